Background: an optimization exercise with open tools, aiming at small area and a short achievable clock period. Do not read the settings as production practice. At most, simulation tests tie the RTL to the original design; equivalence was not proved. Runs are listed by start time; runs that overlapped did not see each other's results, and the first one shown may already differ from the original design. Some runs may be left out. An edit can pass the tests and still lose a function that they never use. No functional check of the RTL was part of runs 2 and 5.

===== flow/config.mk =====
export PLATFORM = sky130hd
export DESIGN_NAME = mem_unit
export DESIGN_NICKNAME = mem_unit
export VERILOG_FILES = /design/flow/design.v
export SDC_FILE = /design/flow/constraint.sdc
export NUM_CORES = 4
export LEC_CHECK = 0
export CAP_MARGIN = 20
export CORE_MARGIN = 2
export CORE_UTILIZATION = 45
export SLEW_MARGIN = 20

===== flow/constraint.sdc =====
create_clock -name core_clock -period 6.5 [get_ports {clk}]
set_input_delay 1.3000 -clock core_clock [delete_from_list [all_inputs] [get_ports {clk}]]
set_output_delay 1.3000 -clock core_clock [all_outputs]
set_load 0.01 [all_outputs]

===== flow/design.v =====
module mem_unit #(
  parameter int unsigned DATA_WIDTH = 16,
  parameter int unsigned ADDR_WIDTH = 8,
  parameter int unsigned LATENCY    = 2
) (
  input  logic                  clk,
  input  logic                  reset,
  input  logic                  MEM_EN,
  input  logic                  MEM_RW,
  input  logic [ADDR_WIDTH-1:0] mem_addr,
  input  logic [DATA_WIDTH-1:0] mem_data_in,
  output logic [DATA_WIDTH-1:0] mem_data_out,
  output logic                  MFC,
  output logic                  busy
);
  localparam int unsigned DEPTH   = 1 << ADDR_WIDTH;
  localparam int unsigned CNT_W   = (LATENCY > 1) ? $clog2(LATENCY) : 1;
  typedef enum logic {
    IDLE = 1'b0,
    BUSY = 1'b1
  } state_t;
  state_t                state;
  logic [CNT_W-1:0]      cnt;
  logic [ADDR_WIDTH-1:0] addr_q;
  logic [DATA_WIDTH-1:0] wdata_q;
  logic                  rw_q;
  logic [ADDR_WIDTH-1:0] addr_p  [0:LATENCY-1];
  logic [DATA_WIDTH-1:0] wdata_p [0:LATENCY-1];
  logic                  rw_p    [0:LATENCY-1];
  logic [DATA_WIDTH-1:0] rdata_q;
  logic                  mfc_q;
  logic                  busy_q;
  logic [DATA_WIDTH-1:0] mem [0:DEPTH-1];
  logic done_c;
  logic wr_en_c;
  always_ff @(posedge clk) begin
    addr_p[0]  <= mem_addr;
    wdata_p[0] <= mem_data_in;
    rw_p[0]    <= MEM_RW;
    for (int i = 1; i < LATENCY; i++) begin
      addr_p[i]  <= addr_p[i-1];
      wdata_p[i] <= wdata_p[i-1];
      rw_p[i]    <= rw_p[i-1];
    end
  end
  assign addr_q  = addr_p[LATENCY-1];
  assign wdata_q = wdata_p[LATENCY-1];
  assign rw_q    = rw_p[LATENCY-1];
  assign done_c  = (state == BUSY) && (cnt == '0);
  assign wr_en_c = done_c && !rw_q && reset;
  always_ff @(posedge clk) begin
    if (wr_en_c) begin
      mem[addr_q] <= wdata_q;
    end
  end
  always_ff @(posedge clk) begin
    if (!reset) begin
      state   <= IDLE;
      cnt     <= '0;
      rdata_q <= '0;
      mfc_q   <= 1'b0;
      busy_q  <= 1'b0;
    end else if (state == IDLE) begin
      if (MEM_EN) begin
        cnt     <= CNT_W'(LATENCY - 1);
        mfc_q   <= 1'b1;
        busy_q  <= 1'b1;
        state   <= BUSY;
      end
    end else begin
      if (cnt != '0) begin
        cnt <= cnt - CNT_W'(1);
      end else begin
        if (rw_q) begin
          rdata_q <= mem[addr_q];
        end
        mfc_q  <= 1'b0;
        busy_q <= 1'b0;
        state  <= IDLE;
      end
    end
  end
  assign mem_data_out = rdata_q;
  assign MFC          = mfc_q;
  assign busy         = busy_q;
endmodule

===== flow/run.sh =====
#!/bin/bash
# synth_recipe.tcl (not shown) runs the flow's synth.tcl, then flattens the netlist and writes it again
# the make line also repeats each setting of config.mk as NAME=value (left out here)
make -C /OpenROAD-flow-scripts/flow DESIGN_CONFIG=/design/flow/config.mk WORK_HOME=/design/flow/orfs CLKGATE_MAP_FILE= SYNTH_SCRIPT=/design/flow/synth_recipe.tcl finish

==> impl_metrics.toml, run 1 <==
[global_route]
gr-usage-met1 = 0.365
grt-ovfl-total = 0
grt_use_total = 0.253
grt_pass1_vias = 79800
antenna_found_initial = 32
busiest_layer = "met2"
grt_max_degree = 221
grt_util_met2 = 0.387
use_met3 = 0.0497
grt_pass1_wl_um = 636000

[synthesis]
synth_flop_cell = "edfxtp_1"
synth_compound_area_frac = 0.0264
synth-warning-count = 4
synth_edf_count = 4096
synth_fa_ha_area_frac = 0
avgSynthCellArea_um2 = 21.5
yosysUniqueCellTypes = 67
syn-num-nets = 7431
syn_area_mm2 = 0.159
yosys-top-cells-area = "edfxtp_1 (77%), mux4_2 (13%), mux2i_1 (2.5%)"
synth_top_area_cell = "edfxtp_1"
async_reset_ff_frac = 0
synthXorXnorAreaFrac = 0
ys_seq_area_frac = 0.780
postSynthCellCount = 7403
synth_comb_area_leader = "multiplexers"
ys_seq_elements = 4165
synth_top_area_frac = 0.771
synthSimpleGateAreaFrac = 0.0246
synthMuxAreaShare = 0.153

[worst_setup_path]
arrival_ps = 5660
cp-end-kind = "register"
r2r_cells = 8
path_buf_inv = 1
worst-path-stages = 8
startpoint_type = "register"
cp.required_ps = 7360
cpPeakStageDelay_ps = 930
crit_type = "register to register"
worstPathMaxFanout = 23
crit_family = "simple AND/OR/NAND/NOR gates"
cp_common_cell = "o22ai_1"
cpMaxStageDelayCell = "dfxtp_4"
rrSetupSlack_ps = 1690
critical_path.cell_chain = "buf_4 > mux2i_1 > o22ai_1 > nor4_1 > o22ai_1 > or4_1 > a2111oi_2 > a31oi_1"

[cts]
numCtsBuffers = 424
numClockSinks = 4165
cts_buffer_depth = 4
cts_resized = 0
cts_setup_buffers = 0
h-tree-depth = 5
worstSkewPairLatency_ps = 980
cts_tree = "done"
cts_root_buffer = "clkbuf_16"
cts_hold_buf = 0
clk_pin_slew_ps = 60

[sta]
relSlewSlack = 0.204
fin_crit_ps = 4810
finClkSkew_ps = 52.1
max_freq_ghz = 0.208
worst_slew_pin_slew_ps = 1180
grt_setup_unrepaired = "false"
holdWs_ps = 325
slew_viol_final = 0
timing.final.hold_violations = 0
finalSetupViolations = 0
setup_tns_ps = 0
period_share = 0.740

[layout]
regArea_mm2 = 0.124
fillCellCount = 27400
mostFrequentLayoutCell = "edfxtp_1"
final_cell_mix = "edfxtp_1 (4096), mux4_2 (898), buf_4 (435)"
layout-drive-gt1-share = 0.253
multi_input_comb_area_mm2 = 0.0329
nets = 7937
syn_to_final_growth_pct = 13.6

[floorplan]
dieArea_mm2 = 0.359
fp.dieH_um = 599
coreArea_mm2 = 0.353
initial_core_util = 0.452
rows = 218
die_w_um = 599
io-pin-count = 46

[detailed_routing]
final_antenna_net_count = 0
viasPerCell = 6.22
wire_per_inst_um = 35.0
drtIter0Drc = 12300
vias = 80900
first_pass_iters = 6
wirelength_um = 456000
drc = 0

[place]
portBuffers = 45
post-dp-hpwl_um = 275000
gp_congestion = 0.958

[min_path]
min_path_cells = 0
holdCritPathClass = "register to register"

[flow_run]
drv_cap = 0

[status]
status = "complete, no violations"
-- stage by stage --
| stage | cell area (um^2) | worst slack, ps | cells | util |
|---|---|---|---|---|
| floorplan | 159000 | 2140 | 7403 | - |
| global placement | 168000 | 1030 | 12200 | 0.475 |
| detailed placement | 168000 | 1260 | 12200 | 0.475 |
| CTS | 181000 | 1740 | 13000 | 0.513 |
| global route | 181000 | 1590 | 13000 | 0.514 |
| finish | 181000 | 1690 | 13000 | 0.514 |
-- state kept, by name, indices dropped and copies added (netlist names) --
register / count
cnt: 1
addr_p: 16
mem: 4096
rdata_q: 16
rw_p: 2
busy_q: 1
state: 1
wdata_p: 32
-- per-layer routing --
metal | share of wire | routed length (um)
met1 | 0.40 | 181000
met2 | 0.46 | 209000
met3 | 0.10 | 46900
met4 | 0.040 | 18400
met5 | 0.000029 | 13
-- worst reg2reg max path: stages, from the launching register on --
cell and delay (ps):
dfxtp_4 930, buf_4 680, mux2i_1 920, o22ai_1 140
nor4_1 890, o22ai_1 220, or4_1 530, a2111oi_2 270
a31oi_1 130
-- cells in the mapped netlist (5+ instances only) --
library cell,number
o21bai_1,5
a31oi_1,38
clkbuf_1,170
and2_1,9
nor3b_1,6
edfxtp_1,4096
o2111ai_1,8
inv_1,5
nor2_1,309
o21ai_0,69
nand4bb_1,5
a22oi_1,68
nand2_1,293
o211ai_1,15
dfxtp_1,69
a32oi_1,59
nor4_1,27
o221ai_1,14
nand4_1,10
nand3_1,88
nor3_1,32
buf_6,47
buf_1,24
nand3b_1,5
nand2b_1,9
and3_1,14
a211oi_1,48
buf_4,86
o22ai_1,174
buf_2,103
a2111oi_0,5
mux4_2,898
a21oi_1,47
mux2_2,11
a221oi_1,18
a311oi_1,5
or4_1,9
nor2b_1,34
mux2i_1,400
-- final cells by class --
| cell class | instances | area share |
|---|---|---|
| inverter | 7 | 0.000214 |
| clock inverter | 243 | 0.0118 |
| multi-input combinational | 2794 | 0.182 |
| tap | 4730 | 0.0327 |
| antenna | 12 | 0.000166 |
| clock buffer | 536 | 0.0619 |
| sequential | 4165 | 0.687 |
| timing repair buffer | 517 | 0.0245 |
-- final timing paths --
check	startpoint	endpoint
min reg2reg	wdata_p[0][14]	wdata_p[1][14]
max reg2reg	addr_p[1][0]	rdata_q[5]
max	addr_p[1][0]	rdata_q[5]
min	wdata_p[0][14]	wdata_p[1][14]
-- cell families (layout without fill, tap and decap cells) --
| logic type | Yosys count | after routing |
|---|---|---|
| DFF | 4165 | 4165 |
| buffers and inverters | 444 | 1303 |
| muxes | 1309 | 1309 |
| other | 0 | 12 |
| and+or+nand+nor | 875 | 875 |
| AOI/OAI and AO/OA | 610 | 610 |
Power of run 1 is not shown: the default activity estimate is doubtful for this run.
==> run 2: changes to the inputs <==
==> flow/design.v (replaced) <==
module mem_unit #(
  parameter int unsigned DATA_WIDTH = 16,
  parameter int unsigned ADDR_WIDTH = 8,
  parameter int unsigned LATENCY    = 2
) (
  input  logic                  clk,
  input  logic                  reset,
  input  logic                  MEM_EN,
  input  logic                  MEM_RW,
  input  logic [ADDR_WIDTH-1:0] mem_addr,
  input  logic [DATA_WIDTH-1:0] mem_data_in,
  output logic [DATA_WIDTH-1:0] mem_data_out,
  output logic                  MFC,
  output logic                  busy
);
  localparam int unsigned DEPTH = 1 << ADDR_WIDTH;
  localparam int unsigned HALF  = ADDR_WIDTH / 2;
  localparam int unsigned NHI   = 1 << (ADDR_WIDTH - HALF);
  localparam int unsigned NLO   = 1 << HALF;
  function automatic logic pol(input integer s);
    pol = ((s / 3) % 2) == 1;
  endfunction
  logic st_q;    
  logic ph_q;    
  logic out_q;   
  logic done_c;
  logic [ADDR_WIDTH-1:0] a_addr_q;
  logic [DATA_WIDTH-1:0] a_data_q;
  logic                  a_rw_q;
  logic [ADDR_WIDTH-1:0] b_addr_q;
  logic [DATA_WIDTH-1:0] b_data_q;
  logic [DATA_WIDTH-1:0] b_data_n;
  logic                  commit_c;
  logic                  pend1_q, pend2_q;
  logic                  ins_en_c;
  logic                  fwd_c;
  logic [ADDR_WIDTH-1:0] rot_q;
  logic [ADDR_WIDTH-1:0] pos_c;
  logic [NHI-1:0]        phi_q, whi_q, phi_d;
  logic [NLO-1:0]        plo_q, wlo_q, plo_d;
  logic [DEPTH-1:0]      wsel_c;
  logic [DEPTH-1:0]      tsel_q;
  logic [DATA_WIDTH-1:0] ring [0:DEPTH-1];
  logic [DATA_WIDTH-1:0] tap_c;
  logic [DATA_WIDTH-1:0] cap_q;
  logic [DATA_WIDTH-1:0] rdata_q;
  assign done_c   = st_q && ph_q;
  assign commit_c = done_c && !a_rw_q && reset;
  always_ff @(posedge clk) begin
    if (!reset) begin
      st_q  <= 1'b0;
      ph_q  <= 1'b0;
      out_q <= 1'b0;
    end else if (!st_q) begin
      st_q  <= MEM_EN;
      ph_q  <= 1'b0;
      out_q <= MEM_EN;
    end else begin
      st_q  <= !ph_q;
      ph_q  <= !ph_q;
      out_q <= !ph_q;
    end
  end
  always_ff @(posedge clk) begin
    if (!st_q) begin
      a_addr_q <= mem_addr;
      a_data_q <= mem_data_in;
      a_rw_q   <= MEM_RW;
    end
    b_addr_q <= a_addr_q;
    b_data_q <= a_data_q;
    b_data_n <= ~a_data_q;
    pend1_q  <= commit_c;
    pend2_q  <= pend1_q;
    rot_q    <= rot_q + 1'b1;
  end
  assign pos_c = mem_addr + rot_q;
  always_comb begin
    if (!st_q) begin
      for (int i = 0; i < NHI; i++) phi_d[i] = (pos_c[ADDR_WIDTH-1:HALF] == i);
      for (int j = 0; j < NLO; j++) plo_d[j] = (pos_c[HALF-1:0] == j);
    end else begin
      phi_d = plo_q[NLO-1] ? {phi_q[NHI-2:0], phi_q[NHI-1]} : phi_q;
      plo_d = {plo_q[NLO-2:0], plo_q[NLO-1]};
    end
  end
  always_ff @(posedge clk) begin
    phi_q <= phi_d;
    plo_q <= plo_d;
    whi_q <= plo_q[NLO-1] ? {phi_q[NHI-2:0], phi_q[NHI-1]} : phi_q;
    wlo_q <= {plo_q[NLO-2:0], plo_q[NLO-1]};
    for (int s = 0; s < DEPTH; s += 2)
      tsel_q[s] <= pol(s) ^ (phi_d[s / NLO] && plo_d[s % NLO]);
  end
  always_comb begin
    for (int s = 0; s < DEPTH; s++) wsel_c[s] = whi_q[s / NLO] && wlo_q[s % NLO];
  end
  assign ins_en_c = commit_c || pend1_q || pend2_q;
  logic [DATA_WIDTH-1:0] ring_d [0:DEPTH-1];
  for (genvar s = 0; s < DEPTH; s++) begin : g_slot
    localparam int unsigned PREV = (s + DEPTH - 1) % DEPTH;
    if (s % 3 == 0) begin : g_ins
      logic ins;
      assign ins = ins_en_c && wsel_c[PREV];
      for (genvar b = 0; b < DATA_WIDTH; b++) begin : g_bit
        mu_mux2i u_mux (
          .a0(ring[PREV][b]),
          .a1(pol(s) ? b_data_q[b] : b_data_n[b]),
          .s (ins),
          .y (ring_d[s][b])
        );
      end
    end else begin : g_pass
      assign ring_d[s] = ring[PREV];
    end
  end
  always_ff @(posedge clk) begin
    for (int s = 0; s < DEPTH; s++) ring[s] <= ring_d[s];
  end
  localparam int unsigned NT0 = 86;   
  localparam int unsigned NT1 = 42;   
  localparam int unsigned NG0 = (NT0 + 2) / 3;
  localparam int unsigned NG1 = NT1 / 2;
  localparam logic [687:0] T0 = {8'd254, 8'd252, 8'd248, 8'd246, 8'd242, 8'd240, 8'd236, 8'd234, 8'd230, 8'd228, 8'd224, 8'd222, 8'd218, 8'd216, 8'd212, 8'd210, 8'd206, 8'd204, 8'd200, 8'd198, 8'd194, 8'd192, 8'd188, 8'd186, 8'd182, 8'd180, 8'd176, 8'd174, 8'd170, 8'd168, 8'd164, 8'd162, 8'd158, 8'd156, 8'd152, 8'd150, 8'd146, 8'd144, 8'd140, 8'd138, 8'd134, 8'd132, 8'd128, 8'd126, 8'd122, 8'd120, 8'd116, 8'd114, 8'd110, 8'd108, 8'd104, 8'd102, 8'd98, 8'd96, 8'd92, 8'd90, 8'd86, 8'd84, 8'd80, 8'd78, 8'd74, 8'd72, 8'd68, 8'd66, 8'd62, 8'd60, 8'd56, 8'd54, 8'd50, 8'd48, 8'd44, 8'd42, 8'd38, 8'd36, 8'd32, 8'd30, 8'd26, 8'd24, 8'd20, 8'd18, 8'd14, 8'd12, 8'd8, 8'd6, 8'd2, 8'd0};
  localparam logic [335:0] T1 = {8'd250, 8'd244, 8'd238, 8'd232, 8'd226, 8'd220, 8'd214, 8'd208, 8'd202, 8'd196, 8'd190, 8'd184, 8'd178, 8'd172, 8'd166, 8'd160, 8'd154, 8'd148, 8'd142, 8'd136, 8'd130, 8'd124, 8'd118, 8'd112, 8'd106, 8'd100, 8'd94, 8'd88, 8'd82, 8'd76, 8'd70, 8'd64, 8'd58, 8'd52, 8'd46, 8'd40, 8'd34, 8'd28, 8'd22, 8'd16, 8'd10, 8'd4};
  for (genvar b = 0; b < DATA_WIDTH; b++) begin : g_bit
    logic [NG0-1:0] lo_n;
    logic [NG1-1:0] hi_p;
    for (genvar k = 0; k < NG0; k++) begin : g_t0
      localparam int unsigned S0 = T0[8 * (3 * k) +: 8];
      localparam int unsigned S1 = (3 * k + 1 < NT0) ? T0[8 * (3 * k + 1) +: 8] : S0;
      localparam int unsigned S2 = (3 * k + 2 < NT0) ? T0[8 * (3 * k + 2) +: 8] : S0;
      mu_aoi222 u_aoi (
        .a1(tsel_q[S0]), .a2(ring[S0][b]),
        .b1(tsel_q[S1]), .b2(ring[S1][b]),
        .c1(tsel_q[S2]), .c2(ring[S2][b]),
        .y (lo_n[k])
      );
    end
    for (genvar k = 0; k < NG1; k++) begin : g_t1
      localparam int unsigned S0 = T1[8 * (2 * k) +: 8];
      localparam int unsigned S1 = T1[8 * (2 * k + 1) +: 8];
      mu_oai22 u_oai (
        .a1(tsel_q[S0]), .a2(ring[S0][b]),
        .b1(tsel_q[S1]), .b2(ring[S1][b]),
        .y (hi_p[k])
      );
    end
    assign tap_c[b] = (|hi_p) | ~(&lo_n);
  end
  assign fwd_c = pend2_q && (a_addr_q == b_addr_q);
  always_ff @(posedge clk) begin
    cap_q <= fwd_c ? b_data_q : tap_c;
  end
  always_ff @(posedge clk) begin
    if (!reset)
      rdata_q <= '0;
    else if (done_c && a_rw_q)
      rdata_q <= cap_q | tap_c;
  end
  assign mem_data_out = rdata_q;
  assign MFC          = out_q;
  assign busy         = out_q;
endmodule
module mu_aoi222 (
  input  logic a1, a2, b1, b2, c1, c2,
  output logic y
);
  assign y = ~((a1 & a2) | (b1 & b2) | (c1 & c2));
endmodule
module mu_oai22 (
  input  logic a1, a2, b1, b2,
  output logic y
);
  assign y = ~((a1 | a2) & (b1 | b2));
endmodule
module mu_mux2i (
  input  logic a0, a1, s,
  output logic y
);
  assign y = ~(s ? a1 : a0);
endmodule
--- a/flow/config.mk
+++ b/flow/config.mk
@@ -9,3 +9,8 @@
 export CORE_MARGIN = 2
-export CORE_UTILIZATION = 45
+export CORE_UTILIZATION = 55
+export CTS_BUF_LIST = sky130_fd_sc_hd__clkbuf_16
+export CTS_CLUSTER_DIAMETER = 60
+export CTS_CLUSTER_SIZE = 30
+export SETUP_SLACK_MARGIN = 3.9
 export SLEW_MARGIN = 20
+export SYNTH_HIERARCHICAL = 1
==> run 2 against run 1 <==
  * Still clean
  * Sequential share of layout area down 1.0 points
  * Critical path depth down 1
  * Wire length down 16%
  * Die area is 41% lower
  * Critical path type unchanged
  * Critical endpoint is now rdata_q[15]
  * Largest cell class unchanged
==> impl_metrics.toml, run 2 <==
[layout]
nets = 7952
mostFrequentLayoutCell = "dfxtp_1"
largest_reg_flops = 4096
syn_to_final_growth_pct = 14.4
final_cell_mix = "dfxtp_1 (4294), mux2i_1 (1375), a222oi_1 (465)"
layout-drive-gt1-share = 0.134
regMostFlops = "ring"

[worst_setup_path]
cp-end-kind = "register"
cp.required_ps = 7280
startpoint_type = "register"
crit_type = "register to register"
worstPathMaxFanout = 9
arrival_ps = 4410

[cts]
cts_root_buffer = "clkbuf_16"
h-tree-depth = 4
worstSkewPairLatency_ps = 890
numClockSinks = 4397
cts_tree = "done"
clk_pin_slew_ps = 110
cts_buffer_depth = 3
numCtsBuffers = 202
cts_hold_buf = 0

[detailed_routing]
vias = 65700
first_pass_iters = 10
wirelength_um = 381000
viasPerCell = 6.09
final_antenna_net_count = 0
wire_per_inst_um = 35.3
drtIter0Drc = 9011
drc = 0

[synthesis]
synth-warning-count = 11
yosys-top-cells-area = "dfxtp_1 (77%), mux2i_1 (12%), a222oi_1 (4.1%)"
syn_area_mm2 = 0.114
synthMostInstantiatedCell = "dfxtp_1"
synth_top_area_frac = 0.766
ys_seq_area_frac = 0.772
postSynthCellCount = 7359
synth_common_cells = "dfxtp_1 (4372), mux2i_1 (1376), a222oi_1 (465), o22ai_1 (336), nand4_1 (115)"
async_reset_ff_frac = 0
ys_seq_elements = 4397
avgSynthCellArea_um2 = 15.5
syn-num-nets = 7396
yosysUniqueCellTypes = 65
synth_flop_cell = "dfxtp_1"
synth_edf_count = 25
synth_top_area_cell = "dfxtp_1"

[sta]
max_freq_ghz = 0.275
worst_slew_pin_slew_ps = 1320
relSlewSlack = 0.117
finClkSkew_ps = 42.6
grt_setup_unrepaired = "true"
setup_tns_ps = 0
fin_crit_ps = 3640
finalSetupViolations = 0
period_share = 0.559
timing.final.hold_violations = 0
slew_viol_final = 0

[global_route]
grt-ovfl-total = 0
grt_max_degree = 45
grt_pass1_vias = 64200
antenna_found_initial = 29
grt_use_total = 0.354
grt_pass1_wl_um = 519000

[floorplan]
die_w_um = 460
io-pin-count = 46
coreArea_mm2 = 0.207
initial_core_util = 0.553
fp.dieH_um = 460
dieArea_mm2 = 0.212
rows = 167

[flow_run]
drv_cap = 0

[place]
post-dp-hpwl_um = 251000
portBuffers = 45
gp_congestion = 0.907

[min_path]
holdCritPathClass = "register to register"

[status]
status = "complete, no violations"
==> run 2: worst paths after layout <==
| kind | from | end | slack, ps | depth (start not counted) |
|---|---|---|---|---|
| worst min-delay path | ring[249][3] | ring[250][3] | 310 | 0 |
| worst max-delay path | tsel_q[242] | rdata_q[15] | 2860 | 7 |
| worst min register to register | ring[249][3] | ring[250][3] | 310 | 0 |
| worst max register to register | tsel_q[242] | rdata_q[15] | 2860 | 7 |
==> run 2: repair_timing <==
action | 4_1_cts | 5_1_grt
setup buffers | 125 | 37
gates cloned | 10 | 4
pin swaps | 101 | 79
gates resized for setup | 277 | 69
hold endpoints to repair | 0 | 0
endpoints found under the setup margin | 1586 | 422
==> run 2: cell type report <==
class	instances	area, um^2
flip-flops and latches	4397	88500
fillers	15400	76100
multi-input cells	2899	27600
clock buffers	209	5230
repair buffers	388	4130
well taps	2704	3380
clock inverters	151	1780
inverters	27	103
diodes	15	37.5
==> run 2: worst max-delay path, cell delays in order, from the launching register on <==
cell and delay (ps):
dfxtp_2 360, buf_12 150, buf_4 150, a222oi_1 800, nand4_1 750, nor4_4 780, nand3_1 180, o31a_1 310
==> run 2: cell families after synthesis <==
group | after synthesis | synth area share
xor+xnor | 21 | 0.00184
fa+ha+maj | 9 | 0.00105
buf+inv | 73 | 0.00321
simple gates | 433 | 0.0240
mux | 1408 | 0.124
flops | 4397 | 0.772
compound gates | 1018 | 0.0742
==> run 2: layer usage <==
layer / GRT usage / vias up / wire [um]
met2: 0.545 / 2714 / 170000
met4: 0.184 / 10 / 22900
met1: 0.480 / 33800 / 160000
met5: 0 / - / 61
li1: - / 28600 / -
met3: 0.0612 / 582 / 28300
==> run 2: per-stage QoR <==
stage / utilization / cells / cell area, um^2 / setup WS (ps) / hold WS, ps
2_1_floorplan: - / 7359 / 115000 / 3260 / 310
3_3_place_gp: 0.581 / 10200 / 120000 / 1910 / 310
3_5_place_dp: 0.582 / 10200 / 120000 / 1940 / 312
4_1_cts: 0.628 / 10700 / 130000 / 2900 / 312
5_1_grt: 0.632 / 10800 / 131000 / 2960 / 311
6_report: 0.632 / 10800 / 131000 / 2860 / 309
==> run 2: per-module statistics from Yosys, one instance, submodules excluded <==
module	flip-flops and latches	area, um^2	times used	cells
mu_oai22	0	6.26	336	1
mu_mux2i	0	10.0	1376	1
mu_aoi222	0	10.0	464	1
mem_unit	4397	93800	1	5183
Power of run 2 is not shown: the default activity estimate is doubtful for this run.
==> run 3: changes to the inputs <==
==> flow/design.v (replaced) <==
module mem_unit #(
  parameter int unsigned DATA_WIDTH = 16,
  parameter int unsigned ADDR_WIDTH = 8,
  parameter int unsigned LATENCY    = 2
) (
  input  logic                  clk,
  input  logic                  reset,
  input  logic                  MEM_EN,
  input  logic                  MEM_RW,
  input  logic [ADDR_WIDTH-1:0] mem_addr,
  input  logic [DATA_WIDTH-1:0] mem_data_in,
  output logic [DATA_WIDTH-1:0] mem_data_out,
  output logic                  MFC,
  output logic                  busy
);
  localparam int unsigned DEPTH = 1 << ADDR_WIDTH;
  localparam int unsigned HALF  = ADDR_WIDTH / 2;
  localparam int unsigned NHI   = 1 << (ADDR_WIDTH - HALF);
  localparam int unsigned NLO   = 1 << HALF;
  logic st_q;    
  logic ph_q;    
  logic done_c;
  logic [ADDR_WIDTH-1:0] a_addr_q;
  logic [DATA_WIDTH-1:0] a_data_q;
  logic                  a_rw_q;
  logic [ADDR_WIDTH-1:0] b_addr_q;
  logic [DATA_WIDTH-1:0] b_data_q;
  logic                  commit_c;
  logic                  pend1_q, pend2_q;
  logic                  ins_en_c;
  logic                  fwd_c;
  logic [ADDR_WIDTH-1:0] rot_q;
  logic [ADDR_WIDTH-1:0] pos_c;
  logic [NHI-1:0]        phi_q, whi_q;
  logic [NLO-1:0]        plo_q, wlo_q;
  logic [DEPTH-1:0]      psel_c, wsel_c;
  logic [DATA_WIDTH-1:0] ring [0:DEPTH-1];
  logic [DATA_WIDTH-1:0] tap_c;
  logic [DATA_WIDTH-1:0] cap_q;
  logic [DATA_WIDTH-1:0] rdata_q;
  assign done_c   = st_q && ph_q;
  assign commit_c = done_c && !a_rw_q && reset;
  always_ff @(posedge clk) begin
    if (!reset) begin
      st_q <= 1'b0;
      ph_q <= 1'b0;
    end else if (!st_q) begin
      st_q <= MEM_EN;
      ph_q <= 1'b0;
    end else begin
      st_q <= !ph_q;
      ph_q <= !ph_q;
    end
  end
  always_ff @(posedge clk) begin
    if (!st_q) begin
      a_addr_q <= mem_addr;
      a_data_q <= mem_data_in;
      a_rw_q   <= MEM_RW;
    end
    b_addr_q <= a_addr_q;
    b_data_q <= a_data_q;
    pend1_q  <= commit_c;
    pend2_q  <= pend1_q;
    rot_q    <= rot_q + 1'b1;
  end
  assign pos_c = mem_addr + rot_q;
  always_ff @(posedge clk) begin
    if (!st_q) begin
      for (int i = 0; i < NHI; i++) phi_q[i] <= (pos_c[ADDR_WIDTH-1:HALF] == i);
      for (int j = 0; j < NLO; j++) plo_q[j] <= (pos_c[HALF-1:0] == j);
    end else begin
      phi_q <= plo_q[NLO-1] ? {phi_q[NHI-2:0], phi_q[NHI-1]} : phi_q;
      plo_q <= {plo_q[NLO-2:0], plo_q[NLO-1]};
    end
    whi_q <= plo_q[NLO-1] ? {phi_q[NHI-2:0], phi_q[NHI-1]} : phi_q;
    wlo_q <= {plo_q[NLO-2:0], plo_q[NLO-1]};
  end
  always_comb begin
    for (int s = 0; s < DEPTH; s++) begin
      psel_c[s] = phi_q[s / NLO] && plo_q[s % NLO];
      wsel_c[s] = whi_q[s / NLO] && wlo_q[s % NLO];
    end
  end
  assign ins_en_c = commit_c || pend1_q || pend2_q;
  always_ff @(posedge clk) begin
    for (int s = 0; s < DEPTH; s++) begin
      if ((s % 3 == 0) && ins_en_c && wsel_c[(s + DEPTH - 1) % DEPTH])
        ring[s] <= b_data_q;
      else
        ring[s] <= ring[(s + DEPTH - 1) % DEPTH];
    end
  end
  localparam int unsigned NTAP = DEPTH / 2;
  localparam int unsigned NGRP = (NTAP + 2) / 3;
  logic [NGRP-1:0] grp_n [0:DATA_WIDTH-1];
  for (genvar b = 0; b < DATA_WIDTH; b++) begin : g_bit
    for (genvar k = 0; k < NGRP; k++) begin : g_grp
      localparam int unsigned T0 = 3 * k;
      localparam int unsigned T1 = (3 * k + 1 < NTAP) ? 3 * k + 1 : T0;
      localparam int unsigned T2 = (3 * k + 2 < NTAP) ? 3 * k + 2 : T0;
      mu_aoi222 u_aoi (
        .a1(psel_c[2 * T0]), .a2(ring[2 * T0][b]),
        .b1(psel_c[2 * T1]), .b2(ring[2 * T1][b]),
        .c1(psel_c[2 * T2]), .c2(ring[2 * T2][b]),
        .y (grp_n[b][k])
      );
    end
    assign tap_c[b] = ~&grp_n[b];
  end
  assign fwd_c = pend2_q && (a_addr_q == b_addr_q);
  always_ff @(posedge clk) begin
    cap_q <= fwd_c ? b_data_q : tap_c;
  end
  always_ff @(posedge clk) begin
    if (!reset)
      rdata_q <= '0;
    else if (done_c && a_rw_q)
      rdata_q <= cap_q | tap_c;
  end
  assign mem_data_out = rdata_q;
  assign MFC          = st_q;
  assign busy         = st_q;
endmodule
module mu_aoi222 (
  input  logic a1, a2, b1, b2, c1, c2,
  output logic y
);
  assign y = ~((a1 & a2) | (b1 & b2) | (c1 & c2));
endmodule
--- a/flow/config.mk
+++ b/flow/config.mk
@@ -10,6 +10,3 @@
 export CORE_UTILIZATION = 55
-export CTS_BUF_LIST = sky130_fd_sc_hd__clkbuf_16
-export CTS_CLUSTER_DIAMETER = 60
-export CTS_CLUSTER_SIZE = 30
-export SETUP_SLACK_MARGIN = 3.9
+export SETUP_SLACK_MARGIN = 3.7
 export SLEW_MARGIN = 20
==> run 3 against run 2 <==
  * Wire length shrank 15%
  * Clock skew grew 3.9 ps
  * Synthesized cell count decreased by 1.3%
  * Sequential share of layout area down 4.8 points
  * Global-route usage decreased by 6.1 points
  * Still clean
  * Critical endpoint is now rdata_q[7]
  * Critical path type unchanged
==> impl_metrics.toml, run 3 <==
[status]
status = "complete, no violations"

[synthesis]
async_reset_ff_frac = 0
synth_compound_area_frac = 0.0637
synthMostInstantiatedCell = "dfxtp_1"
synth_fa_ha_area_frac = 0.00103
synth_top_area_cell = "dfxtp_1"
postSynthCellCount = 7260
synth_common_cells = "dfxtp_1 (4228), mux2_2 (898), a222oi_1 (688), mux2_4 (510), clkbuf_1 (165)"
synth_edf_count = 25
synth_top_area_frac = 0.725
synthMuxAreaShare = 0.152
yosysUniqueCellTypes = 43
avgSynthCellArea_um2 = 16.1
synthXorXnorAreaFrac = 0.00203
ys_seq_elements = 4253
synthSimpleGateAreaFrac = 0.0322
synth_comb_area_leader = "multiplexers"
yosys-top-cells-area = "dfxtp_1 (73%), mux2_2 (8.7%), mux2_4 (6.6%)"
synth-warning-count = 10
ys_seq_area_frac = 0.732
syn-num-nets = 7297
synth_flop_cell = "dfxtp_1"
syn_area_mm2 = 0.117

[layout]
nets = 7695
mostFrequentLayoutCell = "dfxtp_1"
final_cell_mix = "dfxtp_1 (4182), mux2_2 (893), a222oi_1 (688)"
syn_to_final_growth_pct = 16.6
regMostFlops = "ring"
largest_reg_flops = 4096
final_util = 0.644
layout-drive-gt1-share = 0.326

[floorplan]
fp.dieH_um = 465
io-pin-count = 46
die_w_um = 465
rows = 169
dieArea_mm2 = 0.216
initial_core_util = 0.552
coreArea_mm2 = 0.211

[min_path]
holdCritPathClass = "register to register"
hp-start = "ring[69][11]"
min_path_cells = 0
min_to = "ring[70][11]"

[cts]
worstSkewPairLatency_ps = 990
h-tree-depth = 5
cts_hold_buf = 0
cts_buffer_depth = 4
numClockSinks = 4253
numCtsBuffers = 408
clk_pin_slew_ps = 60
cts_root_buffer = "clkbuf_16"
cts_tree = "done"

[sta]
worst_slew_pin_slew_ps = 1230
finalSetupViolations = 0
grt_setup_unrepaired = "true"
fin_crit_ps = 3440
relSlewSlack = 0.176
slew_viol_final = 0
setup_tns_ps = 0
holdWs_ps = 302
timing.final.hold_violations = 0
max_freq_ghz = 0.291
finClkSkew_ps = 46.6
period_share = 0.529

[detailed_routing]
viasPerCell = 5.83
wirelength_um = 323000
final_antenna_net_count = 0
drtIter0Drc = 7480
vias = 62900
drc = 0
wire_per_inst_um = 29.9
first_pass_iters = 10

[flow_run]
drv_cap = 0

[worst_setup_path]
r2r_cells = 9
cp.required_ps = 7360
startpoint_type = "register"
crit_type = "register to register"
cp-end-kind = "register"
arrival_ps = 4300
r2r_start = "phi_q[4]"
rrSetupSlack_ps = 3060
worstPathMaxFanout = 4
r2r-end = "rdata_q[7]"

[place]
portBuffers = 45
gp_congestion = 0.909
post-dp-hpwl_um = 207000

[global_route]
grt_max_degree = 64
grt_pass1_wl_um = 459000
grt-ovfl-total = 0
antenna_found_initial = 8
grt_pass1_vias = 63200
grt_use_total = 0.293
## run 3: how the worst max path moves through the flow
stage	from	to	slack [ps]
CTS	phi_q[4]	rdata_q[7]	3080
floorplan	reset	ring[147][10]	3600
global placement	reset	ring[129][13]	1430
finish	phi_q[4]	rdata_q[7]	3060
detailed placement	reset	ring[129][8]	1350
global route	phi_q[4]	rdata_q[7]	3060
## run 3: repair_timing
| item | 4_1_cts | 5_1_grt |
|---|---|---|
| endpoints found under the setup margin | 1442 | 62 |
| setup buffers | 81 | 33 |
| gates resized for setup | 406 | 73 |
| endpoints found under the hold margin | 0 | 0 |
| pin swaps | 173 | 80 |
| cloned | 7 | 1 |
## run 3: cell families after synthesis
logic type,after synthesis
and+or+nand+nor,511
buffers and inverters,296
DFF,4253
AOI/OAI and AO/OA,756
xor gates and xnor gates,27
muxes,1408
adders and majority gates,9
## run 3: per-stage QoR
step	worst slack [ps]	instance area, um^2	cells
final	3060	136000	10800
after global routing	3060	136000	10800
after CTS	3080	135000	10700
after detailed placement	1350	120000	9947
after global placement	1430	120000	9946
after floorplan	3600	117000	7260
## run 3: critical path, stage by stage (launching register included)
cell	delay [ps]
dfxtp_4	370
and2_4	170
buf_8	120
a222oi_1	820
nand4_1	590
nor4_2	440
buf_4	260
nand3_4	100
nor3_4	330
nor2_1	90
## run 3: modules after synthesis, one instance, submodules excluded
module	copies in the design	cells inside
mem_unit	1	6572
mu_aoi222	688	1
## run 3: area by class of cell
type | count | area, um^2
Timing Repair Buffer | 279 | 2920
Antenna cell | 7 | 17.5
Tap cell | 2821 | 3530
Inverter | 3 | 11.3
Clock buffer | 584 | 12000
Sequential cell | 4253 | 85500
Multi-Input combinational cell | 2713 | 30600
Clock inverter | 123 | 1550
Fill cell | 15400 | 75400
## run 3: routing by layer
metal  GRT usage  share of wire  vias to the layer above
met5           0              0                        -
met4       0.146          0.052                        0
met2       0.471           0.47                     2237
met1       0.384           0.42                    32300
li1            -              -                    27800
met3      0.0473          0.058                      547
Power of run 3 is not shown: the default activity estimate is doubtful for this run.
==> run 4: changes to the inputs <==
==> flow/design.v (replaced) <==
module mem_unit #(
  parameter int unsigned DATA_WIDTH = 16,
  parameter int unsigned ADDR_WIDTH = 8,
  parameter int unsigned LATENCY    = 2
) (
  input  logic                  clk,
  input  logic                  reset,
  input  logic                  MEM_EN,
  input  logic                  MEM_RW,
  input  logic [ADDR_WIDTH-1:0] mem_addr,
  input  logic [DATA_WIDTH-1:0] mem_data_in,
  output logic [DATA_WIDTH-1:0] mem_data_out,
  output logic                  MFC,
  output logic                  busy
);
  localparam int unsigned DEPTH = 1 << ADDR_WIDTH;
  localparam int unsigned HALF  = ADDR_WIDTH / 2;
  localparam int unsigned NHI   = 1 << (ADDR_WIDTH - HALF);
  localparam int unsigned NLO   = 1 << HALF;
  function automatic logic pol(input integer s);
    pol = ((s / 3) % 2) == 1;
  endfunction
  logic idle_q;  
  logic ph_q;    
  logic out_q;   
  logic done_c;
  logic [ADDR_WIDTH-1:0] a_addr_q;
  logic [DATA_WIDTH-1:0] a_data_q;
  logic                  a_rw_q;
  logic [ADDR_WIDTH-1:0] b_addr_q;
  logic [DATA_WIDTH-1:0] b_data_q;
  logic [DATA_WIDTH-1:0] b_data_n;
  logic                  commit_c;
  logic                  pend1_q, pend2_q;
  logic                  w1_c;
  logic                  ins_ok_c;
  logic                  fwd_c;
  logic [ADDR_WIDTH-1:0] rot_q;
  logic [HALF:0]         pos_lo_c;     
  logic [ADDR_WIDTH-HALF-1:0] pos_hi_c;  
  logic [NHI-1:0]        hi0_c;
  logic [NHI-1:0]        phi_q, phi_d;
  logic [NLO-1:0]        plo_q, plo_d;
  logic [DEPTH-1:0]      ins_q;
  logic [DEPTH-1:0]      tsel_q;
  logic [DATA_WIDTH-1:0] ring [0:DEPTH-1];
  logic [DATA_WIDTH-1:0] tap_c;
  logic [DATA_WIDTH-1:0] cap_q;
  logic [DATA_WIDTH-1:0] rdata_q;
  assign done_c   = !idle_q && ph_q;
  assign commit_c = done_c && !a_rw_q && reset;
  always_ff @(posedge clk) begin
    if (!reset) begin
      idle_q <= 1'b1;
      ph_q   <= 1'b0;
      out_q  <= 1'b0;
    end else if (idle_q) begin
      idle_q <= !MEM_EN;
      ph_q   <= 1'b0;
      out_q  <= MEM_EN;
    end else begin
      idle_q <= ph_q;
      ph_q   <= !ph_q;
      out_q  <= !ph_q;
    end
  end
  always_ff @(posedge clk) begin
    if (idle_q) begin
      a_addr_q <= mem_addr;
      a_data_q <= mem_data_in;
      a_rw_q   <= MEM_RW;
    end
    b_addr_q <= a_addr_q;
    b_data_q <= a_data_q;
    b_data_n <= ~a_data_q;
    pend1_q  <= commit_c;
    pend2_q  <= pend1_q;
    rot_q    <= rot_q + 1'b1;
  end
  assign pos_lo_c = mem_addr[HALF-1:0] + rot_q[HALF-1:0];
  assign pos_hi_c = mem_addr[ADDR_WIDTH-1:HALF] + rot_q[ADDR_WIDTH-1:HALF];
  always_comb for (int i = 0; i < NHI; i++) hi0_c[i] = (pos_hi_c == i);
  always_comb begin
    if (idle_q) begin
      phi_d = pos_lo_c[HALF] ? {hi0_c[NHI-2:0], hi0_c[NHI-1]} : hi0_c;
      for (int j = 0; j < NLO; j++) plo_d[j] = (pos_lo_c[HALF-1:0] == j);
    end else begin
      phi_d = plo_q[NLO-1] ? {phi_q[NHI-2:0], phi_q[NHI-1]} : phi_q;
      plo_d = {plo_q[NLO-2:0], plo_q[NLO-1]};
    end
  end
  always_ff @(posedge clk) begin
    phi_q <= phi_d;
    plo_q <= plo_d;
    for (int s = 0; s < DEPTH; s += 3)
      ins_q[s] <= (w1_c || commit_c || pend1_q) &&
                  phi_q[((s + DEPTH - 2) % DEPTH) / NLO] && plo_q[((s + DEPTH - 2) % DEPTH) % NLO];
    for (int s = 0; s < DEPTH; s += 2)
      tsel_q[s] <= pol(s) ^ (phi_d[s / NLO] && plo_d[s % NLO]);
  end
  assign w1_c = reset && !idle_q && !ph_q && !a_rw_q;
  assign ins_ok_c = reset || !done_c;
  logic [DATA_WIDTH-1:0] ring_d [0:DEPTH-1];
  for (genvar s = 0; s < DEPTH; s++) begin : g_slot
    localparam int unsigned PREV = (s + DEPTH - 1) % DEPTH;
    if (s % 3 == 0) begin : g_ins
      logic ins;
      assign ins = ins_q[s] && ins_ok_c;
      for (genvar b = 0; b < DATA_WIDTH; b++) begin : g_bit
        mu_mux2i u_mux (
          .a0(ring[PREV][b]),
          .a1(pol(s) ? b_data_q[b] : b_data_n[b]),
          .s (ins),
          .y (ring_d[s][b])
        );
      end
    end else begin : g_pass
      assign ring_d[s] = ring[PREV];
    end
  end
  always_ff @(posedge clk) begin
    for (int s = 0; s < DEPTH; s++) ring[s] <= ring_d[s];
  end
  localparam int unsigned NT0 = 86;   
  localparam int unsigned NT1 = 42;   
  localparam int unsigned NG0 = (NT0 + 2) / 3;
  localparam int unsigned NG1 = NT1 / 2;
  localparam logic [687:0] T0 = {8'd254, 8'd252, 8'd248, 8'd246, 8'd242, 8'd240, 8'd236, 8'd234, 8'd230, 8'd228, 8'd224, 8'd222, 8'd218, 8'd216, 8'd212, 8'd210, 8'd206, 8'd204, 8'd200, 8'd198, 8'd194, 8'd192, 8'd188, 8'd186, 8'd182, 8'd180, 8'd176, 8'd174, 8'd170, 8'd168, 8'd164, 8'd162, 8'd158, 8'd156, 8'd152, 8'd150, 8'd146, 8'd144, 8'd140, 8'd138, 8'd134, 8'd132, 8'd128, 8'd126, 8'd122, 8'd120, 8'd116, 8'd114, 8'd110, 8'd108, 8'd104, 8'd102, 8'd98, 8'd96, 8'd92, 8'd90, 8'd86, 8'd84, 8'd80, 8'd78, 8'd74, 8'd72, 8'd68, 8'd66, 8'd62, 8'd60, 8'd56, 8'd54, 8'd50, 8'd48, 8'd44, 8'd42, 8'd38, 8'd36, 8'd32, 8'd30, 8'd26, 8'd24, 8'd20, 8'd18, 8'd14, 8'd12, 8'd8, 8'd6, 8'd2, 8'd0};
  localparam logic [335:0] T1 = {8'd250, 8'd244, 8'd238, 8'd232, 8'd226, 8'd220, 8'd214, 8'd208, 8'd202, 8'd196, 8'd190, 8'd184, 8'd178, 8'd172, 8'd166, 8'd160, 8'd154, 8'd148, 8'd142, 8'd136, 8'd130, 8'd124, 8'd118, 8'd112, 8'd106, 8'd100, 8'd94, 8'd88, 8'd82, 8'd76, 8'd70, 8'd64, 8'd58, 8'd52, 8'd46, 8'd40, 8'd34, 8'd28, 8'd22, 8'd16, 8'd10, 8'd4};
  for (genvar b = 0; b < DATA_WIDTH; b++) begin : g_bit
    logic [NG0-1:0] lo_n;
    logic [NG1-1:0] hi_p;
    for (genvar k = 0; k < NG0; k++) begin : g_t0
      localparam int unsigned S0 = T0[8 * (3 * k) +: 8];
      localparam int unsigned S1 = (3 * k + 1 < NT0) ? T0[8 * (3 * k + 1) +: 8] : S0;
      localparam int unsigned S2 = (3 * k + 2 < NT0) ? T0[8 * (3 * k + 2) +: 8] : S0;
      mu_aoi222 u_aoi (
        .a1(tsel_q[S0]), .a2(ring[S0][b]),
        .b1(tsel_q[S1]), .b2(ring[S1][b]),
        .c1(tsel_q[S2]), .c2(ring[S2][b]),
        .y (lo_n[k])
      );
    end
    for (genvar k = 0; k < NG1; k++) begin : g_t1
      localparam int unsigned S0 = T1[8 * (2 * k) +: 8];
      localparam int unsigned S1 = T1[8 * (2 * k + 1) +: 8];
      mu_oai22 u_oai (
        .a1(tsel_q[S0]), .a2(ring[S0][b]),
        .b1(tsel_q[S1]), .b2(ring[S1][b]),
        .y (hi_p[k])
      );
    end
    assign tap_c[b] = (|hi_p) | ~(&lo_n);
  end
  assign fwd_c = pend2_q && (a_addr_q == b_addr_q);
  always_ff @(posedge clk) begin
    cap_q <= fwd_c ? b_data_q : tap_c;
  end
  always_ff @(posedge clk) begin
    if (!reset)
      rdata_q <= '0;
    else if (done_c && a_rw_q)
      rdata_q <= cap_q | tap_c;
  end
  assign mem_data_out = rdata_q;
  assign MFC          = out_q;
  assign busy         = out_q;
endmodule
module mu_aoi222 (
  input  logic a1, a2, b1, b2, c1, c2,
  output logic y
);
  assign y = ~((a1 & a2) | (b1 & b2) | (c1 & c2));
endmodule
module mu_oai22 (
  input  logic a1, a2, b1, b2,
  output logic y
);
  assign y = ~((a1 | a2) & (b1 | b2));
endmodule
module mu_mux2i (
  input  logic a0, a1, s,
  output logic y
);
  assign y = ~(s ? a1 : a0);
endmodule
==> flow/flow/run.sh (new file) <==
#!/bin/bash
# Standard ORFS layout, with the storage ring pre-placed after floorplanning
# (flow/place_ring.tcl), wider clock-tree clusters without dummy loads, and
# resizing not tied to cell footprints. Each step logs to its own file here.
set -euo pipefail
HERE=$(pwd)
ARGS=(MATCH_CELL_FOOTPRINT=0
  "CTS_ARGS=-sink_clustering_enable -repair_clock_nets -dont_use_dummy_load -buf_list sky130_fd_sc_hd__clkbuf_16 -sink_clustering_size 30 -sink_clustering_max_diameter 60")
bash standard.sh "${ARGS[@]}" floorplan > "$HERE/run_floorplan.log" 2>&1
export BPG=2
RING_ODB=$(ls -d "$HERE"/orfs/results/*/mem_unit/base)/2_floorplan.odb
export RING_ODB
openroad -no_init -exit "$HERE/flow/place_ring.tcl" > "$HERE/run_place_ring.log" 2>&1
bash standard.sh "${ARGS[@]}" finish > "$HERE/run_finish.log" 2>&1
==> flow/flow/place_ring.tcl (new file) <==
# Pre-place the storage ring: the data bits' ring flip-flops go into blocks
# of a grid over the core (BPG bits per block), in serpentine slot order, and
# are fixed there. Global placement then puts the rest of the logic around
# them, so each bit's read tree stays inside its block.
read_db $::env(RING_ODB)
set block [ord::get_db_block]
set db [ord::get_db]

set rows {}
foreach row [$block getRows] {
  set o [$row getOrigin]
  set site [$row getSite]
  lappend rows [list [lindex $o 1] [lindex $o 0] [$site getWidth] [$row getSiteCount] [$row getOrient] [$site getHeight]]
}
set rows [lsort -integer -index 0 $rows]
set x0 1e12; set x1 0
foreach r $rows {
  lassign $r y x sw sc orient sh
  if {$x < $x0} { set x0 $x }
  if {$x + $sw * $sc > $x1} { set x1 [expr {$x + $sw * $sc}] }
}
set y0 [lindex [lindex $rows 0] 0]
set lastrow [lindex $rows end]
set y1 [expr {[lindex $lastrow 0] + [lindex $lastrow 5]}]
puts "core $x0 $y0 $x1 $y1 rows [llength $rows]"

# occupied intervals per row y (already placed cells: tap cells)
array set occ {}
foreach inst [$block getInsts] {
  if {[$inst getPlacementStatus] ne "NONE" && [$inst getPlacementStatus] ne "UNPLACED"} {
    set bb [$inst getBBox]
    lappend occ([$bb yMin]) [list [$bb xMin] [$bb xMax]]
  }
}

# ring flops by bit and slot
array set ff {}
foreach inst [$block getInsts] {
  set n [$inst getName]
  if {[regexp {^ring\\?\[(\d+)\\?\]\\?\[(\d+)\\?\]} $n -> s b]} {
    set ff($b,$s) $inst
  }
}
puts "ring flops [array size ff]"

# Bits are grouped BPG to a block; within a block the BPG bits of a slot sit
# side by side and slots follow each other in serpentine order.
set bpg [expr {[info exists ::env(BPG)] ? $::env(BPG) : 1}]
set nblk [expr {16 / $bpg}]
switch $nblk { 16 {set nbx 4; set nby 4} 8 {set nbx 4; set nby 2} 4 {set nbx 2; set nby 2} 2 {set nbx 2; set nby 1} 1 {set nbx 1; set nby 1} }
set nslot 256
set bw [expr {($x1 - $x0) / $nbx}]
set bh [expr {($y1 - $y0) / $nby}]
for {set g 0} {$g < $nblk} {incr g} {
  set bx [expr {$g % $nbx}]; set by [expr {$g / $nbx}]
  set xb0 [expr {$x0 + $bx * $bw}]; set xb1 [expr {$xb0 + $bw}]
  set yb0 [expr {$y0 + $by * $bh}]; set yb1 [expr {$yb0 + $bh}]
  set brows {}
  foreach r $rows { if {[lindex $r 0] >= $yb0 && [lindex $r 0] + [lindex $r 5] <= $yb1} { lappend brows $r } }
  set nr [llength $brows]
  set nq [expr {$nslot * $bpg}]
  set k [expr {($nq + $nr - 1) / $nr}]
  set pitch [expr {$bw / $k}]
  for {set q 0} {$q < $nq} {incr q} {
    set s [expr {$q / $bpg}]; set b [expr {$g * $bpg + $q % $bpg}]
    set inst $ff($b,$s)
    set w [[$inst getMaster] getWidth]
    set ri [expr {$q / $k}]; set i [expr {$q % $k}]
    if {$ri % 2} { set i [expr {$k - 1 - $i}] }
    lassign [lindex $brows $ri] y rx sw sc orient sh
    set x [expr {$xb0 + $i * $pitch + ($pitch - $w) / 2}]
    set x [expr {$rx + (($x - $rx) / $sw) * $sw}]
    # slide right past any occupied interval in this row
    set moved 1
    while {$moved} {
      set moved 0
      if {[info exists occ($y)]} {
        foreach iv $occ($y) {
          lassign $iv a z
          if {$x < $z && $x + $w > $a} { set x [expr {$rx + (($z - $rx + $sw - 1) / $sw) * $sw}]; set moved 1 }
        }
      }
    }
    if {$x + $w > $rx + $sw * $sc} { error "ring flop $b,$s falls off row" }
    $inst setOrient $orient
    $inst setLocation $x $y
    $inst setPlacementStatus FIRM
    lappend occ($y) [list $x [expr {$x + $w}]]
  }
}
write_db $::env(RING_ODB)
puts "placed ring"
==> flow/standard.sh (new file) <==
#!/bin/bash
# synth_recipe.tcl (not shown) runs the flow's synth.tcl, then flattens the netlist and writes it again
# the make line also repeats each setting of config.mk as NAME=value (left out here)
make -C /OpenROAD-flow-scripts/flow DESIGN_CONFIG=/design/flow/config.mk WORK_HOME=/design/flow/orfs CLKGATE_MAP_FILE= SYNTH_SCRIPT=/design/flow/synth_recipe.tcl "${@:-finish}"
--- a/flow/config.mk
+++ b/flow/config.mk
@@ -10,3 +10,3 @@
 export CORE_UTILIZATION = 55
-export SETUP_SLACK_MARGIN = 3.7
+export SETUP_SLACK_MARGIN = 3.9
 export SLEW_MARGIN = 20
removed: flow/run.sh
==> run 4 against run 3 <==
  * Still clean on timing, DRC and antenna
  * Register-to-register slack better by 630 ps
  * Cell area down 4.2%
  * Synthesized cell count up 3.0%
  * Die area down 1.1%
  * Wire length up 60%
  * Critical endpoint is now rdata_q[3]
  * Highest routed layer is now met5
==> impl_metrics.toml, run 4 <==
[cts]
numClockSinks = 4452
cts_hold_buf = 0
clk_pin_slew_ps = 100
worstSkewPairLatency_ps = 920
cts_root_buffer = "clkbuf_16"
numCtsBuffers = 193
h-tree-depth = 4
cts_buffer_depth = 3
cts_tree = "done"

[synthesis]
async_reset_ff_frac = 0
synth_comb_area_leader = "multiplexers"
synth_fa_ha_area_frac = 0.00121
synth_common_cells = "dfxtp_1 (4427), mux2i_1 (1390), a222oi_1 (464), o22ai_1 (336), nand4_1 (114)"
postSynthCellCount = 7476
yosys-top-cells-area = "dfxtp_1 (77%), mux2i_1 (12%), a222oi_1 (4.0%)"
synth_top_area_frac = 0.768
synthMuxAreaShare = 0.122
yosysUniqueCellTypes = 61
synth_edf_count = 25
syn-num-nets = 7514
ys_seq_area_frac = 0.775
syn_area_mm2 = 0.115
ys_seq_elements = 4452
avgSynthCellArea_um2 = 15.4
synthMostInstantiatedCell = "dfxtp_1"
synth_top_area_cell = "dfxtp_1"
synthSimpleGateAreaFrac = 0.0327
synth-warning-count = 11
synth_compound_area_frac = 0.0643
synth_flop_cell = "dfxtp_1"
synthXorXnorAreaFrac = 0.00159

[sta]
setup_tns_ps = 0
finalSetupViolations = 0
worst_slew_pin_slew_ps = 1340
period_share = 0.433
relSlewSlack = 0.106
grt_setup_unrepaired = "true"
max_freq_ghz = 0.356
timing.final.hold_violations = 0
slew_viol_final = 0
fin_crit_ps = 2810
finClkSkew_ps = 64.3

[place]
gp_congestion = 1.08
place_inst = 10400
post-dp-hpwl_um = 376000
portBuffers = 45

[layout]
nets = 8113
layout-drive-gt1-share = 0.130
syn_to_final_growth_pct = 13.0
final_cell_mix = "dfxtp_1 (4248), mux2i_1 (1388), a222oi_1 (464)"
largest_reg_flops = 4096
finalNonFillerCells = 10900
regMostFlops = "ring"
mostFrequentLayoutCell = "dfxtp_1"

[detailed_routing]
first_pass_iters = 14
wirelength_um = 515000
vias = 73300
drc = 0
drtIter0Drc = 13900
final_antenna_net_count = 0
wire_per_inst_um = 47.3
viasPerCell = 6.73

[floorplan]
coreArea_mm2 = 0.209
io-pin-count = 46
rows = 168
dieArea_mm2 = 0.213
fp.dieH_um = 462
die_w_um = 462
initial_core_util = 0.552

[status]
status = "complete, no violations"

[worst_setup_path]
startpoint_type = "register"
cpMaxStageDelayCell = "nor4_4"
path_buf_inv = 2
worstPathMaxFanout = 6
cp.required_ps = 7270
cpPeakStageDelay_ps = 510
critical_path.cell_chain = "buf_12 > buf_6 > o22ai_2 > nor4_4 > nand4_1 > nor4_2 > nand3_1 > o311a_1"
arrival_ps = 3590
cp-end-kind = "register"
crit_type = "register to register"
rrSetupSlack_ps = 3690
crit_family = "simple AND/OR/NAND/NOR gates"

[global_route]
grt_max_degree = 87
grt_util_met2 = 0.424
grt-ovfl-total = 0
busiest_layer = "met1"
grt_pass1_wl_um = 648000
antenna_found_initial = 12
grt_use_total = 0.475
use_met3 = 0.494
gr-usage-met1 = 0.658
grt_pass1_vias = 65400

[min_path]
holdCritPathClass = "register to register"

[flow_run]
drv_cap = 0
-- run 4: changes by cell type after synthesis, moves of 50 or more --
| cell | previous run | this run |
|---|---|---|
| mux2i_1 | 0 | 1390 |
| a222oi_1 | 688 | 464 |
| nor2b_1 | 0 | 86 |
| dfxtp_1 | 4228 | 4427 |
| and2_1 | 129 | 0 |
| nand3_4 | 50 | 0 |
| mux2_2 | 898 | 18 |
| clkbuf_1 | 165 | 24 |
| and3_1 | 3 | 88 |
| nor2_1 | 14 | 94 |
| o22ai_1 | 0 | 336 |
| mux2_4 | 510 | 0 |
| buf_8 | 50 | 0 |
-- run 4: metrics by stage --
| stage | cell area, um^2 | hold WS (ps) | setup WS, ps | utilization |
|---|---|---|---|---|
| after floorplan | 116000 | 310 | 3440 | - |
| after global placement | 121000 | 327 | 2150 | 0.579 |
| after detailed placement | 121000 | 327 | 2060 | 0.580 |
| after CTS | 129000 | 289 | 3750 | 0.617 |
| after global routing | 130000 | 280 | 3750 | 0.623 |
| final | 130000 | 291 | 3690 | 0.623 |
-- run 4: layout make-up --
type | instances | area [um^2]
fill | 15800 | 78800
multi-input combinational | 2938 | 27300
clock buffer | 193 | 4830
sequential | 4452 | 89800
tap | 2805 | 3510
timing repair buffer | 447 | 4720
antenna | 14 | 35.0
inverter | 43 | 193
-- run 4: logic make-up after synthesis --
family / after synthesis
AOI/OAI and AO/OA: 863
buffers and inverters: 86
muxes: 1408
adders and majority gates: 10
and+or+nand+nor: 636
xor gates and xnor gates: 21
DFF: 4452
-- run 4: routing by layer --
| layer | up-vias | wire, um |
|---|---|---|
| li1 | 28600 | - |
| met1 | 34500 | 211000 |
| met2 | 9290 | 142000 |
| met3 | 912 | 135000 |
| met4 | 81 | 23200 |
| met5 | - | 4070 |
-- run 4: final timing paths --
path / from / to / cells after the start
worst max-delay path: tsel_q[226] / rdata_q[3] / 8
worst min-delay path: ring[9][11] / ring[10][11] / 0
worst max register to register: tsel_q[226] / rdata_q[3] / 8
worst min register to register: ring[9][11] / ring[10][11] / 0
-- run 4: timing repair --
item,in CTS,in global routing
pin swaps,41,40
setup buffers,199,65
resized for setup,284,75
endpoints found under the setup margin,1559,212
-- run 4: Yosys stat by module, one instance, submodules excluded --
module | times used | cells inside | area (um^2)
mem_unit | 1 | 5300 | 94900
mu_aoi222 | 464 | 1 | 10.0
mu_oai22 | 336 | 1 | 6.26
mu_mux2i | 1376 | 1 | 10.0
Power of run 4 is not shown: the default activity estimate is doubtful for this run.
==> run 5: changes to the inputs <==
--- a/flow/design.v
+++ b/flow/design.v
@@ -44,3 +44,3 @@
   logic [DEPTH-1:0]      ins_q;
-  logic [DEPTH-1:0]      tsel_q;
+  logic [DEPTH-1:0]      tsel_q, tselh_q;
   logic [DATA_WIDTH-1:0] ring [0:DEPTH-1];
@@ -99,2 +99,4 @@
       tsel_q[s] <= pol(s) ^ (phi_d[s / NLO] && plo_d[s % NLO]);
+    for (int s = 0; s < DEPTH; s += 2)
+      tselh_q[s] <= pol(s) ^ (phi_d[s / NLO] && plo_d[s % NLO] && !(ph_q && !idle_q));
   end
@@ -132,2 +134,4 @@
     logic [NG1-1:0] hi_p;
+    logic [DEPTH-1:0] ts;
+    assign ts = (b < DATA_WIDTH / 2) ? tsel_q : tselh_q;
     for (genvar k = 0; k < NG0; k++) begin : g_t0
@@ -137,5 +141,5 @@
       mu_aoi222 u_aoi (
-        .a1(tsel_q[S0]), .a2(ring[S0][b]),
-        .b1(tsel_q[S1]), .b2(ring[S1][b]),
-        .c1(tsel_q[S2]), .c2(ring[S2][b]),
+        .a1(ts[S0]), .a2(ring[S0][b]),
+        .b1(ts[S1]), .b2(ring[S1][b]),
+        .c1(ts[S2]), .c2(ring[S2][b]),
         .y (lo_n[k])
@@ -147,4 +151,4 @@
       mu_oai22 u_oai (
-        .a1(tsel_q[S0]), .a2(ring[S0][b]),
-        .b1(tsel_q[S1]), .b2(ring[S1][b]),
+        .a1(ts[S0]), .a2(ring[S0][b]),
+        .b1(ts[S1]), .b2(ring[S1][b]),
         .y (hi_p[k])
==> run 5 against run 4 <==
  * Still clean
  * Register-to-register slack barely moved
  * Hold slack improved by 9.0 ps
  * Clock skew rose by 1.7 ps
  * Die area rose by 2.9%
  * Sequential cell count rose by 128
  * Wire length fell by 1.7%
  * Core utilization rose by 0.097 points
  * Worst setup slack improved by 11 ps
  * Non-clock buffer count fell by 17
  * Fmax rose by 0.38%
  * Final cell count rose by 2.9%
  * Clock-buffer cell count rose by 3
  * Critical path type unchanged
==> impl_metrics.toml, run 5 <==
[cts]
worstSkewPairLatency_ps = 910
cts_root_buffer = "clkbuf_16"
cts_tree = "done"
cts_buffer_depth = 3
cts_hold_buf = 0
numClockSinks = 4580
clk_pin_slew_ps = 100
numCtsBuffers = 196
h-tree-depth = 4

[synthesis]
yosys-top-cells-area = "dfxtp_1 (77%), mux2i_1 (12%), a222oi_1 (3.9%)"
synth_flop_cell = "dfxtp_1"
synth_top_area_cell = "dfxtp_1"
synth-warning-count = 11
yosysUniqueCellTypes = 56
syn_area_mm2 = 0.119
avgSynthCellArea_um2 = 15.2
synth_edf_count = 25
async_reset_ff_frac = 0
synth_common_cells = "dfxtp_1 (4555), mux2i_1 (1398), a222oi_1 (464), o22ai_1 (336), nor2_1 (178)"
syn-num-nets = 7852
ys_seq_area_frac = 0.774
postSynthCellCount = 7814
synth_top_area_frac = 0.768
synthMostInstantiatedCell = "dfxtp_1"
ys_seq_elements = 4580

[global_route]
grt_pass1_wl_um = 636000
grt_max_degree = 87
grt-ovfl-total = 0
antenna_found_initial = 16
grt_pass1_vias = 65900
grt_use_total = 0.449

[worst_setup_path]
worstPathMaxFanout = 8
r2r_cells = 4
r2r-end = "rdata_q[13]"
startpoint_type = "register"
cp.required_ps = 7290
r2r_start = "g_bit[10].ts[160]"
rrSetupSlack_ps = 3700
arrival_ps = 3590
cp-end-kind = "register"
crit_type = "register to register"

[detailed_routing]
drtIter0Drc = 17700
vias = 75500
drc = 0
wire_per_inst_um = 45.1
viasPerCell = 6.73
wirelength_um = 506000
first_pass_iters = 14
final_antenna_net_count = 0

[layout]
nets = 8400
fillCellCount = 15700
final_cell_area_mm2 = 0.134
final_cell_mix = "dfxtp_1 (4403), mux2i_1 (1392), a222oi_1 (464)"
syn_to_final_growth_pct = 12.8
largest_reg_flops = 4096
regMostFlops = "ring"
mostFrequentLayoutCell = "dfxtp_1"
layout-drive-gt1-share = 0.135

[sta]
relSlewSlack = 0.0571
max_freq_ghz = 0.357
grt_setup_unrepaired = "true"
fin_crit_ps = 2800
setup_ws_ps = 3700
setup_tns_ps = 0
worst_slew_pin_slew_ps = 1410
slew_viol_final = 0
period_share = 0.431
finalSetupViolations = 0
finClkSkew_ps = 66.0
timing.final.hold_violations = 0

[floorplan]
coreArea_mm2 = 0.215
io-pin-count = 46
fp.dieH_um = 469
rows = 170
initial_core_util = 0.553
dieArea_mm2 = 0.220
die_w_um = 469

[min_path]
holdCritPathClass = "register to register"
hp-start = "ring[9][11]"
min_path_cells = 0
min_to = "ring[10][11]"

[place]
gp_congestion = 1.10
portBuffers = 45
dp_slack_ps = 1380
post-dp-hpwl_um = 403000
place_area_mm2 = 0.125

[flow_run]
drv_cap = 0

[status]
status = "complete, no violations"
[run 5: critical path, stage by stage, from the launching register on]
cell and delay, ps:
dfxtp_1 1260, o22ai_1 350, nor4_1 480, nand3_2 200
o311a_1 370
[run 5: routing by layer]
metal / vias to the layer above / track usage / part of all wire
met5: - / 0.116 / 0.0085
met4: 96 / 0.120 / 0.032
met3: 872 / 0.478 / 0.27
met2: 9669 / 0.370 / 0.26
met1: 35300 / 0.661 / 0.43
li1: 29500 / - / -
[run 5: how the worst max path moves through the flow]
stage / start / end / slack [ps]
6_report: g_bit[10].ts[160] / rdata_q[13] / 3700
5_1_grt: mem_addr[0] / g_bit[10].ts[26] / 3710
4_1_cts: mem_addr[0] / g_bit[10].ts[232] / 3740
3_5_place_dp: mem_addr[0] / phi_q[9] / 1380
3_3_place_gp: mem_addr[0] / g_bit[0].ts[154] / 1360
2_1_floorplan: mem_addr[4] / g_bit[10].ts[4] / 3190
[run 5: cell type report]
| cell class | instances | area, um^2 | share of cell area |
|---|---|---|---|
| Antenna cell | 14 | 35.0 | 0.000261 |
| Clock buffer | 196 | 4900 | 0.0366 |
| Inverter | 44 | 244 | 0.00182 |
| Multi-Input combinational cell | 3108 | 28700 | 0.215 |
| Sequential cell | 4580 | 92200 | 0.688 |
| Tap cell | 2838 | 3550 | 0.0265 |
| Timing Repair Buffer | 430 | 4270 | 0.0319 |
| Timing Repair inverter | 2 | 15.0 | 0.000112 |
[run 5: cell families after synthesis]
kind of cell	Yosys count	share of synthesized area
xor+xnor	20	0.00154
fa+ha+maj	10	0.00118
buf+inv	126	0.00434
compound gates	863	0.0616
mux	1414	0.119
flops	4580	0.774
simple gates	801	0.0381
[run 5: what timing repair did]
item                                    4_1_cts  5_1_grt
resized for setup                           478      226
pin swaps                                    69       58
endpoints found under the setup margin     1649      359
setup buffers                               180       46
endpoints found under the hold margin         0        0
gates cloned                                  6        0
[run 5: Yosys stat by module (local to each module, per instance)]
module / cells inside / cell area (um^2) / flip-flops and latches / times used
mem_unit: 5638 / 98300 / 4580 / 1
mu_aoi222: 1 / 10.0 / 0 / 464
mu_mux2i: 1 / 10.0 / 0 / 1376
mu_oai22: 1 / 6.26 / 0 / 336
[run 5: stage by stage]
step           hold slack (ps)  instances  utilization
6_report                   300      11200        0.624
5_1_grt                    300      11200        0.624
4_1_cts                    295      11200        0.618
3_5_place_dp               326      10800        0.580
3_3_place_gp               326      10800        0.580
2_1_floorplan              310       7814            -
Power of run 5 is not shown: the default activity estimate is doubtful for this run.
==> run 6: changes to the inputs <==
--- a/flow/design.v
+++ b/flow/design.v
@@ -44,3 +44,3 @@
   logic [DEPTH-1:0]      ins_q;
-  logic [DEPTH-1:0]      tsel_q, tselh_q;
+  logic [DEPTH-1:0]      tsel_q;
   logic [DATA_WIDTH-1:0] ring [0:DEPTH-1];
@@ -99,4 +99,2 @@
       tsel_q[s] <= pol(s) ^ (phi_d[s / NLO] && plo_d[s % NLO]);
-    for (int s = 0; s < DEPTH; s += 2)
-      tselh_q[s] <= pol(s) ^ (phi_d[s / NLO] && plo_d[s % NLO] && !(ph_q && !idle_q));
   end
@@ -134,4 +132,2 @@
     logic [NG1-1:0] hi_p;
-    logic [DEPTH-1:0] ts;
-    assign ts = (b < DATA_WIDTH / 2) ? tsel_q : tselh_q;
     for (genvar k = 0; k < NG0; k++) begin : g_t0
@@ -141,5 +137,5 @@
       mu_aoi222 u_aoi (
-        .a1(ts[S0]), .a2(ring[S0][b]),
-        .b1(ts[S1]), .b2(ring[S1][b]),
-        .c1(ts[S2]), .c2(ring[S2][b]),
+        .a1(tsel_q[S0]), .a2(ring[S0][b]),
+        .b1(tsel_q[S1]), .b2(ring[S1][b]),
+        .c1(tsel_q[S2]), .c2(ring[S2][b]),
         .y (lo_n[k])
@@ -151,4 +147,4 @@
       mu_oai22 u_oai (
-        .a1(ts[S0]), .a2(ring[S0][b]),
-        .b1(ts[S1]), .b2(ring[S1][b]),
+        .a1(tsel_q[S0]), .a2(ring[S0][b]),
+        .b1(tsel_q[S1]), .b2(ring[S1][b]),
         .y (hi_p[k])
--- a/flow/config.mk
+++ b/flow/config.mk
@@ -10,3 +10,3 @@
 export CORE_UTILIZATION = 55
-export SETUP_SLACK_MARGIN = 3.9
+export SETUP_SLACK_MARGIN = 4.1
 export SLEW_MARGIN = 20
==> run 6 against run 5 <==
  * Clock skew is 2.6 ps higher
  * Worst setup slack improved by 11 ps
  * Die area down 2.9%
  * Sequential share of layout area is 0.62 points lower
  * Area after synthesis shrank 2.9%
  * Fmax rose by 0.38%
  * Register-to-register slack about the same
  * Critical endpoint is now rdata_q[5]
  * Core utilization rose by 0.56 points
  * Highest routed layer unchanged
  * Via count is 0.88% lower
  * Global-route usage up 2.2 points
==> impl_metrics.toml, run 6 <==
[status]
status = "complete, no violations"

[sta]
timing.final.hold_violations = 0
relSlewSlack = 0.0778
fin_crit_ps = 2790
setup_tns_ps = 0
period_share = 0.429
worst_slew_pin_slew_ps = 1380
finalSetupViolations = 0
slew_viol_final = 0
finClkSkew_ps = 68.6
max_freq_ghz = 0.358
grt_setup_unrepaired = "true"

[global_route]
grt_pass1_wl_um = 643000
gr-usage-met1 = 0.654
antenna_found_initial = 16
grt_util_met2 = 0.406
grt_pass1_vias = 65100
grt-ovfl-total = 0
busiest_layer = "met1"
use_met3 = 0.496
grt_use_total = 0.471
grt_max_degree = 45

[synthesis]
synth-warning-count = 11
ys_seq_area_frac = 0.775
postSynthCellCount = 7476
synth_common_cells = "dfxtp_1 (4427), mux2i_1 (1390), a222oi_1 (464), o22ai_1 (336), nand4_1 (114)"
synthMostInstantiatedCell = "dfxtp_1"
avgSynthCellArea_um2 = 15.4
yosysUniqueCellTypes = 61
synth_top_area_cell = "dfxtp_1"
syn-num-nets = 7514
synth_flop_cell = "dfxtp_1"
yosys-top-cells-area = "dfxtp_1 (77%), mux2i_1 (12%), a222oi_1 (4.0%)"
synth_edf_count = 25
ys_seq_elements = 4452
synth_top_area_frac = 0.768
syn_area_mm2 = 0.115
async_reset_ff_frac = 0

[floorplan]
io-pin-count = 46
rows = 168
die_w_um = 462
coreArea_mm2 = 0.209
dieArea_mm2 = 0.213
fp.dieH_um = 462
initial_core_util = 0.552

[place]
portBuffers = 45
gp_congestion = 1.11
post-dp-hpwl_um = 364000

[detailed_routing]
first_pass_iters = 15
wire_per_inst_um = 47.2
wirelength_um = 515000
drc = 0
viasPerCell = 6.86
final_antenna_net_count = 0
vias = 74800
drtIter0Drc = 15200

[cts]
cts_buffer_depth = 3
numCtsBuffers = 194
clk_pin_slew_ps = 110
worstSkewPairLatency_ps = 920
numClockSinks = 4452
cts_tree = "done"
h-tree-depth = 4
cts_root_buffer = "clkbuf_16"
cts_hold_buf = 0

[worst_setup_path]
crit_path_start = "tsel_q[188]"
r2r_start = "tsel_q[188]"
crit_type = "register to register"
rrSetupSlack_ps = 3710
cp-end-kind = "register"
r2r-end = "rdata_q[5]"
cp.required_ps = 7300
worstPathMaxFanout = 4
cpPeakStageDelay_ps = 670
startpoint_type = "register"
critical_path.cell_chain = "buf_6 > a222oi_1 > or4b_4 > nor4_4 > nand3_2 > o311a_1"
endpoint = "rdata_q[5]"
r2r_cells = 6
arrival_ps = 3590
cpMaxStageDelayCell = "a222oi_1"

[layout]
largest_reg_flops = 4096
fillCellCount = 15300
nets = 8126
mostFrequentLayoutCell = "dfxtp_1"
syn_to_final_growth_pct = 14.2
final_cell_mix = "dfxtp_1 (4247), mux2i_1 (1383), a222oi_1 (464)"
layout-drive-gt1-share = 0.145
regMostFlops = "ring"

[min_path]
holdCritPathClass = "register to register"

[flow_run]
drv_cap = 0
## run 6: cell types whose count changed after synthesis, sizes merged, moves of 8 or more
cell	previous run	this run
dfxtp	4555	4427
nor2	178	95
nand3	67	24
clkbuf	50	25
nor3	41	18
buf	32	18
a221oi	13	0
a32oi	0	8
mux2i	1398	1390
o32a	0	8
## run 6: per-module statistics from Yosys, one instance, submodules excluded
module / cells / flip-flops and latches
mu_mux2i: 1 / 0
mu_oai22: 1 / 0
mu_aoi222: 1 / 0
mem_unit: 5300 / 4452
## run 6: critical path: cells and delay by family, from the launching register on
kind | cells | cell delay [ps]
and+or+nand+nor | 3 | 1020
DFF | 1 | 440
buffers and inverters | 1 | 140
AOI/OAI and AO/OA | 2 | 1070
## run 6: stage by stage
step / utilization / worst slack [ps] / instances / instance area, um^2 / hold WS (ps)
after floorplan: - / 3440 / 7476 / 116000 / 310
after global placement: 0.579 / 2240 / 10400 / 121000 / 327
after detailed placement: 0.579 / 2270 / 10400 / 121000 / 327
after CTS: 0.623 / 3790 / 10800 / 130000 / 278
after global routing: 0.630 / 3780 / 10900 / 132000 / 278
final: 0.630 / 3710 / 10900 / 132000 / 277
## run 6: how the worst min path moves through the flow
stage | end | startpoint | slack [ps] | cells past startpoint
5_1_grt | ring[56][1] | ring[55][1] | 280 | 0
3_5_place_dp | ring[10][11] | ring[9][11] | 330 | 0
2_1_floorplan | ring[100][0] | ring[99][0] | 310 | 0
4_1_cts | ring[56][1] | ring[55][1] | 280 | 0
3_3_place_gp | ring[10][11] | ring[9][11] | 330 | 0
6_report | ring[56][1] | ring[55][1] | 280 | 0
## run 6: final cells by class
type | count | area [um^2] | area share
multi-input combinational | 2941 | 28000 | 0.213
tap | 2805 | 3510 | 0.0266
sequential | 4452 | 89900 | 0.682
timing repair buffer | 456 | 5190 | 0.0394
clock buffer | 194 | 4850 | 0.0368
antenna | 25 | 62.6 | 0.000475
inverter | 43 | 231 | 0.00176
## run 6: metal layers
layer / routed length (um) / share of wire
met1: 210000 / 0.41
met2: 136000 / 0.26
met3: 137000 / 0.27
met4: 29100 / 0.056
met5: 3620 / 0.0070
## run 6: what timing repair did
| item | 4_1_cts | 5_1_grt |
|---|---|---|
| endpoints found under the setup margin | 1654 | 580 |
| cloned | 6 | 0 |
| pin swaps | 92 | 53 |
| setup buffers | 234 | 48 |
| resized for setup | 435 | 151 |
## run 6: logic make-up after synthesis
kind of cell / count (synthesis) / synth area share
adder cells (fa/ha/maj): 10 / 0.00121
XOR/XNOR: 21 / 0.00159
buffers and inverters: 86 / 0.00311
multiplexers: 1408 / 0.122
AO/OA/AOI/OAI: 863 / 0.0643
flip-flops: 4452 / 0.775
AND/OR/NAND/NOR: 636 / 0.0327
Power of run 6 is not shown: the default activity estimate is doubtful for this run.
==> run 7: changes to the inputs <==
--- a/flow/config.mk
+++ b/flow/config.mk
@@ -9,4 +9,4 @@
 export CORE_MARGIN = 2
-export CORE_UTILIZATION = 55
-export SETUP_SLACK_MARGIN = 4.1
+export CORE_UTILIZATION = 50
+export SETUP_SLACK_MARGIN = 3.9
 export SLEW_MARGIN = 20
==> run 7 against run 6 <==
  * Area after synthesis is the same
  * Hold slack improved by 42 ps
  * First-iteration DRC count is 2.4% lower
  * Non-clock buffer count down 95
==> impl_metrics.toml, run 7 <==
[synthesis]
async_reset_ff_frac = 0
synth_common_cells = "dfxtp_1 (4427), mux2i_1 (1390), a222oi_1 (464), o22ai_1 (336), nand4_1 (114)"
postSynthCellCount = 7476
syn_area_mm2 = 0.115
synth_top_area_cell = "dfxtp_1"
ys_seq_area_frac = 0.775
synth_top_area_frac = 0.768
synthMostInstantiatedCell = "dfxtp_1"
synth_flop_cell = "dfxtp_1"
avgSynthCellArea_um2 = 15.4
yosysUniqueCellTypes = 61
synth_edf_count = 25
ys_seq_elements = 4452
yosys-top-cells-area = "dfxtp_1 (77%), mux2i_1 (12%), a222oi_1 (4.0%)"
synth-warning-count = 11
syn-num-nets = 7514

[place]
portBuffers = 45
place_area_mm2 = 0.122
post-dp-hpwl_um = 388000
gp_congestion = 1.03

[layout]
final_cell_mix = "dfxtp_1 (4279), mux2i_1 (1390), a222oi_1 (464)"
largest_reg_flops = 4096
regMostFlops = "ring"
mostFrequentLayoutCell = "dfxtp_1"
syn_to_final_growth_pct = 12.8
nets = 8036
layout-drive-gt1-share = 0.119
fillCellCount = 18100
final_util = 0.566
final_cell_area_mm2 = 0.130

[sta]
finalSetupViolations = 0
period_share = 0.423
finClkSkew_ps = 62.4
setup_tns_ps = 0
relSlewSlack = 0.144
grt_setup_unrepaired = "true"
slew_viol_final = 0
max_freq_ghz = 0.364
timing.final.hold_violations = 0
fin_crit_ps = 2750
holdWs_ps = 319
worst_slew_pin_slew_ps = 1280

[detailed_routing]
drtIter0Drc = 14900
first_pass_iters = 13
drc = 0
wirelength_um = 522000
vias = 69200
viasPerCell = 6.27
wire_per_inst_um = 47.3
final_antenna_net_count = 0

[global_route]
grt_pass1_vias = 61700
antenna_found_initial = 16
grt_use_total = 0.433
grt_max_degree = 45
grt-ovfl-total = 0
grt_pass1_wl_um = 643000

[worst_setup_path]
worstPathMaxFanout = 16
r2r-end = "rdata_q[2]"
crit_type = "register to register"
rrSetupSlack_ps = 3750
cp-end-kind = "register"
r2r_start = "tsel_q[8]"
cp.required_ps = 7280
arrival_ps = 3530
r2r_cells = 6
startpoint_type = "register"

[flow_run]
drv_cap = 0

[floorplan]
io-pin-count = 46
dieArea_mm2 = 0.235
fp.dieH_um = 484
rows = 176
coreArea_mm2 = 0.230
die_w_um = 484
initial_core_util = 0.502

[min_path]
min_to = "ring[134][0]"
hp-start = "ring[133][0]"
min_path_cells = 0
holdCritPathClass = "register to register"

[status]
status = "complete, no violations"

[cts]
numCtsBuffers = 202
numClockSinks = 4452
cts_tree = "done"
worstSkewPairLatency_ps = 920
h-tree-depth = 4
cts_root_buffer = "clkbuf_16"
clk_pin_slew_ps = 100
cts_buffer_depth = 3
[run 7: cell count changes in the layout (fill, tap and decap cells not counted), moves of 16 or more]
cell / delta
dfxtp_4: -43
nand2_1: +19
buf_12: -50
nor2_4: -19
nor2_2: -37
nand2_2: -18
dfxtp_1: +32
buf_6: +16
nor2_1: +56
buf_4: -63
[run 7: worst max-delay path: stages (launching register included)]
cell	delay [ps]
dfxtp_4	560
a222oi_1	670
and4b_2	460
nand4_1	140
nor4_2	220
nand3_2	170
o311a_1	390
[run 7: worst max-delay path by stage]
| stage | start | endpoint | slack, ps |
|---|---|---|---|
| floorplan | mem_addr[0] | tsel_q[178] | 3440 |
| global placement | mem_addr[0] | tsel_q[34] | 2340 |
| detailed placement | mem_addr[0] | tsel_q[76] | 2310 |
| CTS | rdata_q[1] | mem_data_out[1] | 3780 |
| global route | rdata_q[1] | mem_data_out[1] | 3760 |
| finish | tsel_q[8] | rdata_q[2] | 3750 |
[run 7: cell families (layout without fill, tap and decap cells)]
family	count (synthesis)	in the layout	synth area share
AO/OA/AOI/OAI	863	863	0.0643
XOR/XNOR	21	21	0.00159
adder cells (fa/ha/maj)	10	10	0.00121
buffers and inverters	86	606	0.00311
flip-flops	4452	4452	0.775
multiplexers	1408	1408	0.122
other	0	13	0
AND/OR/NAND/NOR	636	636	0.0327
[run 7: final cells by class]
cell class                 instances  area, um^2  share of cell area
antenna                           13        32.5            0.000250
multi-input combinational       2938       27300               0.210
clock buffer                     202        5050              0.0389
tap                             3026        3790              0.0291
sequential                      4452       89700               0.690
inverter                          43         201             0.00155
timing repair buffer             361        3990              0.0307
[run 7: what timing repair did]
action | in CTS | in global routing
setup buffers | 135 | 41
gates cloned | 3 | 0
endpoints found under the setup margin | 1367 | 447
pin swaps | 48 | 36
resized for setup | 322 | 92
hold buffers | 0 | 0
[run 7: modules after synthesis, one instance, submodules excluded]
module     flops+latches  copies in the design  cell area (um^2)  cells inside
mem_unit            4452                     1             94900          5300
mu_aoi222              0                   464              10.0             1
mu_mux2i               0                  1376              10.0             1
mu_oai22               0                   336              6.26             1
[run 7: layer usage]
metal / vias to the layer above / track usage / share of wire
met5: - / 0.0425 / 0.0035
met4: 39 / 0.127 / 0.036
met3: 685 / 0.403 / 0.24
met2: 7604 / 0.384 / 0.27
met1: 32400 / 0.653 / 0.45
li1: 28500 / - / -
[run 7: per-stage QoR]
stage	worst slack [ps]	cells
floorplan	3440	7476
global placement	2340	10600
detailed placement	2310	10600
CTS	3780	11000
global route	3760	11000
finish	3750	11000
Power of run 7 is not shown: the default activity estimate is doubtful for this run.
==> run 8: changes to the inputs <==
--- a/flow/config.mk
+++ b/flow/config.mk
@@ -9,3 +9,3 @@
 export CORE_MARGIN = 2
-export CORE_UTILIZATION = 50
+export CORE_UTILIZATION = 45
 export SETUP_SLACK_MARGIN = 3.9
==> run 8 against run 7 <==
  * Non-clock buffer count increased by 29
  * Critical path depth increased by 1
  * Fmax increased by 0.39%
  * Wire length increased by 4.3%
  * Via count increased by 0.26%
  * Die area increased by 11%
  * Core utilization decreased by 5.2 points
==> impl_metrics.toml, run 8 <==
[sta]
period_share = 0.421
worst_slew_pin_slew_ps = 1330
timing.final.hold_violations = 0
finClkSkew_ps = 83.4
finalSetupViolations = 0
slew_viol_final = 0
max_freq_ghz = 0.365
fin_crit_ps = 2740
setup_tns_ps = 0
relSlewSlack = 0.111
grt_setup_unrepaired = "true"

[synthesis]
synthSimpleGateAreaFrac = 0.0327
synth_fa_ha_area_frac = 0.00121
avgSynthCellArea_um2 = 15.4
synth_comb_area_leader = "multiplexers"
async_reset_ff_frac = 0
synth_top_area_cell = "dfxtp_1"
synthMuxAreaShare = 0.122
synth-warning-count = 11
syn-num-nets = 7514
synth_flop_cell = "dfxtp_1"
synth_edf_count = 25
postSynthCellCount = 7476
syn_area_mm2 = 0.115
synth_top_area_frac = 0.768
synth_common_cells = "dfxtp_1 (4427), mux2i_1 (1390), a222oi_1 (464), o22ai_1 (336), nand4_1 (114)"
ys_seq_elements = 4452
synthXorXnorAreaFrac = 0.00159
synthMostInstantiatedCell = "dfxtp_1"
synth_compound_area_frac = 0.0643
ys_seq_area_frac = 0.775
yosys-top-cells-area = "dfxtp_1 (77%), mux2i_1 (12%), a222oi_1 (4.0%)"
yosysUniqueCellTypes = 61

[worst_setup_path]
cpMaxStageDelayCell = "dfxtp_4"
arrival_ps = 3500
cpPeakStageDelay_ps = 490
r2r_cells = 7
crit_type = "register to register"
cp.required_ps = 7260
worstPathMaxFanout = 5
cp-end-kind = "register"
critical_path.cell_chain = "buf_16 > o22ai_1 > nor4_4 > nand4_1 > nor4_2 > nand3_2 > o311a_1"
startpoint_type = "register"

[detailed_routing]
vias = 69300
final_antenna_net_count = 0
wire_per_inst_um = 47.7
drc = 0
drtIter0Drc = 14600
wirelength_um = 544000
viasPerCell = 6.07
first_pass_iters = 13

[layout]
nets = 8077
regMostFlops = "ring"
final_util = 0.515
multi_input_comb_area_mm2 = 0.0274
syn_to_final_growth_pct = 13.6
largest_reg_flops = 4096
final_cell_mix = "dfxtp_1 (4277), mux2i_1 (1390), a222oi_1 (464)"
layout-drive-gt1-share = 0.123
regArea_mm2 = 0.0897
fillCellCount = 20700
finalNonFillerCells = 11400
mostFrequentLayoutCell = "dfxtp_1"

[place]
post-dp-hpwl_um = 412000
place_inst = 11000
portBuffers = 45
gp_congestion = 1.05

[floorplan]
fp.dieH_um = 510
die_w_um = 510
io-pin-count = 46
initial_core_util = 0.453
dieArea_mm2 = 0.260
coreArea_mm2 = 0.255
rows = 185

[flow_run]
drv_cap = 0

[min_path]
min_path_cells = 0
holdCritPathClass = "register to register"

[global_route]
grt_pass1_vias = 62600
grt_pass1_wl_um = 666000
grt-ovfl-total = 0
grt_max_degree = 87
grt_use_total = 0.409
antenna_found_initial = 23

[cts]
cts_tree = "done"
cts_buffer_depth = 3
h-tree-depth = 4
clk_pin_slew_ps = 110
numClockSinks = 4452
numCtsBuffers = 213
cts_root_buffer = "clkbuf_16"
worstSkewPairLatency_ps = 920

[status]
status = "complete, no violations"
## run 8: changes by cell type in the layout (fill, tap and decap cells not counted), sizes merged
cell	previous run	this run
a31o	2	3
buf	334	363
clkbuf	205	217
clkinvlp	6	3
diode	13	18
dlymetal6s2s	5	4
inv	37	40
## run 8: path summary, 6_finish.rpt
path              slack [ps]            to    startpoint
setup / recovery        3760    rdata_q[2]   tsel_q[232]
hold / removal           310  ring[242][2]  ring[241][2]
setup reg to reg        3760    rdata_q[2]   tsel_q[232]
hold reg to reg          310  ring[242][2]  ring[241][2]
## run 8: cell type report
cell class,count,share of cell area
Timing Repair Buffer,390,0.0323
Antenna cell,18,0.000344
Sequential cell,4452,0.684
Inverter,43,0.00145
Tap cell,3366,0.0321
Multi-Input combinational cell,2939,0.209
Clock buffer,213,0.0407
## run 8: kinds of logic after synthesis
| family | after synthesis |
|---|---|
| adders and majority gates | 10 |
| xor gates and xnor gates | 21 |
| muxes | 1408 |
| buffers and inverters | 86 |
| AOI/OAI and AO/OA | 863 |
| DFF | 4452 |
| and+or+nand+nor | 636 |
## run 8: modules after synthesis (local to each module, per instance)
module,cells,copies in the design,cell area [um^2]
mem_unit,5300,1,94900
mu_aoi222,1,464,10.0
mu_mux2i,1,1376,10.0
mu_oai22,1,336,6.26
## run 8: stage by stage
step | hold WS [ps] | instance area [um^2] | setup WS (ps)
2_1_floorplan | 310 | 116000 | 3440
3_3_place_gp | 354 | 122000 | 2320
3_5_place_dp | 347 | 122000 | 2320
4_1_cts | 298 | 130000 | 3770
5_1_grt | 305 | 131000 | 3760
6_report | 313 | 131000 | 3760
## run 8: repair_timing
action	4_1_cts	5_1_grt
hold buffers	0	0
pin swaps	45	45
gates cloned	1	1
setup buffers	124	60
resized for setup	329	82
setup endpoints to repair	1577	281
## run 8: routing by layer
layer	GRT usage	up-vias	part of all wire
met1	0.616	32400	0.46
li1	-	28500	-
met4	0.126	33	0.039
met5	0.0314	-	0.0025
met2	0.352	7645	0.26
met3	0.388	713	0.24
## run 8: critical path: cells and delay by family (launching register included)
kind	cells	cell delay [ps]
AO/OA/AOI/OAI	2	500
AND/OR/NAND/NOR	4	1400
buffers and inverters	1	210
flip-flops	1	490
Power of run 8 is not shown: the default activity estimate is doubtful for this run.

port drivers added, routing unchanged:
No port has a modelled driver above. Below, the same layouts with a new extraction and two added sets of constraints. Step 1 assumes that a clkbuf_16 drives the clock port and a buf_2 every other input. Step 2 adds t to the input delays and takes it off the output delays; t is the mean of the earliest and latest rising clock arrival at the registers after step 1. Input paths then give back, and output paths get back, about the clock's delay inside the block. a / b / c = no drivers / after step 1 / after step 2; a / b = the first two.
run	t, ns	setup WS [ns]	worst slew at a driven data input, ns
run 1	1.053	1.691 / 1.691 / 1.228	0.11
run 2	0.962	2.864 / 2.864 / 2.864	0.07
run 3	1.052	3.059 / 3.059 / 2.663	0.31
run 4	0.986	3.688 / 3.688 / 2.914	0.07
run 5	0.976	3.699 / 3.699 / 2.775	0.26
run 6	0.984	3.710 / 3.693 / 2.887	0.14
run 7	0.972	3.750 / 3.699 / 3.022	0.10
run 8	0.972	3.761 / 3.703 / 2.895	0.20
After both steps every run listed still meets setup and hold. For run 5, which loses most, drivers alone change the setup slack by 0.000 ns; drivers and shift together by -0.924 ns.
